Context: an optimization exercise on an open-source flow, tuned for small area. The choices shown serve that exercise and are no tape-out recipe. Function was checked by simulation only, so behaviour that the tests miss may differ from the original. The runs stand in the order in which they began. Some may have run side by side, so a run need not build on the results above it, and the first need not be the original design. The series may have gaps, and a smaller design here may also do less where the tests do not look.

==> flow/design.v <==
`timescale 1ns/1ps
module cpu_port_top (
    input  logic        CLK,
    input  logic        RESET_n,
    input  logic        CSR_n,
    input  logic        CSW_n,
    input  logic [3:0]  MODE,
    input  logic [7:0]  CD_IN,
    output logic [7:0]  CD_OUT,
    output logic        WAIT_n,
    output logic        INT0_n,
    output logic        INT1_n,
    output logic        vram_we_n,
    output logic        vram_oe_n,
    output logic [18:0] vram_addr,
    output logic [7:0]  vram_din,
    input  logic [7:0]  vram_dout,
    input  logic        vram_busy,
    input  logic        stat_tr,
    input  logic        stat_vr,
    input  logic        stat_hr,
    input  logic        stat_bd,
    input  logic        stat_eo,
    input  logic        stat_ce,
    input  logic        ce_event,
    input  logic        hi_event,
    input  logic        vi_event,
    output logic        srs,
    output logic        mcs,
    output logic        cmd_start,
    output logic [3:0]  cmd_op
);
    logic prev_csr_n, prev_csw_n;
    always_ff @(posedge CLK or negedge RESET_n) begin
        if (!RESET_n) begin
            prev_csr_n <= 1'b1;
            prev_csw_n <= 1'b1;
        end else begin
            prev_csr_n <= CSR_n;
            prev_csw_n <= CSW_n;
        end
    end
    logic rd_edge, wr_edge;
    assign rd_edge = prev_csr_n & ~CSR_n;
    assign wr_edge = prev_csw_n & ~CSW_n;
    logic vram_wr, vram_rd, reg_wr, reg_rd, ptr_wr, int_wr, sys_wr;
    assign vram_wr = wr_edge && MODE == 4'd0 && WAIT_n;
    assign vram_rd = rd_edge && MODE == 4'd0 && WAIT_n;
    assign reg_wr  = wr_edge && MODE == 4'd3;
    assign reg_rd  = rd_edge && MODE == 4'd3;
    assign ptr_wr  = wr_edge && MODE == 4'd4;
    assign int_wr  = wr_edge && MODE == 4'd6;
    assign sys_wr  = wr_edge && MODE == 4'd7;
    logic [7:0] ptr;             
    logic [5:0] idx;
    assign idx = ptr[5:0];
    always_ff @(posedge CLK or negedge RESET_n) begin
        if (!RESET_n) begin
            ptr <= 8'h00;
        end else if (ptr_wr) begin
            ptr <= CD_IN;
        end else if ((reg_wr && !ptr[7]) || (reg_rd && !ptr[6])) begin
            ptr[5:0] <= idx + 6'd1;
        end
    end
    logic strobe;                
    logic acc_rd;                
    logic done;                  
    assign done = !WAIT_n && !strobe && !vram_busy;
    always_ff @(posedge CLK or negedge RESET_n) begin
        if (!RESET_n) begin
            WAIT_n <= 1'b1;
            strobe <= 1'b0;
        end else begin
            if (vram_wr || vram_rd) begin
                WAIT_n <= 1'b0;
                strobe <= 1'b1;
            end else if (strobe) begin
                if (vram_busy) strobe <= 1'b0;
            end else if (done) begin
                WAIT_n <= 1'b1;
            end
        end
    end
    always_ff @(posedge CLK) begin
        if (vram_wr || vram_rd) acc_rd <= vram_rd;
        if (vram_wr) vram_din <= CD_IN;
    end
    assign vram_we_n = !(strobe && !acc_rd);
    assign vram_oe_n = !(strobe && acc_rd);
    logic [7:0]  regs [0:63];
    logic [18:0] waddr, raddr, addr_inc;
    logic        inc_w, inc_r;
    assign waddr     = {regs[2][2:0], regs[1], regs[0]};
    assign raddr     = {regs[5][2:0], regs[4], regs[3]};
    assign vram_addr = acc_rd ? raddr : waddr;
    assign addr_inc  = vram_addr + 19'd1;
    assign inc_w = done && !acc_rd && !regs[2][7];
    assign inc_r = done &&  acc_rd && !regs[5][7];
    logic [7:0]  wdata;
    logic [18:0] adata;
    assign wdata = CD_IN & {8{RESET_n}};
    assign adata = (reg_wr ? {CD_IN[2:0], CD_IN, CD_IN} : addr_inc) & {19{RESET_n}};
    genvar r;
    generate
        for (r = 0; r < 64; r++) begin : g_reg
            logic we;
            assign we = (reg_wr && idx == r) || !RESET_n;
            if (r == 0 || r == 3) begin : g_lo
                always_ff @(posedge CLK)
                    if (we || (r == 0 ? inc_w : inc_r)) regs[r] <= adata[7:0];
            end else if (r == 1 || r == 4) begin : g_mid
                always_ff @(posedge CLK)
                    if (we || (r == 1 ? inc_w : inc_r)) regs[r] <= adata[15:8];
            end else if (r == 2 || r == 5) begin : g_hi
                always_ff @(posedge CLK) begin
                    if (we || (r == 2 ? inc_w : inc_r)) regs[r][2:0] <= adata[18:16];
                    if (we) regs[r][7:3] <= wdata[7:3];
                end
            end else begin : g_gen
                always_ff @(posedge CLK)
                    if (we) regs[r] <= wdata;
            end
        end
    endgenerate
    assign cmd_op = regs[52][7:4];
    always_ff @(posedge CLK or negedge RESET_n) begin
        if (!RESET_n) cmd_start <= 1'b0;
        else          cmd_start <= reg_wr && idx == 6'd52;
    end
    logic [2:0] flags, events;
    assign events = {ce_event, hi_event, vi_event};
    always_ff @(posedge CLK or negedge RESET_n) begin
        if (!RESET_n) flags <= 3'b000;
        else          flags <= (flags | events) & ~(CD_IN[2:0] & {3{int_wr}});
    end
    assign INT0_n = !((flags[2] && regs[9][2]) || (flags[0] && regs[9][0]));
    assign INT1_n = !(flags[1] && regs[9][1]);
    always_ff @(posedge CLK or negedge RESET_n) begin
        if (!RESET_n) begin
            srs <= 1'b0;
            mcs <= 1'b0;
        end else if (sys_wr) begin
            srs <= CD_IN[1];
            mcs <= CD_IN[0];
        end
    end
    always_ff @(posedge CLK or negedge RESET_n) begin
        if (!RESET_n) begin
            CD_OUT <= 8'hFF;
        end else if (done && acc_rd) begin
            CD_OUT <= vram_dout;
        end else if (rd_edge && MODE != 4'd0) begin
            case (MODE)
                4'd3:    CD_OUT <= regs[idx];
                4'd5:    CD_OUT <= {stat_tr, stat_vr, stat_hr, stat_bd, 1'b0, mcs, stat_eo, stat_ce};
                4'd6:    CD_OUT <= {5'b00000, flags | events};
                default: CD_OUT <= 8'hFF;
            endcase
        end
    end
endmodule
==> flow/run.sh <==
#!/bin/bash
# synth_recipe.tcl (not shown) runs the flow's synth.tcl, then flattens the netlist and writes it again
# the make line also repeats each setting of config.mk as NAME=value (left out here)
make -C /OpenROAD-flow-scripts/flow DESIGN_CONFIG=/design/flow/config.mk WORK_HOME=/design/flow/orfs CLKGATE_MAP_FILE= SYNTH_SCRIPT=/design/flow/synth_recipe.tcl finish
==> flow/config.mk <==
export PLATFORM = sky130hd
export DESIGN_NAME = cpu_port_top
export DESIGN_NICKNAME = cpu_port_top
export VERILOG_FILES = /design/flow/design.v
export SDC_FILE = /design/flow/constraint.sdc
export NUM_CORES = 4
export LEC_CHECK = 0
export CAP_MARGIN = 20
export CORE_MARGIN = 2
export CORE_UTILIZATION = 40
export SLEW_MARGIN = 20
==> flow/constraint.sdc <==
create_clock -name core_clock -period 10.0 [get_ports {CLK}]
set_input_delay 2.0000 -clock core_clock [delete_from_list [all_inputs] [get_ports {CLK}]]
set_output_delay 2.0000 -clock core_clock [all_outputs]
set_load 0.01 [all_outputs]
==> run summary, run 1 <==
Synthesis:
- The mapped netlist covers 22800 um2.
- The synthesized netlist devotes about an eighth of its cell area to compound gates.
- The number of distinct library cells after synthesis is 76.
- Of the total synthesized cell area, the portion taken by full adders, half adders and majority gates is less than 1%.
- In this run, synthesis produced a sequential element count of 547.
- The fraction of synthesized cell area in xor and xnor cells is 0.614%.
- The portion of synthesized area spent on multiplexers is under 10%.
- The synthesized netlist cell count is 1599.
- Sequential cells were found to cover 71.4% of the synthesized design area.
- The number of enable flip-flop cells after synthesis is 521.
- After synthesis, the largest family of logic cells by area is compound AO/OA/AOI/OAI gates.
- The number of warning messages in the yosys log is 2.
- In the synthesized netlist the async set-or-reset flop fraction comes to about 4.8%.
- Of the total synthesized cell area, the portion taken by AND, OR, NAND and NOR gates is 10.1%.
- Dividing the synthesized area by the synthesized cell count gives 14.3 um2.
- The top cell type by area accounts for 68.5% of the synthesized area.
- The biggest area contributor in the post-synthesis netlist is sky130_fd_sc_hd__edfxtp_1.
- By area the synthesized netlist is led by sky130_fd_sc_hd__edfxtp_1 69%, sky130_fd_sc_hd__a22oi_1 2.8%, sky130_fd_sc_hd__o21ai_0 1.9%.
- The main flop type after synthesis is sky130_fd_sc_hd__edfxtp_1.

Floorplanning:
- The vertical die dimension is 243 um.
- From left edge to right edge, the die measures about 240 um.
- The number of rows created at floorplan is 87.
- The count of pins on the block boundary is 81.
- The die covers 59000 um2.
- For this configuration, the core starts out at a cell density of between 40% and 50%.
- The core region is 56400 um2.

Timing:
- The minimum setup slack in the final design is 4.79 ns.
- The final-report setup violation count is 0.
- Setup repair after global routing left no endpoint under its margin.
- The pin slew with the least headroom to its limit is roughly 1.2 ns.
- The post-route fraction of the period consumed by the critical path is 52.1%.
- Derived from the worst setup path, the maximum achievable clock frequency is 192 MHz.
- The final critical delay including setup and external delays is 5.21 ns.
- The number of max-slew violations in the final report came to 0.
- The total count of hold-check failures in the final report came to 0.
- In the final timing run, aggregate negative setup slack is 0 ns.
- Clock skew on the completed layout was measured at approximately 0.020 ns.
- The worst slew margin relative to its limit is around 16%.

Critical path:
- The slack of the worst reg-to-reg path is around 5.3 ns.
- STA puts the critical path data required time at around 10 ns.
- The slowest stage of the critical path is the sky130_fd_sc_hd__o21ai_0 cell.
- For this run, the slowest stage of the critical path takes 1.24 ns.
- The critical-path maximum fanout is 25.
- The category of the most critical setup path is in -> reg.
- In this run the critical register-to-register path is launched from ptr[2]$_DFFE_PN0P_.
- Walking the worst path, the cells encountered are clkdlybuf4s50_1 > nand2_1 > or3_1 > nor2_2 > buf_4 > nand2_1 > o21ai_0.
- The length in cells of the worst reg-to-reg path is 6.
- In this design, the critical path's most frequently occurring cell is sky130_fd_sc_hd__nand2_1.
- The critical register-to-register path endpoint is regs[12][1]$_DFFE_PP_.
- The worst setup path is captured at a flip-flop.
- The data arrival at the endpoint of the critical path is 5.44 ns.
- The critical path startpoint category is an input pin.

Finish:
- The fraction of the core area covered by cells at the end of the flow is 46.4%.
- The layout has ~5k filler cells.
- The multi-input combinational cells in the finished layout cover a total of 6000 um2.
- The number of nets in the finished design is about 1.7k.
- Registers take ~16000 um2.
- Cells with a size suffix above 1 make up 10.9% of the layout.
- The area growth from synthesis to layout is 14.6%.

Route:
- The DRC violation count after routing is 0.
- For this block, the initial DRC count from the detailed router was 3426.
- Before antenna repair, the detailed router went through 6 iterations.
- In the routed layout, each cell is associated on average with a via count of 6.81.
- The count of nets left with antenna violations once routing finished came out at 0.
- Dividing the detail-routed wire length by the instance count gives 38.0 um.
- The total wire length is ~93000 um.
- The via count is 16.8k.

Clocking:
- Clock tree synthesis selected as its root buffer the cell sky130_fd_sc_hd__clkbuf_16.
- TritonCTS created 53 clock buffers.
- Counting along the longest clock path gives a buffer depth of 3.
- Gates resized during post-CTS repair numbered 0.
- The tree built by TritonCTS fans out to roughly 550 sinks.
- TritonCTS built the clock tree.
- At the later pin of the worst-skew pair, clock insertion delay measures 0.63 ns.
- The number of post-CTS setup repair buffers is 0.
- The maximum level of the CTS H-tree is 2.
- The hold buffer count at CTS is 0.
- The clock input transition at the sequential cells of the worst setup and hold paths is about 0.060 ns.

Global route:
- Entering global routing, the biggest net connects 62 pins.
- The met1 track demand over resource is 41.7%.
- The total congestion overflow is 0.
- The initial antenna violation count came to 3.
- The most used routing layer is met2.
- The combined global-route utilization of all metal layers is 30.9%.
- The wire length of the first global-routing pass is 127000 um.
- The via count of the first global-routing pass is 15.6k.
- For met3 alone, demand over resource in global routing was 10.3%.
- The met2 usage is 44.4%.

Worst hold path:
- The path with the worst hold slack has its endpoint at CD_OUT[0]$_DFFE_PN1P_.
- The launch point of the worst hold path is CD_OUT[0]$_DFFE_PN1P_.
- The type of the most critical hold path is reg -> reg.
- The worst hold path was traced through 2 stages.

Placement:
- Once detailed placement completed, the half-perimeter wirelength came to 61900 um.
- The number of buffers inserted by port buffering is 80.
- Timing analysis after detailed placement gives a worst setup slack of 4.33 ns.
- The routability congestion estimate is 1.07.

Run:
- The tool flagged a number of max-cap violations equal to 0.

Status:
- The run finished with no timing, DRC or antenna violations.
-- sequential cells by signal, indices dropped and copies added (netlist names) --
| signal | count |
|---|---|
| acc_rd | 1 |
| prev_csr_n | 1 |
| flags | 3 |
| vram_din | 8 |
| strobe | 1 |
| cmd_start | 1 |
| regs | 512 |
| mcs | 1 |
| prev_csw_n | 1 |
| srs | 1 |
| ptr | 8 |
| WAIT_n | 1 |
| CD_OUT | 8 |
-- layout by cell type (no fill, tap or decap), drive strengths merged, types with 26 or more instances in the layout --
cell / netlist / routed
edfxtp: 521 / 521
o21ai: 87 / 87
a22oi: 85 / 85
nand3: 83 / 83
nor2: 82 / 82
nand2: 80 / 80
clkdlybuf4s50: 0 / 79
clkbuf: 65 / 59
a21oi: 49 / 49
buf: 47 / 43
a32oi: 42 / 42
mux2i: 29 / 29
and3: 29 / 29
nand4: 26 / 26
-- cell usage after synthesis, drive strengths merged (13+ instances only) --
master / count
a21oi: 49
a221oi: 14
a22o: 14
a22oi: 85
a31oi: 24
a32oi: 42
and2: 13
and3: 29
buf: 47
clkbuf: 65
dfrtp: 15
edfxtp: 521
inv: 20
mux2: 23
mux2i: 29
nand2: 80
nand3: 83
nand3b: 15
nand4: 26
nor2: 82
nor3: 25
nor4: 13
o21ai: 87
o22ai: 13
xnor2: 13
-- layout make-up --
| type | instances | area share (%) |
|---|---|---|
| clock inverters | 34 | 1.30 |
| well taps | 756 | 3.62 |
| multi-input cells | 920 | 22.9 |
| clock buffers | 58 | 5.22 |
| flip-flops and latches | 547 | 62.4 |
| diodes | 1 | 0.00956 |
| inverters | 20 | 0.287 |
| repair buffers | 123 | 4.28 |
-- worst max-delay path: cells and delay by family --
kind | cells | cell delay [ns]
compound gates | 1 | 1.24
simple gates | 4 | 1.34
buf+inv | 2 | 0.83
-- cells by family after synthesis --
| group | count (synthesis) |
|---|---|
| buffers and inverters | 132 |
| and+or+nand+nor | 436 |
| AOI/OAI and AO/OA | 410 |
| adders and majority gates | 5 |
| xor gates and xnor gates | 16 |
| DFF | 547 |
| muxes | 53 |
-- worst max path at each step --
| stage | start | end | slack (ns) | cells past startpoint |
|---|---|---|---|---|
| 2_1_floorplan | MODE[3] | regs[25][0]$_DFFE_PP_ | 5.94 | 5 |
| 3_3_place_gp | MODE[1] | regs[12][2]$_DFFE_PP_ | 4.39 | 7 |
| 3_5_place_dp | MODE[0] | regs[8][1]$_DFFE_PP_ | 4.33 | 7 |
| 4_1_cts | MODE[0] | regs[8][6]$_DFFE_PP_ | 4.97 | 7 |
| 5_1_grt | MODE[1] | regs[12][1]$_DFFE_PP_ | 4.71 | 7 |
| 6_report | MODE[1] | regs[12][1]$_DFFE_PP_ | 4.79 | 7 |
-- per-layer routing --
layer | part of all wire, % | vias to the layer above
met4 | 6.2 | 2
met5 | 0.015 | -
met3 | 15 | 303
met1 | 37 | 8372
met2 | 42 | 1553
li1 | - | 6527
-- metrics by stage --
stage	hold slack (ns)	cell area, um2	cells
global placement	0.498	24400	2365
global route	0.535	26200	2458
floorplan	0.480	22800	1599
finish	0.513	26200	2459
detailed placement	0.505	24500	2365
CTS	0.517	26200	2457
Power of run 1 is not shown: the default activity estimate is doubtful for this run.
==> run 2: changes to the inputs <==
--- a/flow/design.v
+++ b/flow/design.v
@@ -1 +1,144 @@
+`timescale 1ns/1ps
+module vdp_o22ai (
+    input  logic a1, a2, b1, b2,
+    output logic y
+);
+    assign y = ~((a1 | a2) & (b1 | b2));
+endmodule
+module vdp_nor4 (
+    input  logic a, b, c, d,
+    output logic y
+);
+    assign y = ~(a | b | c | d);
+endmodule
+module vdp_a222oi (
+    input  logic a1, b1, a2, b2, a3, b3,
+    output logic y
+);
+    assign y = ~((a1 & b1) | (a2 & b2) | (a3 & b3));
+endmodule
+module vdp_sel_tail (
+    input  logic p0, p1, a1, b1, a2, b2,
+    output logic y
+);
+    assign y = ~(p0 & p1 & ~((a1 & b1) | (a2 & b2)));
+endmodule
+module vdp_sel8 (
+    input  logic [7:0] d,
+    input  logic [7:0] s,
+    output logic       y
+);
+    logic p0, p1;
+    vdp_a222oi u_p0 (.a1(d[0]), .b1(s[0]), .a2(d[1]), .b2(s[1]), .a3(d[2]), .b3(s[2]), .y(p0));
+    vdp_a222oi u_p1 (.a1(d[3]), .b1(s[3]), .a2(d[4]), .b2(s[4]), .a3(d[5]), .b3(s[5]), .y(p1));
+    vdp_sel_tail u_y (.p0, .p1, .a1(d[6]), .b1(s[6]), .a2(d[7]), .b2(s[7]), .y);
+endmodule
+module vdp_reg_bit (
+    input  logic CLK,
+    input  logic ld,
+    input  logic hold,
+    input  logic d,
+    output logic q
+);
+    always_ff @(posedge CLK)
+        q <= (q & hold) | (d & ld);
+endmodule
+module vdp_nor2 (
+    input  logic a, b,
+    output logic y
+);
+    assign y = ~(a | b);
+endmodule
+module vdp_row_en (
+    input  logic a_n,
+    input  logic b_n,
+    input  logic rst,
+    output logic ld,
+    output logic hold
+);
+    vdp_nor2 u_ld (.a(a_n), .b(b_n), .y(ld));
+    vdp_nor2 u_hold (.a(ld), .b(rst), .y(hold));
+endmodule
+module vdp_register_file (
+    input  logic        CLK,
+    input  logic        RESET_n,
+    input  logic [5:0]  idx,         
+    input  logic        reg_wr,      
+    input  logic [7:0]  CD_IN,
+    input  logic        inc_w,       
+    input  logic        inc_r,       
+    input  logic [18:0] addr_inc,    
+    output logic [7:0]  reg_rdata,   
+    output logic [18:0] vram_waddr,
+    output logic [18:0] vram_raddr,
+    output logic        waddr_ih,
+    output logic        raddr_ih,
+    output logic [2:0]  int_enable,
+    output logic [3:0]  cmd_op
+);
+    logic [7:0] regs [0:63];
+    logic [7:0] a, b, a_n, bw_n;
+    logic       rst;
+    assign rst = ~RESET_n;
+    always_comb begin
+        for (int i = 0; i < 8; i++) begin
+            a[i]    = idx[2:0] == i;
+            a_n[i]  = ~(idx[2:0] == i);
+            b[i]    = idx[5:3] == i;
+            bw_n[i] = ~(idx[5:3] == i && reg_wr);
+        end
+    end
+    logic [18:0] adata;
+    assign adata = reg_wr ? {CD_IN[2:0], CD_IN, CD_IN} : addr_inc;
+    logic ldw, holdw, ldr, holdr;
+    assign ldw   = inc_w & RESET_n;
+    assign holdw = ~inc_w & RESET_n;
+    assign ldr   = inc_r & RESET_n;
+    assign holdr = ~inc_r & RESET_n;
+    genvar r, k;
+    generate
+        for (r = 0; r < 64; r++) begin : g_row
+            logic ld, hold;
+            logic [7:0] ld_b, hold_b, d;
+            vdp_row_en u_en (.a_n(a_n[r % 8]), .b_n(bw_n[r / 8]), .rst, .ld, .hold);
+            if (r <= 5) begin : g_addr
+                localparam int NB = (r == 2 || r == 5) ? 3 : 8;
+                for (k = 0; k < 8; k++) begin : g_b
+                    if (k < NB) begin : g_a
+                        assign ld_b[k]   = ld | (r <= 2 ? ldw : ldr);
+                        assign hold_b[k] = hold & (r <= 2 ? holdw : holdr);
+                        assign d[k]      = adata[(r % 3) * 8 + k];
+                    end else begin : g_c
+                        assign ld_b[k]   = ld;
+                        assign hold_b[k] = hold;
+                        assign d[k]      = CD_IN[k];
+                    end
+                end
+            end else begin : g_gen
+                assign ld_b   = {8{ld}};
+                assign hold_b = {8{hold}};
+                assign d      = CD_IN;
+            end
+            for (k = 0; k < 8; k++) begin : g_bit
+                vdp_reg_bit u_bit (.CLK, .ld(ld_b[k]), .hold(hold_b[k]), .d(d[k]), .q(regs[r][k]));
+            end
+        end
+        for (k = 0; k < 8; k++) begin : g_rd
+            logic [7:0] grp;
+            for (r = 0; r < 8; r++) begin : g_grp
+                vdp_sel8 u_s1 (
+                    .d({regs[8*r+7][k], regs[8*r+6][k], regs[8*r+5][k], regs[8*r+4][k],
+                        regs[8*r+3][k], regs[8*r+2][k], regs[8*r+1][k], regs[8*r][k]}),
+                    .s(a), .y(grp[r]));
+            end
+            vdp_sel8 u_s2 (.d(grp), .s(b), .y(reg_rdata[k]));
+        end
+    endgenerate
+    assign vram_waddr = {regs[2][2:0], regs[1], regs[0]};
+    assign vram_raddr = {regs[5][2:0], regs[4], regs[3]};
+    assign waddr_ih   = regs[2][7];
+    assign raddr_ih   = regs[5][7];
+    assign int_enable = regs[9][2:0];
+    assign cmd_op     = regs[52][7:4];
+endmodule
 `timescale 1ns/1ps
@@ -86,42 +229,24 @@
         if (vram_wr || vram_rd) acc_rd <= vram_rd;
-        if (vram_wr) vram_din <= CD_IN;
-    end
+    end
+    genvar k;
+    generate
+        for (k = 0; k < 8; k++) begin : g_din
+            vdp_reg_bit u_bit (.CLK, .ld(vram_wr), .hold(!vram_wr), .d(CD_IN[k]), .q(vram_din[k]));
+        end
+    endgenerate
     assign vram_we_n = !(strobe && !acc_rd);
     assign vram_oe_n = !(strobe && acc_rd);
-    logic [7:0]  regs [0:63];
     logic [18:0] waddr, raddr, addr_inc;
-    logic        inc_w, inc_r;
-    assign waddr     = {regs[2][2:0], regs[1], regs[0]};
-    assign raddr     = {regs[5][2:0], regs[4], regs[3]};
+    logic        waddr_ih, raddr_ih, inc_w, inc_r;
+    logic [2:0]  int_enable;
+    logic [7:0]  reg_rdata;
     assign vram_addr = acc_rd ? raddr : waddr;
     assign addr_inc  = vram_addr + 19'd1;
-    assign inc_w = done && !acc_rd && !regs[2][7];
-    assign inc_r = done &&  acc_rd && !regs[5][7];
-    logic [7:0]  wdata;
-    logic [18:0] adata;
-    assign wdata = CD_IN & {8{RESET_n}};
-    assign adata = (reg_wr ? {CD_IN[2:0], CD_IN, CD_IN} : addr_inc) & {19{RESET_n}};
-    genvar r;
-    generate
-        for (r = 0; r < 64; r++) begin : g_reg
-            logic we;
-            assign we = (reg_wr && idx == r) || !RESET_n;
-            if (r == 0 || r == 3) begin : g_lo
-                always_ff @(posedge CLK)
-                    if (we || (r == 0 ? inc_w : inc_r)) regs[r] <= adata[7:0];
-            end else if (r == 1 || r == 4) begin : g_mid
-                always_ff @(posedge CLK)
-                    if (we || (r == 1 ? inc_w : inc_r)) regs[r] <= adata[15:8];
-            end else if (r == 2 || r == 5) begin : g_hi
-                always_ff @(posedge CLK) begin
-                    if (we || (r == 2 ? inc_w : inc_r)) regs[r][2:0] <= adata[18:16];
-                    if (we) regs[r][7:3] <= wdata[7:3];
-                end
-            end else begin : g_gen
-                always_ff @(posedge CLK)
-                    if (we) regs[r] <= wdata;
-            end
-        end
-    endgenerate
-    assign cmd_op = regs[52][7:4];
+    assign inc_w = done && !acc_rd && !waddr_ih;
+    assign inc_r = done &&  acc_rd && !raddr_ih;
+    vdp_register_file u_regs (
+        .CLK, .RESET_n, .idx, .reg_wr, .CD_IN, .inc_w, .inc_r, .addr_inc,
+        .reg_rdata, .vram_waddr(waddr), .vram_raddr(raddr), .waddr_ih, .raddr_ih,
+        .int_enable, .cmd_op
+    );
     always_ff @(posedge CLK or negedge RESET_n) begin
@@ -136,4 +261,4 @@
     end
-    assign INT0_n = !((flags[2] && regs[9][2]) || (flags[0] && regs[9][0]));
-    assign INT1_n = !(flags[1] && regs[9][1]);
+    assign INT0_n = !((flags[2] && int_enable[2]) || (flags[0] && int_enable[0]));
+    assign INT1_n = !(flags[1] && int_enable[1]);
     always_ff @(posedge CLK or negedge RESET_n) begin
@@ -154,3 +279,3 @@
             case (MODE)
-                4'd3:    CD_OUT <= regs[idx];
+                4'd3:    CD_OUT <= reg_rdata;
                 4'd5:    CD_OUT <= {stat_tr, stat_vr, stat_hr, stat_bd, 1'b0, mcs, stat_eo, stat_ce};
--- a/flow/config.mk
+++ b/flow/config.mk
@@ -9,3 +9,5 @@
 export CORE_MARGIN = 2
-export CORE_UTILIZATION = 40
+export CORE_UTILIZATION = 55
+export CTS_BUF_LIST = sky130_fd_sc_hd__clkbuf_4
 export SLEW_MARGIN = 20
+export SYNTH_HIERARCHICAL = 1
==> run 2 against run 1 <==
Flip-flop and latch count is the same. Still clean. Critical endpoint is now u_regs.g_row[21].g_bit[2].u_bit.q$_DFF_P_. Core utilization up 17 points. Critical path depth increased by 1. Highest routed layer is now met4. Synthesized cell count is 12% higher. Sequential share of layout area down 15 points. Non-clock buffer count is 20 lower. Via count up 8.4%.
==> run summary, run 2 <==
Status:
- Run status: timing/DRC/antenna clean (unchanged).

Clocking:
- The maximum level of the CTS H-tree is 4 (was 2).
- The number of buffers on the longest clock path is 3 (unchanged).
- The insertion delay to the later sink of the worst-skew pair is 0.83 ns (was 0.63 ns).
- The CTS root buffer is sky130_fd_sc_hd__clkbuf_4 (was sky130_fd_sc_hd__clkbuf_16).
- The number of cells upsized or downsized after cts is 0 (unchanged).
- The CTS tree is done (unchanged).
- The number of post-CTS setup repair buffers is 0 (unchanged).
- The number of buffers created by CTS was 141 (was 53).
- The hold buffer count at CTS is 0 (unchanged).
- The clock input transition at the sequential cells of the worst setup and hold paths is 0.06 ns (about the same).
- The sink count of the clock tree was 547 (unchanged).

Synthesis:
- The number of warning messages in the yosys log was 10 (was 2).
- The synthesized netlist cell count was 1786 (was 1599).
- Most instantiated cells after synthesis: 520 x sky130_fd_sc_hd__a22o_1, 520 x sky130_fd_sc_hd__dfxtp_1, 146 x sky130_fd_sc_hd__nor2_1, 144 x sky130_fd_sc_hd__a222oi_1, 88 x sky130_fd_sc_hd__nand3_1 (was 521 x sky130_fd_sc_hd__edfxtp_1, 86 x sky130_fd_sc_hd__o21ai_0, 85 x sky130_fd_sc_hd__a22oi_1, 83 x sky130_fd_sc_hd__nand3_1, 81 x sky130_fd_sc_hd__nor2_1).
- The flip-flop and latch count after synthesis is 547 (unchanged).
- The main flop type after synthesis is sky130_fd_sc_hd__dfxtp_1 (was sky130_fd_sc_hd__edfxtp_1).
- The number of enable flip-flop cells after synthesis was 1 (was 521).
- The main combinational cell family by area after synthesis is compound AO/OA/AOI/OAI gates (unchanged).
- The simple-gate portion of the synthesized area is 7.87% (was 10.1%).
- The combined area of all synthesized cells is 20700 um2 (was 22800 um2).
- The share of the yosys chip area belonging to registers is 53.7% (was 71.4%).
- The adder-cell share of the synthesized area came to 0.182% (was 0.274%).
- The multiplexer fraction of the synthesized cell area is 2.32% (was 2.50%).
- The library cell occupying the most area in the post-synthesis netlist is sky130_fd_sc_hd__dfxtp_1 (was sky130_fd_sc_hd__edfxtp_1).
- The mean area per synthesized cell is 11.6 um2 (was 14.3 um2).
- The post-synthesis async set-or-reset flop share is 4.75% (unchanged).
- Cells taking the most area after synthesis: sky130_fd_sc_hd__dfxtp_1 50%, sky130_fd_sc_hd__a22o_1 22%, sky130_fd_sc_hd__a222oi_1 7.0% (was sky130_fd_sc_hd__edfxtp_1 69%, sky130_fd_sc_hd__a22oi_1 2.8%, sky130_fd_sc_hd__o21ai_0 1.9%).
- The fraction of synthesized cell area in xor and xnor cells came to 0.762% (was 0.614%).
- The compound-gate portion of the synthesized area came to 33.9% (was 12.6%).
- The number of distinct library cells after synthesis is 57 (was 76).
- The share of the synthesized area in the top cell type came to 50.3% (was 68.5%).

Run:
- The max-capacitance violation count came to 0 (unchanged).

Critical path:
- The critical-path maximum fanout is 28 (was 25).
- The launching element of the worst setup path is MODE[0] (was MODE[1]).
- The data arrival at the endpoint of the critical path is 5.43 ns (was 5.44 ns).
- The endpoint type of the worst setup path is a flip-flop (unchanged).
- The length in cells of the worst reg-to-reg path is 9 (was 6).
- The critical path startpoint category is an input pin (unchanged).
- The category of the most critical setup path is in -> reg (unchanged).
- The launching point of the worst reg2reg path is ptr[2]$_DFFE_PN0P_ (unchanged).
- The required time at the endpoint of the critical path was 10.70 ns (was 10.23 ns).

Timing:
- The final critical delay including setup and external delays is 4.73 ns (was 5.21 ns).
- The peak clock frequency supported by timing was 212 MHz (was 192 MHz).
- The number of max-slew violations in the final report came to 0 (unchanged).
- The pin slew with the least headroom to its limit came to 1.00 ns (was 1.25 ns).
- RSZ-0062 raised after global routing: no (unchanged).
- The post-route fraction of the period consumed by the critical path came to 47.3% (was 52.1%).
- The clock skew after layout is 0.0435 ns (was 0.0196 ns).
- The final-report setup violation count is 0 (unchanged).
- The total negative slack for setup checks was 0 ns (unchanged).
- The total count of hold-check failures in the final report was 0 (unchanged).
- The worst slew margin relative to its limit is 32.1% (was 15.7%).

Floorplanning:
- The full die area is 39200 um2 (was 59000 um2).
- The effective utilization at floorplan came to 55.4% (was 40.5%).
- The number of rows created at floorplan was 71 (was 87).
- The die width was 198 um (was 243 um).
- The standard cell core area was 37300 um2 (was 56400 um2).
- The vertical die dimension is 198 um (was 243 um).
- The count of pins on the block boundary was 81 (unchanged).

Route:
- The number of violations reported at the end of detailed-routing iteration 0 was 2543 (was 3426).
- The number of search-and-repair iterations in the first detailed-routing pass was 14 (was 6).
- The DRC violation count after routing is 0 (unchanged).
- The total wire length is 67500 um (was 93400 um).
- The mean routed wirelength per cell is 26.3 um (was 38.0 um).
- The via count is 18.2k (was 16.8k).
- The detailed-route vias per instance is 7.08 (was 6.81).
- The residual antenna-violating net count after detailed routing was 0 (unchanged).

Finish:
- The proportion of layout cells with a drive suffix above 1 is 14.6% (was 10.9%).
- Commonest non-fill, non-tap cells in the layout: 520 x sky130_fd_sc_hd__a22o_1, 520 x sky130_fd_sc_hd__dfxtp_1, 190 x sky130_fd_sc_hd__clkbuf_4 (was 521 x sky130_fd_sc_hd__edfxtp_1, 85 x sky130_fd_sc_hd__a22oi_1, 83 x sky130_fd_sc_hd__nand3_1).
- The area growth from synthesis to layout is 14.4% (was 14.6%).
- The flip-flop count of the largest register after layout came to 512 (unchanged).
- The largest register by flop count is u_regs.g_row.g_bit.u_bit.q (was regs).
- The number of nets in the finished design is 2034 (was 1704).

Placement:
- The routability congestion estimate is 0.864 (was 1.07).
- The HPWL after detailed placement came to 40400 um (was 61900 um).
- The number of buffers inserted by port buffering is 80 (unchanged).

Global route:
- The total congestion overflow was 0 (unchanged).
- The combined global-route utilization of all metal layers is 34.1% (was 30.9%).
- The initial antenna violation count was 2 (was 3).
- The via count of the first global-routing pass is 17.3k (was 15.6k).
- The largest net degree at the start of global routing is 66 (was 62).
- The wire length of the first global-routing pass came to 103000 um (was 127000 um).

Worst hold path:
- The type of the most critical hold path is reg -> reg (unchanged).
- The launch point of the worst hold path is u_regs.g_row[50].g_bit[0].u_bit.q$_DFF_P_ (was CD_OUT[0]$_DFFE_PN1P_).
- The cell count of the worst hold path is 1 (was 2).
==> run 2: cell types whose count changed in the layout (fill, tap and decap cells not counted), sizes merged, moves of 62 or more <==
cell,delta
a22o,+506
edfxtp,-520
dfxtp,+520
a222oi,+139
nand2,-62
clkbuf,+131
o21ai,-74
nor2,+64
==> run 2: metrics by stage <==
| stage | setup slack [ns] | instance area (um2) | instances | hold WS, ns | util [%] |
|---|---|---|---|---|---|
| 6_report | 5.27 | 23700 | 2564 | 0.484 | 63.4 |
| 5_1_grt | 5.14 | 23700 | 2564 | 0.494 | 63.4 |
| 4_1_cts | 5.28 | 23700 | 2563 | 0.485 | 63.4 |
| 3_5_place_dp | 4.55 | 22000 | 2328 | 0.471 | 59.0 |
| 3_3_place_gp | 4.54 | 22000 | 2328 | 0.466 | 59.0 |
| 2_1_floorplan | 4.69 | 20700 | 1786 | 0.455 | - |
==> run 2: cell families (layout without fill, tap and decap cells) <==
family	Yosys count	after routing
fa+ha+maj	3	3
flops	547	547
xor+xnor	18	18
mux	43	43
buf+inv	45	348
compound gates	804	804
other cells	0	1
simple gates	326	326
==> run 2: worst max-delay path, cell delays in order <==
cell	delay (ns)
sky130_fd_sc_hd__clkdlybuf4s50_1	0.62
sky130_fd_sc_hd__and4bb_2	0.34
sky130_fd_sc_hd__and2_1	0.14
sky130_fd_sc_hd__buf_4	0.44
sky130_fd_sc_hd__nand4bb_1	0.47
sky130_fd_sc_hd__nor2_1	0.76
sky130_fd_sc_hd__nor2_1	0.35
sky130_fd_sc_hd__a22o_1	0.30
==> run 2: final timing paths <==
kind | to | slack [ns]
worst max register to register | CD_OUT[1]$_DFFE_PN1P_ | 5.95
worst min-delay path | u_regs.g_row[50].g_bit[0].u_bit.q$_DFF_P_ | 0.48
worst min register to register | u_regs.g_row[50].g_bit[0].u_bit.q$_DFF_P_ | 0.48
worst max-delay path | u_regs.g_row[21].g_bit[2].u_bit.q$_DFF_P_ | 5.27
max in group asynchronous | srs$_DFFE_PN0P_ | 8.15
min in group asynchronous | strobe$_DFF_PN0_ | 1.27
==> run 2: final cells by class <==
class / instances / area [um2]
clock inverter: 45 / 235
tap: 474 / 593
timing repair buffer: 103 / 928
sequential: 547 / 11100
clock buffer: 190 / 1430
multi-input combinational: 1194 / 9340
fill: 3103 / 13600
antenna: 1 / 2.50
inverter: 10 / 37.5
==> run 2: per-layer routing <==
layer  routed length, um  vias to the layer above  GRT usage [%]
met5                   0                        -              0
met4                2050                        0           13.4
met3                6280                      130           7.53
met2               29600                      983           51.1
met1               29600                     9052           48.1
li1                    -                     8000              -
==> run 2: per-module statistics from Yosys (local to each module, per instance), excerpt <==
module / times used / area [um2] / cells
cpu_port_top: 1 / 2150 / 243
vdp_register_file: 1 / 738 / 87
vdp_reg_bit: 520 / 28.8 / 2
vdp_sel_tail: 72 / 12.5 / 2
vdp_a222oi: 144 / 10.0 / 1
vdp_nor2: 128 / 3.75 / 1
Power of run 2 is not shown: the default activity estimate is doubtful for this run.
==> run 3: changes to the inputs <==
--- a/flow/config.mk
+++ b/flow/config.mk
@@ -10,3 +10,4 @@
 export CORE_UTILIZATION = 55
-export CTS_BUF_LIST = sky130_fd_sc_hd__clkbuf_4
+export CTS_BUF_LIST = sky130_fd_sc_hd__clkbuf_8
+export CTS_CLUSTER_SIZE = 16
 export SLEW_MARGIN = 20
==> run 3 against run 2 <==
Still clean. Sequential share of layout area shrank 0.29 points. Wire length shrank 0.71%. Clock-buffer cell count shrank 78. Design area grew 0.63%.
==> run summary, run 3 <==
Critical path:
- The critical-path maximum fanout is 28 (unchanged).
- The cell with the largest stage delay on the worst path is sky130_fd_sc_hd__or4b_1 (was sky130_fd_sc_hd__nor2_1).
- The delay of the slowest critical-path stage is 0.66 ns (was 0.76 ns).
- The required time at the endpoint of the critical path is 10.54 ns (was 10.70 ns).
- The timing endpoint of the critical path was u_regs.g_row[5].g_bit[1].u_bit.q$_DFF_P_ (was u_regs.g_row[21].g_bit[2].u_bit.q$_DFF_P_).
- The slack of the worst reg-to-reg path was 5.99 ns (was 5.95 ns).
- The launching point of the worst reg2reg path is ptr[2]$_DFFE_PN0P_ (unchanged).
- The critical register-to-register path endpoint is CD_OUT[1]$_DFFE_PN1P_ (unchanged).
- The critical path startpoint category is an input pin (unchanged).
- The data arrival at the endpoint of the critical path was 5.42 ns (was 5.43 ns).
- Cell-by-cell listing of the critical path: clkdlybuf4s50_1 > and4bb_2 > and2_1 > buf_4 > or4b_1 > nor2_1 > nor2_1 > and3b_1 > a22o_1 (was clkdlybuf4s50_1 > and4bb_2 > and2_1 > buf_4 > nand4bb_1 > nor2_1 > nor2_1 > a22o_1).
- The most numerous cell on the critical path is sky130_fd_sc_hd__nor2_1 (unchanged).
- The launching element of the worst setup path is MODE[0] (unchanged).
- The category of the most critical setup path is in -> reg (unchanged).
- The length in cells of the worst reg-to-reg path is 9 (unchanged).
- The endpoint type of the worst setup path is a flip-flop (unchanged).

Timing:
- The peak clock frequency supported by timing was 205 MHz (was 212 MHz).
- The worst slew margin relative to its limit came to 30.9% (was 32.1%).
- RSZ-0062 raised after global routing: no (unchanged).
- The total negative slack for setup checks was 0 ns (unchanged).
- The number of max-slew violations in the final report was 0 (unchanged).
- The clock skew after layout is 0.0194 ns (was 0.0435 ns).
- The post-route fraction of the period consumed by the critical path was 48.8% (was 47.3%).
- The final-report setup violation count is 0 (unchanged).
- The pin slew with the least headroom to its limit is 1.02 ns (was 1.00 ns).
- The final critical delay including setup and external delays is 4.88 ns (was 4.73 ns).
- The total count of hold-check failures in the final report is 0 (unchanged).

Synthesis:
- The library cell occupying the most area in the post-synthesis netlist is sky130_fd_sc_hd__dfxtp_1 (unchanged).
- The combined area of all synthesized cells is 20700 um2 (unchanged).
- The post-synthesis async set-or-reset flop share was 4.75% (unchanged).
- Cells taking the most area after synthesis: sky130_fd_sc_hd__dfxtp_1 50%, sky130_fd_sc_hd__a22o_1 22%, sky130_fd_sc_hd__a222oi_1 7.0% (unchanged).
- The share of the synthesized area in the top cell type is 50.3% (unchanged).
- The number of distinct library cells after synthesis is 57 (unchanged).
- Most instantiated cells after synthesis: 520 x sky130_fd_sc_hd__a22o_1, 520 x sky130_fd_sc_hd__dfxtp_1, 146 x sky130_fd_sc_hd__nor2_1, 144 x sky130_fd_sc_hd__a222oi_1, 88 x sky130_fd_sc_hd__nand3_1 (unchanged).
- The main flop type after synthesis is sky130_fd_sc_hd__dfxtp_1 (unchanged).
- The mean area per synthesized cell is 11.6 um2 (unchanged).
- The synthesized netlist cell count was 1786 (unchanged).
- The share of the yosys chip area belonging to registers is 53.7% (unchanged).
- The number of warning messages in the yosys log came to 10 (unchanged).
- The flip-flop and latch count after synthesis is 547 (unchanged).
- The number of enable flip-flop cells after synthesis is 1 (unchanged).

Floorplanning:
- The count of pins on the block boundary is 81 (unchanged).
- The standard cell core area is 37300 um2 (unchanged).
- The number of rows created at floorplan is 71 (unchanged).
- The effective utilization at floorplan is 55.4% (unchanged).
- The die width is 198 um (unchanged).
- The vertical die dimension is 198 um (unchanged).
- The full die area is 39200 um2 (unchanged).

Global route:
- The combined global-route utilization of all metal layers is 33.7% (was 34.1%).
- The total congestion overflow is 0 (unchanged).
- The via count of the first global-routing pass came to 16.7k (was 17.3k).
- The initial antenna violation count is 1 (was 2).
- The wire length of the first global-routing pass is 102000 um (was 103000 um).
- The largest net degree at the start of global routing came to 66 (unchanged).

Route:
- The mean routed wirelength per cell was 27.0 um (was 26.3 um).
- The residual antenna-violating net count after detailed routing is 0 (unchanged).
- The via count is 17.8k (was 18.2k).
- The number of violations reported at the end of detailed-routing iteration 0 was 2799 (was 2543).
- The total wire length was 67000 um (was 67500 um).
- The number of search-and-repair iterations in the first detailed-routing pass is 14 (unchanged).
- The detailed-route vias per instance is 7.18 (was 7.08).
- The DRC violation count after routing came to 0 (unchanged).

Finish:
- The flip-flop count of the largest register after layout came to 512 (unchanged).
- The proportion of layout cells with a drive suffix above 1 is 11.7% (was 14.6%).
- The number of filler instances in the final layout came to 3017 (was 3103).
- The largest register by flop count is u_regs.g_row.g_bit.u_bit.q (unchanged).
- Commonest non-fill, non-tap cells in the layout: 520 x sky130_fd_sc_hd__a22o_1, 520 x sky130_fd_sc_hd__dfxtp_1, 146 x sky130_fd_sc_hd__nor2_1 (was 520 x sky130_fd_sc_hd__a22o_1, 520 x sky130_fd_sc_hd__dfxtp_1, 190 x sky130_fd_sc_hd__clkbuf_4).
- The number of antenna diodes came to 0 (was 1).
- The number of nets in the finished design is 1979 (was 2034).
- The area growth from synthesis to layout is 15.2% (was 14.4%).

Placement:
- The HPWL after detailed placement is 40400 um (unchanged).
- The number of buffers inserted by port buffering was 80 (unchanged).
- The routability congestion estimate is 0.864 (unchanged).

Clocking:
- The clock input transition at the sequential cells of the worst setup and hold paths is 0.06 ns (about the same).
- The number of post-CTS setup repair buffers is 0 (unchanged).
- The number of buffers created by CTS is 86 (was 141).
- The CTS root buffer is sky130_fd_sc_hd__clkbuf_8 (was sky130_fd_sc_hd__clkbuf_4).
- The insertion delay to the later sink of the worst-skew pair came to 0.64 ns (was 0.83 ns).
- The number of cells upsized or downsized after cts came to 0 (unchanged).
- The number of buffers on the longest clock path is 3 (unchanged).
- The maximum level of the CTS H-tree is 3 (was 4).
- The CTS tree was done (unchanged).
- The sink count of the clock tree is 547 (unchanged).
- The hold buffer count at CTS is 0 (unchanged).

Worst hold path:
- The type of the most critical hold path is reg -> reg (unchanged).

Status:
- Run status: timing/DRC/antenna clean (unchanged).

Run:
- The max-capacitance violation count is 0 (unchanged).
run 3: cell types whose count changed in the layout (fill, tap and decap cells not counted), sizes merged:
| cell | before | now |
|---|---|---|
| clkbuf | 190 | 112 |
| clkinv | 33 | 14 |
| inv | 18 | 31 |
| bufinv | 2 | 3 |
| clkinvlp | 2 | 3 |
| diode | 1 | 0 |
run 3: per-stage QoR:
step | cells | setup WS, ns | utilization, % | hold WS [ns] | instance area [um2]
floorplan | 1786 | 4.69 | - | 0.455 | 20700
global placement | 2328 | 4.54 | 59.0 | 0.466 | 22000
detailed placement | 2328 | 4.55 | 59.0 | 0.471 | 22000
CTS | 2481 | 5.23 | 63.8 | 0.485 | 23800
global route | 2481 | 5.02 | 63.8 | 0.496 | 23800
finish | 2481 | 5.12 | 63.8 | 0.483 | 23800
run 3: kinds of logic (layout without fill, tap and decap cells):
| group | Yosys count | count (layout) | synth area share (%) |
|---|---|---|---|
| AO/OA/AOI/OAI | 804 | 804 | 33.9 |
| flip-flops | 547 | 547 | 53.7 |
| AND/OR/NAND/NOR | 326 | 326 | 7.87 |
| buffers and inverters | 45 | 266 | 1.26 |
| multiplexers | 43 | 43 | 2.32 |
| XOR/XNOR | 18 | 18 | 0.762 |
| adder cells (fa/ha/maj) | 3 | 3 | 0.182 |
run 3: worst max-delay path: cells and delay by family:
family                 cells  cell delay, ns
and+or+nand+nor            6            2.15
buffers and inverters      2            1.06
AOI/OAI and AO/OA          1            0.21
run 3: routing by layer:
metal,GRT usage [%],share of wire [%],vias to the layer above
met2,50.2,44,951
met1,48.3,44,8877
li1,-,-,7839
met3,6.93,9.2,139
met4,12.5,3.4,0
met5,0,0,-
run 3: per-module statistics from Yosys, one instance, submodules excluded, a selection:
module / cell area (um2) / times used / cells inside
cpu_port_top: 2150 / 1 / 243
vdp_a222oi: 10.0 / 144 / 1
vdp_nor2: 3.75 / 128 / 1
vdp_reg_bit: 28.8 / 520 / 2
vdp_register_file: 738 / 1 / 87
vdp_sel_tail: 12.5 / 72 / 2
run 3: how the worst min path moves through the flow:
stage	depth (start not counted)	slack, ns	to	from
floorplan	1	0.46	u_regs.g_row[11].g_bit[0].u_bit.q$_DFF_P_	u_regs.g_row[11].g_bit[0].u_bit.q$_DFF_P_
global route	1	0.50	u_regs.g_row[57].g_bit[1].u_bit.q$_DFF_P_	u_regs.g_row[57].g_bit[1].u_bit.q$_DFF_P_
finish	1	0.48	u_regs.g_row[38].g_bit[3].u_bit.q$_DFF_P_	u_regs.g_row[38].g_bit[3].u_bit.q$_DFF_P_
global placement	1	0.47	u_regs.g_row[8].g_bit[2].u_bit.q$_DFF_P_	u_regs.g_row[8].g_bit[2].u_bit.q$_DFF_P_
detailed placement	1	0.47	u_regs.g_row[43].g_bit[7].u_bit.q$_DFF_P_	u_regs.g_row[43].g_bit[7].u_bit.q$_DFF_P_
CTS	2	0.49	CD_OUT[4]$_DFFE_PN1P_	CD_OUT[4]$_DFFE_PN1P_
run 3: area by class of cell:
cell class	instances	area, um2	area share (%)
Tap cell	474	593	2.49
Clock buffer	112	1540	6.47
Clock inverter	41	272	1.14
Sequential cell	547	11100	46.6
Inverter	10	37.5	0.158
Multi-Input combinational cell	1194	9340	39.2
Timing Repair Buffer	103	928	3.90
Power of run 3 is not shown: the default activity estimate is doubtful for this run.
==> run 4: changes to the inputs <==
--- a/flow/design.v
+++ b/flow/design.v
@@ -35,2 +35,8 @@
 endmodule
+module vdp_ao22 (
+    input  logic a1, b1, a2, b2,
+    output logic y
+);
+    assign y = (a1 & b1) | (a2 & b2);
+endmodule
 module vdp_reg_bit (
@@ -90,4 +96,12 @@
     end
-    logic [18:0] adata;
-    assign adata = reg_wr ? {CD_IN[2:0], CD_IN, CD_IN} : addr_inc;
+    logic [18:0] adata, cd3;
+    logic        wr_n;
+    assign cd3  = {CD_IN[2:0], CD_IN, CD_IN};
+    assign wr_n = ~reg_wr;
+    genvar c;
+    generate
+        for (c = 0; c < 19; c++) begin : g_ad
+            vdp_ao22 u_m (.a1(cd3[c]), .b1(reg_wr), .a2(addr_inc[c]), .b2(wr_n), .y(adata[c]));
+        end
+    endgenerate
     logic ldw, holdw, ldr, holdr;
@@ -176,10 +190,5 @@
     logic prev_csr_n, prev_csw_n;
-    always_ff @(posedge CLK or negedge RESET_n) begin
-        if (!RESET_n) begin
-            prev_csr_n <= 1'b1;
-            prev_csw_n <= 1'b1;
-        end else begin
-            prev_csr_n <= CSR_n;
-            prev_csw_n <= CSW_n;
-        end
+    always_ff @(posedge CLK) begin
+        prev_csr_n <= CSR_n;
+        prev_csw_n <= CSW_n;
     end
@@ -199,11 +208,21 @@
     assign idx = ptr[5:0];
-    always_ff @(posedge CLK or negedge RESET_n) begin
-        if (!RESET_n) begin
-            ptr <= 8'h00;
-        end else if (ptr_wr) begin
-            ptr <= CD_IN;
-        end else if ((reg_wr && !ptr[7]) || (reg_rd && !ptr[6])) begin
-            ptr[5:0] <= idx + 6'd1;
+    logic       ptr_inc, ptr_ld, ptr_hold, ptr_ldi, ptr_holdi, ptr_wr_n;
+    logic [5:0] idx_inc, ptr_d;
+    assign ptr_inc   = (reg_wr && !ptr[7]) || (reg_rd && !ptr[6]);
+    assign ptr_ld    = ptr_wr & RESET_n;
+    assign ptr_hold  = ~ptr_wr & RESET_n;
+    assign ptr_ldi   = (ptr_wr | ptr_inc) & RESET_n;
+    assign ptr_holdi = ~(ptr_wr | ptr_inc) & RESET_n;
+    assign ptr_wr_n  = ~ptr_wr;
+    assign idx_inc   = idx + 6'd1;       
+    genvar k;
+    generate
+        for (k = 0; k < 6; k++) begin : g_ptr
+            vdp_ao22 u_d (.a1(CD_IN[k]), .b1(ptr_wr), .a2(idx_inc[k]), .b2(ptr_wr_n), .y(ptr_d[k]));
+            vdp_reg_bit u_bit (.CLK, .ld(ptr_ldi), .hold(ptr_holdi), .d(ptr_d[k]), .q(ptr[k]));
         end
-    end
+        for (k = 6; k < 8; k++) begin : g_inh
+            vdp_reg_bit u_bit (.CLK, .ld(ptr_ld), .hold(ptr_hold), .d(CD_IN[k]), .q(ptr[k]));
+        end
+    endgenerate
     logic strobe;                
@@ -227,9 +246,11 @@
     end
-    always_ff @(posedge CLK) begin
-        if (vram_wr || vram_rd) acc_rd <= vram_rd;
-    end
-    genvar k;
+    logic go, go_n;
+    assign go   = vram_wr | vram_rd;
+    assign go_n = ~go;
+    vdp_reg_bit u_acc_rd (.CLK, .ld(go), .hold(go_n), .d(vram_rd), .q(acc_rd));
+    logic vram_wr_n;
+    assign vram_wr_n = ~vram_wr;
     generate
         for (k = 0; k < 8; k++) begin : g_din
-            vdp_reg_bit u_bit (.CLK, .ld(vram_wr), .hold(!vram_wr), .d(CD_IN[k]), .q(vram_din[k]));
+            vdp_reg_bit u_bit (.CLK, .ld(vram_wr), .hold(vram_wr_n), .d(CD_IN[k]), .q(vram_din[k]));
         end
@@ -242,3 +263,10 @@
     logic [7:0]  reg_rdata;
-    assign vram_addr = acc_rd ? raddr : waddr;
+    logic acc_wr;
+    assign acc_wr = ~acc_rd;
+    genvar c;
+    generate
+        for (c = 0; c < 19; c++) begin : g_va
+            vdp_ao22 u_m (.a1(raddr[c]), .b1(acc_rd), .a2(waddr[c]), .b2(acc_wr), .y(vram_addr[c]));
+        end
+    endgenerate
     assign addr_inc  = vram_addr + 19'd1;
@@ -251,37 +279,42 @@
     );
-    always_ff @(posedge CLK or negedge RESET_n) begin
-        if (!RESET_n) cmd_start <= 1'b0;
-        else          cmd_start <= reg_wr && idx == 6'd52;
-    end
+    always_ff @(posedge CLK)
+        cmd_start <= reg_wr && idx == 6'd52;
     logic [2:0] flags, events;
     assign events = {ce_event, hi_event, vi_event};
-    always_ff @(posedge CLK or negedge RESET_n) begin
-        if (!RESET_n) flags <= 3'b000;
-        else          flags <= (flags | events) & ~(CD_IN[2:0] & {3{int_wr}});
-    end
+    always_ff @(posedge CLK)
+        flags <= (flags | events) & ~(CD_IN[2:0] & {3{int_wr}}) & {3{RESET_n}};
     assign INT0_n = !((flags[2] && int_enable[2]) || (flags[0] && int_enable[0]));
     assign INT1_n = !(flags[1] && int_enable[1]);
-    always_ff @(posedge CLK or negedge RESET_n) begin
-        if (!RESET_n) begin
-            srs <= 1'b0;
-            mcs <= 1'b0;
-        end else if (sys_wr) begin
-            srs <= CD_IN[1];
-            mcs <= CD_IN[0];
-        end
-    end
-    always_ff @(posedge CLK or negedge RESET_n) begin
-        if (!RESET_n) begin
-            CD_OUT <= 8'hFF;
-        end else if (done && acc_rd) begin
-            CD_OUT <= vram_dout;
-        end else if (rd_edge && MODE != 4'd0) begin
-            case (MODE)
-                4'd3:    CD_OUT <= reg_rdata;
-                4'd5:    CD_OUT <= {stat_tr, stat_vr, stat_hr, stat_bd, 1'b0, mcs, stat_eo, stat_ce};
-                4'd6:    CD_OUT <= {5'b00000, flags | events};
-                default: CD_OUT <= 8'hFF;
-            endcase
+    logic sys_ld, sys_hold;
+    assign sys_ld   = sys_wr & RESET_n;
+    assign sys_hold = ~sys_wr & RESET_n;
+    vdp_reg_bit u_srs (.CLK, .ld(sys_ld), .hold(sys_hold), .d(CD_IN[1]), .q(srs));
+    vdp_reg_bit u_mcs (.CLK, .ld(sys_ld), .hold(sys_hold), .d(CD_IN[0]), .q(mcs));
+    logic       ld_v, ld_3, ld_5, ld_6, ld_ff, cd_hold;
+    logic [7:0] status_byte, int_byte, cd_next;
+    assign ld_v    = done & acc_rd;
+    assign ld_3    = rd_edge && MODE == 4'd3;
+    assign ld_5    = rd_edge && MODE == 4'd5;
+    assign ld_6    = rd_edge && MODE == 4'd6;
+    assign ld_ff   = (rd_edge && MODE != 4'd0 && MODE != 4'd3 && MODE != 4'd5 && MODE != 4'd6) || !RESET_n;
+    assign cd_hold = ~(ld_v | ld_3 | ld_5 | ld_6 | ld_ff);
+    assign status_byte = {stat_tr, stat_vr, stat_hr, stat_bd, 1'b0, mcs, stat_eo, stat_ce};
+    assign int_byte    = {5'b00000, flags | events};
+    generate
+        for (k = 0; k < 8; k++) begin : g_cd
+            logic p;
+            vdp_a222oi u_p (.a1(CD_OUT[k]), .b1(cd_hold), .a2(vram_dout[k]), .b2(ld_v),
+                            .a3(reg_rdata[k]), .b3(ld_3), .y(p));
+            vdp_cd_tail u_t (.p, .st(status_byte[k]), .l5(ld_5), .iv(int_byte[k]), .l6(ld_6),
+                             .lff(ld_ff), .y(cd_next[k]));
         end
-    end
+    endgenerate
+    always_ff @(posedge CLK)
+        CD_OUT <= cd_next;
+endmodule
+module vdp_cd_tail (
+    input  logic p, st, l5, iv, l6, lff,
+    output logic y
+);
+    assign y = ~(p & ~((st & l5) | (iv & l6) | lff));
 endmodule
==> flow/flow/run.sh (new file) <==
#!/bin/bash
set -euo pipefail
export BUFFER_PORTS_ARGS="-buffer_cell sky130_fd_sc_hd__buf_1"
export CTS_ARGS="-sink_clustering_enable -repair_clock_nets -buf_list sky130_fd_sc_hd__clkbuf_8 -sink_clustering_size 14 -sink_clustering_max_diameter 60 -dont_use_dummy_load"
bash standard.sh > standard.log 2>&1
==> flow/standard.sh (new file) <==
#!/bin/bash
# synth_recipe.tcl (not shown) runs the flow's synth.tcl, then flattens the netlist and writes it again
# the make line also repeats each setting of config.mk as NAME=value (left out here)
make -C /OpenROAD-flow-scripts/flow DESIGN_CONFIG=/design/flow/config.mk WORK_HOME=/design/flow/orfs CLKGATE_MAP_FILE= SYNTH_SCRIPT=/design/flow/synth_recipe.tcl "${@:-finish}"
--- a/flow/config.mk
+++ b/flow/config.mk
@@ -10,4 +10,2 @@
 export CORE_UTILIZATION = 55
-export CTS_BUF_LIST = sky130_fd_sc_hd__clkbuf_8
-export CTS_CLUSTER_SIZE = 16
 export SLEW_MARGIN = 20
removed: flow/run.sh
==> run 4 against run 3 <==
First-iteration DRC count decreased by 4.9%. Flip-flop and latch count unchanged. Sequential share of layout area grew 3.5 points. Fmax is 2.9% higher. Wire length is 0.23% lower. Critical path depth up 1. Non-clock buffer count up 1. Area after synthesis down 1.9%. Clock-buffer cell count down 66. Die area shrank 1.9%. Worst setup slack improved by 0.14 ns. Core utilization decreased by 3.8 points.
==> run summary, run 4 <==
Critical path:
- The most numerous cell on the critical path was sky130_fd_sc_hd__nor2_1 (unchanged).
- The length in cells of the worst reg-to-reg path is 8 (was 9).
- The critical-path maximum fanout is 29 (was 28).
- Cell-by-cell listing of the critical path: buf_1 > nand2_1 > or3_1 > nor2_2 > buf_4 > or4b_1 > nor2_1 > nor2_1 > and3b_1 > a22o_1 (was clkdlybuf4s50_1 > and4bb_2 > and2_1 > buf_4 > or4b_1 > nor2_1 > nor2_1 > and3b_1 > a22o_1).
- The total stage count of the critical path is 10 (was 9).
- The cell with the largest stage delay on the worst path is sky130_fd_sc_hd__or4b_1 (unchanged).
- The required time at the endpoint of the critical path came to 10.52 ns (was 10.54 ns).
- The data arrival at the endpoint of the critical path is 5.26 ns (was 5.42 ns).
- The cell class contributing the biggest share of worst-path delay is simple AND/OR/NAND/NOR gates (unchanged).
- The worst path buffer plus inverter count was 2 (unchanged).
- The critical path startpoint category was an input pin (unchanged).
- The endpoint type of the worst setup path is a flip-flop (unchanged).
- The delay of the slowest critical-path stage was 0.65 ns (was 0.66 ns).
- The category of the most critical setup path is in -> reg (unchanged).

Timing:
- The post-route fraction of the period consumed by the critical path is 47.4% (was 48.8%).
- The total count of hold-check failures in the final report is 0 (unchanged).
- The pin slew with the least headroom to its limit is 1.07 ns (was 1.02 ns).
- RSZ-0062 raised after global routing: no (unchanged).
- The worst slew margin relative to its limit is 28.9% (was 30.9%).
- The final critical delay including setup and external delays is 4.74 ns (was 4.88 ns).
- The clock skew after layout was 0.0419 ns (was 0.0194 ns).
- The number of max-slew violations in the final report is 0 (unchanged).
- The peak clock frequency supported by timing is 211 MHz (was 205 MHz).
- The final-report setup violation count was 0 (unchanged).
- The total negative slack for setup checks is 0 ns (unchanged).

Clocking:
- The CTS tree is done (unchanged).
- The number of post-CTS setup repair buffers is 0 (unchanged).
- The number of cells upsized or downsized after cts is 0 (unchanged).
- The maximum level of the CTS H-tree is 2 (was 3).
- The number of buffers on the longest clock path is 3 (unchanged).
- The CTS root buffer is sky130_fd_sc_hd__clkbuf_8 (unchanged).
- The sink count of the clock tree is 547 (unchanged).
- The hold buffer count at CTS is 0 (unchanged).
- The clock input transition at the sequential cells of the worst setup and hold paths is 0.08 ns (was 0.06 ns).
- The number of buffers created by CTS was 46 (was 86).
- The insertion delay to the later sink of the worst-skew pair is 0.66 ns (was 0.64 ns).

Synthesis:
- The combined area of all synthesized cells is 20300 um2 (was 20700 um2).
- The number of enable flip-flop cells after synthesis is 0 (was 1).
- The mean area per synthesized cell is 11.5 um2 (was 11.6 um2).
- Cells taking the most area after synthesis: sky130_fd_sc_hd__dfxtp_1 54%, sky130_fd_sc_hd__a22o_1 25%, sky130_fd_sc_hd__a222oi_1 7.5% (was sky130_fd_sc_hd__dfxtp_1 50%, sky130_fd_sc_hd__a22o_1 22%, sky130_fd_sc_hd__a222oi_1 7.0%).
- Most instantiated cells after synthesis: 575 x sky130_fd_sc_hd__a22o_1, 545 x sky130_fd_sc_hd__dfxtp_1, 152 x sky130_fd_sc_hd__a222oi_1, 140 x sky130_fd_sc_hd__nor2_1, 83 x sky130_fd_sc_hd__nand3_1 (was 520 x sky130_fd_sc_hd__a22o_1, 520 x sky130_fd_sc_hd__dfxtp_1, 146 x sky130_fd_sc_hd__nor2_1, 144 x sky130_fd_sc_hd__a222oi_1, 88 x sky130_fd_sc_hd__nand3_1).
- The number of distinct library cells after synthesis came to 44 (was 57).
- The post-synthesis async set-or-reset flop share is 0.366% (was 4.75%).
- The main flop type after synthesis was sky130_fd_sc_hd__dfxtp_1 (unchanged).
- The synthesized netlist cell count is 1761 (was 1786).
- The share of the yosys chip area belonging to registers is 54.0% (was 53.7%).
- The number of warning messages in the yosys log was 10 (unchanged).
- The share of the synthesized area in the top cell type came to 53.8% (was 50.3%).
- The library cell occupying the most area in the post-synthesis netlist was sky130_fd_sc_hd__dfxtp_1 (unchanged).
- In the post-synthesis netlist, the cell with the most instances is sky130_fd_sc_hd__a22o_1.
- The flip-flop and latch count after synthesis is 547 (unchanged).

Route:
- The number of violations reported at the end of detailed-routing iteration 0 is 2663 (was 2799).
- The total wire length was 66800 um (was 67000 um).
- The mean routed wirelength per cell came to 28.3 um (was 27.0 um).
- The DRC violation count after routing is 0 (unchanged).
- The number of search-and-repair iterations in the first detailed-routing pass is 10 (was 14).
- The via count is 17.4k (was 17.8k).
- The detailed-route vias per instance was 7.39 (was 7.18).
- The residual antenna-violating net count after detailed routing came to 0 (unchanged).

Finish:
- The number of antenna diodes is 0 (unchanged).
- The filler-free cell count of the finished design came to 2359 (was 2481).
- The area growth from synthesis to layout is 7.86% (was 15.2%).
- The number of filler instances in the final layout was 3143 (was 3017).
- The most common library cell in the layout ignoring fill and taps is sky130_fd_sc_hd__a22o_1.
- The total area of multi-input combinational cells is 9160 um2 (was 9340 um2).
- The proportion of layout cells with a drive suffix above 1 is 5.39% (was 11.7%).
- The largest register by flop count is u_regs.g_row.g_bit.u_bit.q (unchanged).
- The largest registers in the layout are u_regs.g_row.g_bit.u_bit.q x512, CD_OUT x8, g_din.u_bit.q x8.
- The total area of sequential cells came to 11000 um2 (was 11100 um2).
- The flip-flop count of the largest register after layout came to 512 (unchanged).
- Commonest non-fill, non-tap cells in the layout: 575 x sky130_fd_sc_hd__a22o_1, 545 x sky130_fd_sc_hd__dfxtp_1, 152 x sky130_fd_sc_hd__a222oi_1 (was 520 x sky130_fd_sc_hd__a22o_1, 520 x sky130_fd_sc_hd__dfxtp_1, 146 x sky130_fd_sc_hd__nor2_1).
- The number of nets in the finished design was 1930 (was 1979).

Worst hold path:
- The type of the most critical hold path is reg -> reg (unchanged).
- The cell count of the worst hold path came to 1 (unchanged).

Floorplanning:
- The die width is 196 um (was 198 um).
- The number of rows created at floorplan is 70 (was 71).
- The count of pins on the block boundary is 81 (unchanged).
- The effective utilization at floorplan is 55.7% (was 55.4%).
- The standard cell core area is 36400 um2 (was 37300 um2).
- The full die area came to 38400 um2 (was 39200 um2).
- The vertical die dimension is 196 um (was 198 um).

Global route:
- The wire length of the first global-routing pass came to 100000 um (was 102000 um).
- The combined global-route utilization of all metal layers is 34.0% (was 33.7%).
- The total congestion overflow is 0 (unchanged).
- The largest net degree at the start of global routing was 66 (unchanged).
- The initial antenna violation count is 0 (was 1).
- The via count of the first global-routing pass is 16.2k (was 16.7k).

Placement:
- The number of buffers inserted by port buffering came to 80 (unchanged).
- The routability congestion estimate is 0.893 (was 0.864).
- The HPWL after detailed placement is 39800 um (was 40400 um).
- The number of instances in the placed design is 2313 (was 2328).

Run:
- The max-capacitance violation count is 0 (unchanged).

Status:
- Run status: timing/DRC/antenna clean (unchanged).
==> run 4: per-module statistics from Yosys, one instance, submodules excluded, a selection <==
module	cell area, um2	flops+latches	copies in the design	cells
cpu_port_top	1090	16	1	141
vdp_register_file	494	0	1	66
vdp_reg_bit	28.8	1	531	2
vdp_cd_tail	16.3	0	8	3
vdp_sel_tail	12.5	0	72	2
vdp_nor2	3.75	0	128	1
==> run 4: final cells by class <==
cell class | count | area share (%)
tap | 468 | 2.68
clock buffer | 46 | 2.89
sequential | 547 | 50.1
timing repair buffer | 104 | 2.24
multi-input combinational | 1181 | 41.9
inverter | 13 | 0.223
==> run 4: path summary, 6_finish.rpt <==
| check | startpoint | end | slack, ns |
|---|---|---|---|
| min in group asynchronous | RESET_n | strobe$_DFF_PN0_ | 1.31 |
| max in group asynchronous | RESET_n | WAIT_n$_DFFE_PN1P_ | 8.43 |
| max | MODE[1] | u_regs.g_row[2].g_bit[2].u_bit.q$_DFF_P_ | 5.26 |
| min reg2reg | u_regs.g_row[39].g_bit[2].u_bit.q$_DFF_P_ | u_regs.g_row[39].g_bit[2].u_bit.q$_DFF_P_ | 0.49 |
| max reg2reg | g_ptr[2].u_bit.q$_DFF_P_ | CD_OUT[4]$_DFF_P_ | 5.95 |
| min | u_regs.g_row[39].g_bit[2].u_bit.q$_DFF_P_ | u_regs.g_row[39].g_bit[2].u_bit.q$_DFF_P_ | 0.49 |
==> run 4: per-stage QoR <==
stage / util [%] / instance area [um2] / setup WS (ns) / hold slack, ns
finish: 60.1 / 21900 / 5.26 / 0.488
global route: 60.1 / 21900 / 5.11 / 0.501
CTS: 60.1 / 21900 / 5.39 / 0.491
detailed placement: 58.3 / 21200 / 4.72 / 0.470
global placement: 58.3 / 21200 / 4.80 / 0.466
floorplan: - / 20300 / 5.03 / 0.455
==> run 4: logic make-up after synthesis <==
logic type / Yosys count / share of synthesized area (%)
simple gates: 333 / 8.17
xor+xnor: 23 / 0.993
flops: 547 / 54.0
fa+ha+maj: 3 / 0.185
buf+inv: 38 / 1.06
compound gates: 816 / 35.5
other cells: 1 / 0.0185
==> run 4: worst reg2reg max path, cell delays in order (launching register included) <==
cell and delay, ns:
sky130_fd_sc_hd__dfxtp_1 0.74, sky130_fd_sc_hd__and3b_2 0.52, sky130_fd_sc_hd__buf_4 0.42, sky130_fd_sc_hd__a222oi_1 0.55
sky130_fd_sc_hd__nand3_1 0.30, sky130_fd_sc_hd__a222oi_1 0.64, sky130_fd_sc_hd__nand3_1 0.29, sky130_fd_sc_hd__a222oi_1 0.38
sky130_fd_sc_hd__nand4b_1 0.12
==> run 4: layer usage <==
layer  GRT usage, %  part of all wire, %  vias up
li1               -                    -     7655
met1           48.5                   43     8690
met2           49.9                   43      939
met3           7.37                  9.9      144
met4           13.9                  3.6        0
met5              0                    0        -
Power of run 4 is not shown: the default activity estimate is doubtful for this run.
==> run 5: changes to the inputs <==
--- a/flow/design.v
+++ b/flow/design.v
@@ -307,4 +307,10 @@
                             .a3(reg_rdata[k]), .b3(ld_3), .y(p));
-            vdp_cd_tail u_t (.p, .st(status_byte[k]), .l5(ld_5), .iv(int_byte[k]), .l6(ld_6),
-                             .lff(ld_ff), .y(cd_next[k]));
+            if (k < 3) begin : g_i
+                vdp_cd_tail u_t (.p, .st(status_byte[k]), .l5(ld_5), .iv(int_byte[k]), .l6(ld_6),
+                                 .lff(ld_ff), .y(cd_next[k]));
+            end else if (k != 3) begin : g_s
+                vdp_cd_tail_s u_t (.p, .st(status_byte[k]), .l5(ld_5), .lff(ld_ff), .y(cd_next[k]));
+            end else begin : g_z
+                vdp_nand2b u_t (.p, .lff(ld_ff), .y(cd_next[k]));
+            end
         end
@@ -320 +326,13 @@
 endmodule
+module vdp_cd_tail_s (
+    input  logic p, st, l5, lff,
+    output logic y
+);
+    assign y = ~(p & ~((st & l5) | lff));
+endmodule
+module vdp_nand2b (
+    input  logic p, lff,
+    output logic y
+);
+    assign y = ~(p & ~lff);
+endmodule
==> flow/flow/run.sh (replaced) <==
#!/bin/bash
set -euo pipefail
export BUFFER_PORTS_ARGS="-buffer_cell sky130_fd_sc_hd__buf_1"
export CTS_ARGS="-sink_clustering_enable -repair_clock_nets -buf_list sky130_fd_sc_hd__clkbuf_8 -sink_clustering_size 17 -sink_clustering_max_diameter 60 -dont_use_dummy_load"
bash standard.sh > standard.log 2>&1
==> run 5 against run 4 <==
Critical path depth stayed put. Flip-flop and latch count stayed put. Clock-buffer cell count is 5 lower. Register-to-register slack hardly changed. Wire length is 1.1% lower. Cell count is 0.64% lower. First-iteration DRC count is 6.8% lower. Still clean on timing, DRC and antenna. Critical path type unchanged. Critical endpoint is now u_regs.g_row[2].g_bit[0].u_bit.q$_DFF_P_. Global-route usage is 0.31 points lower. Worst setup slack better by 0.099 ns.
==> run summary, run 5 <==
Synthesis:
- The synthesized netlist cell count is 1754 (was 1761).
- The share of the yosys chip area belonging to registers is 54.1% (was 54.0%).
- The main flop type after synthesis is sky130_fd_sc_hd__dfxtp_1 (unchanged).
- Cells taking the most area after synthesis: sky130_fd_sc_hd__dfxtp_1 54%, sky130_fd_sc_hd__a22o_1 25%, sky130_fd_sc_hd__a222oi_1 7.5% (unchanged).
- The number of enable flip-flop cells after synthesis is 0 (unchanged).
- The share of the synthesized area in the top cell type is 53.9% (was 53.8%).
- The number of distinct library cells after synthesis was 43 (was 44).
- The most used standard cell by instance count after synthesis is sky130_fd_sc_hd__a22o_1 (unchanged).
- The post-synthesis async set-or-reset flop share is 0.366% (unchanged).
- Most instantiated cells after synthesis: 575 x sky130_fd_sc_hd__a22o_1, 545 x sky130_fd_sc_hd__dfxtp_1, 152 x sky130_fd_sc_hd__a222oi_1, 140 x sky130_fd_sc_hd__nor2_1, 83 x sky130_fd_sc_hd__nand3_1 (unchanged).
- The mean area per synthesized cell is 11.5 um2 (about the same).
- The library cell occupying the most area in the post-synthesis netlist is sky130_fd_sc_hd__dfxtp_1 (unchanged).
- The number of warning messages in the yosys log is 10 (unchanged).
- The flip-flop and latch count after synthesis is 547 (unchanged).
- The combined area of all synthesized cells is 20300 um2 (about the same).

Clocking:
- The number of cells upsized or downsized after cts is 0 (unchanged).
- The clock input transition at the sequential cells of the worst setup and hold paths is 0.08 ns (about the same).
- The insertion delay to the later sink of the worst-skew pair came to 0.67 ns (was 0.66 ns).
- The sink count of the clock tree is 547 (unchanged).
- The number of post-CTS setup repair buffers is 0 (unchanged).
- The maximum level of the CTS H-tree is 2 (unchanged).
- The CTS root buffer is sky130_fd_sc_hd__clkbuf_8 (unchanged).
- The CTS tree is done (unchanged).
- The number of buffers on the longest clock path was 3 (unchanged).
- The hold buffer count at CTS was 0 (unchanged).
- The number of buffers created by CTS was 41 (was 46).

Finish:
- The area growth from synthesis to layout was 7.49% (was 7.86%).
- The proportion of layout cells with a drive suffix above 1 is 5.22% (was 5.39%).
- The number of nets in the finished design is 1915 (was 1930).
- Top Registers: u_regs.g_row.g_bit.u_bit.q x512, CD_OUT x8, g_din.u_bit.q x8 (unchanged).
- Commonest non-fill, non-tap cells in the layout: 575 x sky130_fd_sc_hd__a22o_1, 545 x sky130_fd_sc_hd__dfxtp_1, 152 x sky130_fd_sc_hd__a222oi_1 (unchanged).
- The flip-flop count of the largest register after layout is 512 (unchanged).
- The number of antenna diodes is 0 (unchanged).
- The most common library cell in the layout ignoring fill and taps is sky130_fd_sc_hd__a22o_1 (unchanged).
- The largest register by flop count is u_regs.g_row.g_bit.u_bit.q (unchanged).

Critical path:
- The length in cells of the worst reg-to-reg path is 8 (unchanged).
- The launching element of the worst setup path is MODE[0] (was MODE[1]).
- The critical register-to-register path endpoint is CD_OUT[1]$_DFF_P_ (was CD_OUT[4]$_DFF_P_).
- The data arrival at the endpoint of the critical path came to 5.17 ns (was 5.26 ns).
- The launching point of the worst reg2reg path is g_ptr[1].u_bit.q$_DFF_P_ (was g_ptr[2].u_bit.q$_DFF_P_).
- The slack of the worst reg-to-reg path is 5.96 ns (was 5.95 ns).
- The category of the most critical setup path was in -> reg (unchanged).
- The required time at the endpoint of the critical path is 10.53 ns (was 10.52 ns).
- The critical-path maximum fanout is 29 (unchanged).
- The critical path startpoint category is an input pin (unchanged).
- The timing endpoint of the critical path was u_regs.g_row[2].g_bit[0].u_bit.q$_DFF_P_ (was u_regs.g_row[2].g_bit[2].u_bit.q$_DFF_P_).
- The endpoint type of the worst setup path is a flip-flop (unchanged).

Timing:
- The worst hold margin is 0.479 ns (was 0.488 ns).
- The pin slew with the least headroom to its limit is 1.03 ns (was 1.07 ns).
- The minimum setup slack in the final design is 5.36 ns (was 5.26 ns).
- The number of max-slew violations in the final report is 0 (unchanged).
- The worst slew margin relative to its limit was 31.0% (was 28.9%).
- The total count of hold-check failures in the final report is 0 (unchanged).
- The clock skew after layout was 0.0746 ns (was 0.0419 ns).
- The post-route fraction of the period consumed by the critical path is 46.4% (was 47.4%).
- The final-report setup violation count was 0 (unchanged).
- The final critical delay including setup and external delays is 4.64 ns (was 4.74 ns).
- The total negative slack for setup checks was 0 ns (unchanged).
- RSZ-0062 raised after global routing: no (unchanged).
- The peak clock frequency supported by timing came to 215 MHz (was 211 MHz).

Placement:
- The HPWL after detailed placement is 40400 um (was 39800 um).
- The routability congestion estimate is 0.845 (was 0.893).
- The worst setup slack after placement is 4.84 ns (was 4.72 ns).
- The number of buffers inserted by port buffering is 80 (unchanged).

Floorplanning:
- The standard cell core area is 36400 um2 (unchanged).
- The vertical die dimension was 196 um (about the same).
- The effective utilization at floorplan is 55.6% (was 55.7%).
- The full die area was 38400 um2 (about the same).
- The count of pins on the block boundary is 81 (unchanged).
- The die width is 196 um (about the same).
- The number of rows created at floorplan is 70 (unchanged).

Global route:
- The total congestion overflow came to 0 (unchanged).
- The combined global-route utilization of all metal layers is 33.6% (was 34.0%).
- The via count of the first global-routing pass is 16.5k (was 16.2k).
- The wire length of the first global-routing pass is 101000 um (was 100000 um).
- The largest net degree at the start of global routing is 66 (unchanged).
- The initial antenna violation count is 2 (was 0).

Route:
- The number of violations reported at the end of detailed-routing iteration 0 is 2481 (was 2663).
- The total wire length was 66100 um (was 66800 um).
- The mean routed wirelength per cell is 28.2 um (was 28.3 um).
- The number of search-and-repair iterations in the first detailed-routing pass is 14 (was 10).
- The via count is 17.3k (was 17.4k).
- The DRC violation count after routing is 0 (unchanged).
- The residual antenna-violating net count after detailed routing came to 0 (unchanged).
- The detailed-route vias per instance was 7.38 (was 7.39).

Worst hold path:
- The type of the most critical hold path is reg -> reg (unchanged).

Run:
- The max-capacitance violation count is 0 (unchanged).

Status:
- Run status: timing/DRC/antenna clean (unchanged).
[run 5: logic make-up after synthesis]
logic type / share of synthesized area [%]
AO/OA/AOI/OAI: 35.6
AND/OR/NAND/NOR: 8.04
adder cells (fa/ha/maj): 0.185
flip-flops: 54.1
XOR/XNOR: 0.995
buffers and inverters: 1.06
[run 5: worst max-delay path, cell delays in order]
cell and delay (ns):
sky130_fd_sc_hd__buf_1 0.22, sky130_fd_sc_hd__nand2_1 0.13, sky130_fd_sc_hd__or3_1 0.37, sky130_fd_sc_hd__nor2_2 0.09, sky130_fd_sc_hd__buf_4 0.38, sky130_fd_sc_hd__or4b_1 0.66, sky130_fd_sc_hd__nor2_1 0.53, sky130_fd_sc_hd__nor2_1 0.27
sky130_fd_sc_hd__and3b_1 0.29, sky130_fd_sc_hd__a22o_1 0.21
[run 5: per-stage QoR]
stage / util [%] / cells / cell area (um2)
6_report: 59.7 / 2344 / 21800
5_1_grt: 59.7 / 2344 / 21800
4_1_cts: 59.7 / 2344 / 21800
3_5_place_dp: 58.2 / 2303 / 21200
3_3_place_gp: 58.2 / 2303 / 21200
2_1_floorplan: - / 1754 / 20300
[run 5: layout make-up]
| cell class | instances | area (um2) |
|---|---|---|
| timing repair buffer | 106 | 505 |
| clock buffer | 41 | 564 |
| fill | 3097 | 14700 |
| multi-input combinational | 1169 | 9100 |
| sequential | 547 | 11000 |
| tap | 468 | 586 |
| inverter | 13 | 48.8 |
[run 5: worst min path at each step]
stage | end | slack, ns | from | cells after the start
after global placement | u_regs.g_row[56].g_bit[3].u_bit.q$_DFF_P_ | 0.47 | u_regs.g_row[56].g_bit[3].u_bit.q$_DFF_P_ | 1
after detailed placement | u_regs.g_row[51].g_bit[5].u_bit.q$_DFF_P_ | 0.47 | u_regs.g_row[51].g_bit[5].u_bit.q$_DFF_P_ | 1
after global routing | u_regs.g_row[38].g_bit[7].u_bit.q$_DFF_P_ | 0.50 | u_regs.g_row[38].g_bit[7].u_bit.q$_DFF_P_ | 1
after CTS | u_regs.g_row[57].g_bit[5].u_bit.q$_DFF_P_ | 0.48 | u_regs.g_row[57].g_bit[5].u_bit.q$_DFF_P_ | 1
final | u_regs.g_row[57].g_bit[5].u_bit.q$_DFF_P_ | 0.48 | u_regs.g_row[57].g_bit[5].u_bit.q$_DFF_P_ | 1
after floorplan | u_regs.g_row[11].g_bit[0].u_bit.q$_DFF_P_ | 0.46 | u_regs.g_row[11].g_bit[0].u_bit.q$_DFF_P_ | 1
[run 5: routing by layer]
metal	track usage (%)	up-vias	routed length (um)
li1	-	7616	-
met2	50.7	928	28700
met3	6.60	112	6410
met5	0	-	0
met1	49.1	8648	29300
met4	9.60	0	1660
[run 5: modules after synthesis (local to each module, per instance), a selection]
module	cells inside	area (um2)	flops+latches	copies in the design
cpu_port_top	140	1090	16	1
vdp_a222oi	1	10.0	0	152
vdp_ao22	1	8.76	0	44
vdp_cd_tail	3	16.3	0	3
vdp_cd_tail_s	2	11.3	0	4
vdp_nand2b	1	6.26	0	1
vdp_nor2	1	3.75	0	128
vdp_reg_bit	2	28.8	1	531
vdp_register_file	66	494	0	1
vdp_sel_tail	2	12.5	0	72
Power of run 5 is not shown: the default activity estimate is doubtful for this run.
==> run 6: changes to the inputs <==
--- a/flow/design.v
+++ b/flow/design.v
@@ -82,3 +82,4 @@
     output logic [2:0]  int_enable,
-    output logic [3:0]  cmd_op
+    output logic [3:0]  cmd_op,
+    output logic        wr_cmd       
 );
@@ -111,2 +112,3 @@
     assign holdr = ~inc_r & RESET_n;
+    logic [63:0] row_ld;
     genvar r, k;
@@ -117,2 +119,3 @@
             vdp_row_en u_en (.a_n(a_n[r % 8]), .b_n(bw_n[r / 8]), .rst, .ld, .hold);
+            assign row_ld[r] = ld;
             if (r <= 5) begin : g_addr
@@ -156,2 +159,3 @@
     assign cmd_op     = regs[52][7:4];
+    assign wr_cmd     = row_ld[52];
 endmodule
@@ -263,2 +267,3 @@
     logic [7:0]  reg_rdata;
+    logic        wr_cmd;
     logic acc_wr;
@@ -277,6 +282,6 @@
         .reg_rdata, .vram_waddr(waddr), .vram_raddr(raddr), .waddr_ih, .raddr_ih,
-        .int_enable, .cmd_op
+        .int_enable, .cmd_op, .wr_cmd
     );
     always_ff @(posedge CLK)
-        cmd_start <= reg_wr && idx == 6'd52;
+        cmd_start <= wr_cmd;
     logic [2:0] flags, events;
--- a/flow/config.mk
+++ b/flow/config.mk
@@ -7,6 +7,6 @@
 export LEC_CHECK = 0
-export CAP_MARGIN = 20
+export CAP_MARGIN = 5
 export CORE_MARGIN = 2
 export CORE_UTILIZATION = 55
-export SLEW_MARGIN = 20
+export SLEW_MARGIN = 5
 export SYNTH_HIERARCHICAL = 1
==> run 6 against run 5 <==
Cell count barely moved. Fmax rose by 1.1%. Register-to-register slack got worse by 0.13 ns. Still clean. Worst setup slack improved by 0.053 ns. Critical path type unchanged. Clock-buffer cell count did not move.
==> run summary, run 6 <==
Floorplanning:
- The vertical die dimension is 196 um (about the same).
- The number of rows created at floorplan came to 70 (unchanged).
- The full die area is 38300 um2 (was 38400 um2).
- The standard cell core area is 36400 um2 (unchanged).
- The die width is 196 um (about the same).
- The effective utilization at floorplan is 55.5% (was 55.6%).
- The count of pins on the block boundary is 81 (unchanged).

Timing:
- The worst slew margin relative to its limit was 29.5% (was 31.0%).
- The peak clock frequency supported by timing was 218 MHz (was 215 MHz).
- RSZ-0062 raised after global routing: no (unchanged).
- The minimum setup slack in the final design is 5.41 ns (was 5.36 ns).
- The final-report setup violation count came to 0 (unchanged).
- The clock skew after layout was 0.0576 ns (was 0.0746 ns).
- The number of max-slew violations in the final report is 0 (unchanged).
- The post-route fraction of the period consumed by the critical path was 45.9% (was 46.4%).
- The pin slew with the least headroom to its limit was 1.05 ns (was 1.03 ns).
- The total negative slack for setup checks is 0 ns (unchanged).
- The total count of hold-check failures in the final report came to 0 (unchanged).
- The final critical delay including setup and external delays is 4.59 ns (was 4.64 ns).

Status:
- Run status: timing/DRC/antenna clean (unchanged).

Clocking:
- The clock input transition at the sequential cells of the worst setup and hold paths is 0.10 ns (was 0.08 ns).
- The insertion delay to the later sink of the worst-skew pair is 0.63 ns (was 0.67 ns).
- The number of cells upsized or downsized after cts is 0 (unchanged).
- The CTS tree was done (unchanged).
- The number of post-CTS setup repair buffers is 0 (unchanged).
- The number of buffers created by CTS was 41 (unchanged).
- The hold buffer count at CTS is 0 (unchanged).
- The sink count of the clock tree came to 547 (unchanged).
- The maximum level of the CTS H-tree is 2 (unchanged).
- The number of buffers on the longest clock path is 3 (unchanged).
- The CTS root buffer is sky130_fd_sc_hd__clkbuf_8 (unchanged).

Finish:
- Top Registers: u_regs.g_row.g_bit.u_bit.q x512, CD_OUT x8, g_din.u_bit.q x8 (unchanged).
- The total area of multi-input combinational cells is 9090 um2 (was 9100 um2).
- The largest register by flop count is u_regs.g_row.g_bit.u_bit.q (unchanged).
- The number of filler instances in the final layout is 3071 (was 3097).
- The area growth from synthesis to layout came to 7.51% (was 7.49%).
- The proportion of layout cells with a drive suffix above 1 is 5.18% (was 5.22%).
- The total area of sequential cells is 11000 um2 (unchanged).
- Commonest non-fill, non-tap cells in the layout: 575 x sky130_fd_sc_hd__a22o_1, 545 x sky130_fd_sc_hd__dfxtp_1, 152 x sky130_fd_sc_hd__a222oi_1 (unchanged).
- The flip-flop count of the largest register after layout is 512 (unchanged).
- The number of nets in the finished design is 1912 (was 1915).
- The most common library cell in the layout ignoring fill and taps is sky130_fd_sc_hd__a22o_1 (unchanged).

Route:
- The number of search-and-repair iterations in the first detailed-routing pass was 14 (unchanged).
- The residual antenna-violating net count after detailed routing is 0 (unchanged).
- The DRC violation count after routing is 0 (unchanged).
- The detailed-route vias per instance is 7.37 (was 7.38).
- The mean routed wirelength per cell is 28.2 um (about the same).
- The via count is 17.3k (about the same).
- The number of violations reported at the end of detailed-routing iteration 0 is 2813 (was 2481).
- The total wire length came to 66200 um (was 66100 um).

Synthesis:
- The flip-flop and latch count after synthesis is 547 (unchanged).
- The main flop type after synthesis was sky130_fd_sc_hd__dfxtp_1 (unchanged).
- The synthesized netlist cell count is 1751 (was 1754).
- The most used standard cell by instance count after synthesis is sky130_fd_sc_hd__a22o_1 (unchanged).
- The number of enable flip-flop cells after synthesis came to 0 (unchanged).
- Cells taking the most area after synthesis: sky130_fd_sc_hd__dfxtp_1 54%, sky130_fd_sc_hd__a22o_1 25%, sky130_fd_sc_hd__a222oi_1 7.5% (unchanged).
- The share of the yosys chip area belonging to registers is 54.2% (was 54.1%).
- The number of warning messages in the yosys log is 10 (unchanged).
- The library cell occupying the most area in the post-synthesis netlist is sky130_fd_sc_hd__dfxtp_1 (unchanged).
- The post-synthesis async set-or-reset flop share is 0.366% (unchanged).
- Most instantiated cells after synthesis: 575 x sky130_fd_sc_hd__a22o_1, 545 x sky130_fd_sc_hd__dfxtp_1, 152 x sky130_fd_sc_hd__a222oi_1, 142 x sky130_fd_sc_hd__nor2_1, 87 x sky130_fd_sc_hd__nand3_1 (was 575 x sky130_fd_sc_hd__a22o_1, 545 x sky130_fd_sc_hd__dfxtp_1, 152 x sky130_fd_sc_hd__a222oi_1, 140 x sky130_fd_sc_hd__nor2_1, 83 x sky130_fd_sc_hd__nand3_1).
- The mean area per synthesized cell is 11.6 um2 (was 11.5 um2).
- The combined area of all synthesized cells is 20200 um2 (was 20300 um2).
- The share of the synthesized area in the top cell type came to 53.9% (about the same).
- The number of distinct library cells after synthesis is 41 (was 43).

Global route:
- The initial antenna violation count is 1 (was 2).
- The largest net degree at the start of global routing is 66 (unchanged).
- The combined global-route utilization of all metal layers was 34.0% (was 33.6%).
- The wire length of the first global-routing pass is 101000 um (about the same).
- The via count of the first global-routing pass was 16.3k (was 16.5k).
- The total congestion overflow is 0 (unchanged).

Critical path:
- The endpoint type of the worst setup path is a flip-flop (unchanged).
- The worst path buffer plus inverter count was 2 (unchanged).
- The critical path startpoint category is an input pin (unchanged).
- The data arrival at the endpoint of the critical path was 5.13 ns (was 5.17 ns).
- The delay of the slowest critical-path stage came to 0.65 ns (was 0.66 ns).
- The most numerous cell on the critical path was sky130_fd_sc_hd__nor2_1 (unchanged).
- The category of the most critical setup path is in -> reg (unchanged).
- Cell-by-cell listing of the critical path: buf_1 > nand2_1 > or3_1 > nor2_2 > buf_4 > or4b_1 > nor2_1 > nor2_1 > and3b_1 > a22o_1 (unchanged).
- The required time at the endpoint of the critical path is 10.54 ns (was 10.53 ns).
- The critical-path maximum fanout came to 28 (was 29).
- The cell class contributing the biggest share of worst-path delay is simple AND/OR/NAND/NOR gates (unchanged).
- The cell with the largest stage delay on the worst path is sky130_fd_sc_hd__or4b_1 (unchanged).

Placement:
- The routability congestion estimate came to 0.884 (was 0.845).
- The worst setup slack after placement is 4.85 ns (was 4.84 ns).
- The HPWL after detailed placement is 40100 um (was 40400 um).
- The number of buffers inserted by port buffering was 80 (unchanged).

Worst hold path:
- The type of the most critical hold path is reg -> reg (unchanged).

Run:
- The max-capacitance violation count was 0 (unchanged).
==> run 6: layout make-up <==
type | count | share of cell area (%)
Antenna cell | 1 | 0.0115
Clock buffer | 41 | 2.60
Inverter | 12 | 0.207
Multi-Input combinational cell | 1169 | 41.8
Sequential cell | 547 | 50.4
Tap cell | 468 | 2.69
Timing Repair Buffer | 105 | 2.29
==> run 6: path summary, 6_finish.rpt <==
check	start	endpoint	slack, ns	cells after the start
worst min-delay path	u_regs.g_row[61].g_bit[2].u_bit.q$_DFF_P_	u_regs.g_row[61].g_bit[2].u_bit.q$_DFF_P_	0.48	1
min in group asynchronous	RESET_n	strobe$_DFF_PN0_	1.31	2
worst max register to register	g_ptr[2].u_bit.q$_DFF_P_	CD_OUT[4]$_DFF_P_	5.83	8
worst min register to register	u_regs.g_row[61].g_bit[2].u_bit.q$_DFF_P_	u_regs.g_row[61].g_bit[2].u_bit.q$_DFF_P_	0.48	1
worst max-delay path	MODE[1]	u_regs.g_row[5].g_bit[0].u_bit.q$_DFF_P_	5.41	10
max in group asynchronous	RESET_n	WAIT_n$_DFFE_PN1P_	8.43	2
==> run 6: cells by family after synthesis <==
logic type	count (synthesis)	synth area share (%)
compound gates	816	35.6
flops	547	54.2
simple gates	328	8.03
buf+inv	35	1.01
xor+xnor	23	0.996
fa+ha+maj	2	0.124
==> run 6: per-module statistics from Yosys, one instance, submodules excluded, a selection <==
module,flip-flops and latches,times used,cells,cell area (um2)
vdp_register_file,0,1,66,494
vdp_reg_bit,1,531,2,28.8
cpu_port_top,16,1,137,1060
vdp_cd_tail_s,0,4,2,11.3
vdp_cd_tail,0,3,3,16.3
vdp_a222oi,0,152,1,10.0
==> run 6: per-layer routing <==
layer,vias up,track usage (%),routed length [um]
li1,7627,-,-
met1,8597,49.8,29100
met2,919,51.4,28700
met3,122,4.97,6520
met4,0,11.6,1920
met5,-,0,0
==> run 6: per-stage QoR <==
stage / area, um2 / hold slack (ns) / util (%) / std cells
finish: 21700 / 0.483 / 59.7 / 2343
global route: 21700 / 0.497 / 59.7 / 2342
CTS: 21700 / 0.485 / 59.7 / 2342
detailed placement: 21200 / 0.470 / 58.1 / 2301
global placement: 21200 / 0.465 / 58.1 / 2301
floorplan: 20200 / 0.455 / - / 1751
Power of run 6 is not shown: the default activity estimate is doubtful for this run.
==> run 7: changes to the inputs <==
--- a/flow/design.v
+++ b/flow/design.v
@@ -51,2 +51,21 @@
 endmodule
+module vdp_dec3 (
+    input  logic [2:0] x,
+    output logic [7:0] y
+);
+    always_comb
+        for (int i = 0; i < 8; i++) y[i] = x == i;
+endmodule
+module vdp_inv (
+    input  logic a,
+    output logic y
+);
+    assign y = ~a;
+endmodule
+module vdp_nand2 (
+    input  logic a, b,
+    output logic y
+);
+    assign y = ~(a & b);
+endmodule
 module vdp_nor2 (
@@ -89,10 +108,11 @@
     assign rst = ~RESET_n;
-    always_comb begin
-        for (int i = 0; i < 8; i++) begin
-            a[i]    = idx[2:0] == i;
-            a_n[i]  = ~(idx[2:0] == i);
-            b[i]    = idx[5:3] == i;
-            bw_n[i] = ~(idx[5:3] == i && reg_wr);
+    vdp_dec3 u_deca (.x(idx[2:0]), .y(a));
+    vdp_dec3 u_decb (.x(idx[5:3]), .y(b));
+    genvar i;
+    generate
+        for (i = 0; i < 8; i++) begin : g_dec
+            vdp_inv   u_an (.a(a[i]), .y(a_n[i]));
+            vdp_nand2 u_bw (.a(b[i]), .b(reg_wr), .y(bw_n[i]));
         end
-    end
+    endgenerate
     logic [18:0] adata, cd3;
==> run 7 against run 6 <==
Sequential share of layout area barely moved. First-iteration DRC count rose by 1.7%. Via count fell by 0.10%. Worst setup slack improved by 0.24 ns. Clock-buffer cell count did not move. Wire length fell by 0.48%. Critical path depth fell by 1.
==> run summary, run 7 <==
Status:
- Run status: timing/DRC/antenna clean (unchanged).

Clocking:
- The insertion delay to the later sink of the worst-skew pair was 0.61 ns (was 0.63 ns).
- The CTS root buffer is sky130_fd_sc_hd__clkbuf_8 (unchanged).
- The hold buffer count at CTS was 0 (unchanged).
- The maximum level of the CTS H-tree is 2 (unchanged).
- The number of buffers created by CTS came to 41 (unchanged).
- The clock input transition at the sequential cells of the worst setup and hold paths was 0.08 ns (was 0.10 ns).
- The number of post-CTS setup repair buffers is 0 (unchanged).
- The number of cells upsized or downsized after cts is 0 (unchanged).
- The number of buffers on the longest clock path is 3 (unchanged).
- The sink count of the clock tree is 547 (unchanged).
- The CTS tree is done (unchanged).

Timing:
- The final-report setup violation count came to 0 (unchanged).
- The minimum setup slack in the final design was 5.65 ns (was 5.41 ns).
- The post-route fraction of the period consumed by the critical path is 43.5% (was 45.9%).
- RSZ-0062 raised after global routing: no (unchanged).
- The final critical delay including setup and external delays is 4.35 ns (was 4.59 ns).
- The number of max-slew violations in the final report was 0 (unchanged).
- The total count of hold-check failures in the final report is 0 (unchanged).
- The total negative slack for setup checks is 0 ns (unchanged).
- The pin slew with the least headroom to its limit is 1.23 ns (was 1.05 ns).
- The worst slew margin relative to its limit is 17.9% (was 29.5%).
- The clock skew after layout is 0.0396 ns (was 0.0576 ns).
- The peak clock frequency supported by timing is 230 MHz (was 218 MHz).
- The worst hold margin is 0.492 ns (was 0.483 ns).

Finish:
- The most common library cell in the layout ignoring fill and taps is sky130_fd_sc_hd__a22o_1 (unchanged).
- Top Registers: u_regs.g_row.g_bit.u_bit.q x512, CD_OUT x8, g_din.u_bit.q x8 (unchanged).
- The proportion of layout cells with a drive suffix above 1 was 5.95% (was 5.18%).
- The total area of sequential cells is 11000 um2 (unchanged).
- The flip-flop count of the largest register after layout came to 512 (unchanged).
- Commonest non-fill, non-tap cells in the layout: 575 x sky130_fd_sc_hd__a22o_1, 545 x sky130_fd_sc_hd__dfxtp_1, 152 x sky130_fd_sc_hd__a222oi_1 (unchanged).
- The number of antenna diodes is 0 (was 1).
- The number of nets in the finished design is 1920 (was 1912).
- The filler-free cell count of the finished design is 2350 (was 2343).
- The total area of multi-input combinational cells came to 8990 um2 (was 9090 um2).
- The number of filler instances in the final layout is 3105 (was 3071).
- The largest register by flop count is u_regs.g_row.g_bit.u_bit.q (unchanged).
- The area growth from synthesis to layout is 7.92% (was 7.51%).

Synthesis:
- The flip-flop and latch count after synthesis is 547 (unchanged).
- The main flop type after synthesis was sky130_fd_sc_hd__dfxtp_1 (unchanged).
- Cells taking the most area after synthesis: sky130_fd_sc_hd__dfxtp_1 54%, sky130_fd_sc_hd__a22o_1 25%, sky130_fd_sc_hd__a222oi_1 7.6% (was sky130_fd_sc_hd__dfxtp_1 54%, sky130_fd_sc_hd__a22o_1 25%, sky130_fd_sc_hd__a222oi_1 7.5%).
- The mean area per synthesized cell is 11.5 um2 (was 11.6 um2).
- The number of warning messages in the yosys log is 11 (was 10).
- The most used standard cell by instance count after synthesis is sky130_fd_sc_hd__a22o_1 (unchanged).
- The share of the yosys chip area belonging to registers came to 54.4% (was 54.2%).
- The share of the synthesized area in the top cell type is 54.2% (was 53.9%).
- The library cell occupying the most area in the post-synthesis netlist is sky130_fd_sc_hd__dfxtp_1 (unchanged).
- The number of distinct library cells after synthesis is 39 (was 41).
- The number of enable flip-flop cells after synthesis is 0 (unchanged).
- The synthesized netlist cell count came to 1745 (was 1751).
- The combined area of all synthesized cells is 20100 um2 (was 20200 um2).
- Most instantiated cells after synthesis: 575 x sky130_fd_sc_hd__a22o_1, 545 x sky130_fd_sc_hd__dfxtp_1, 152 x sky130_fd_sc_hd__a222oi_1, 142 x sky130_fd_sc_hd__nor2_1, 86 x sky130_fd_sc_hd__nand3_1 (was 575 x sky130_fd_sc_hd__a22o_1, 545 x sky130_fd_sc_hd__dfxtp_1, 152 x sky130_fd_sc_hd__a222oi_1, 142 x sky130_fd_sc_hd__nor2_1, 87 x sky130_fd_sc_hd__nand3_1).
- The post-synthesis async set-or-reset flop share is 0.366% (unchanged).

Floorplanning:
- The full die area is 38200 um2 (was 38300 um2).
- The effective utilization at floorplan came to 55.4% (was 55.5%).
- The standard cell core area is 36300 um2 (was 36400 um2).
- The vertical die dimension is 195 um (was 196 um).
- The count of pins on the block boundary is 81 (unchanged).
- The number of rows created at floorplan is 70 (unchanged).
- The die width is 195 um (was 196 um).

Global route:
- The initial antenna violation count is 0 (was 1).
- The wire length of the first global-routing pass is 99600 um (was 101000 um).
- The combined global-route utilization of all metal layers was 33.5% (was 34.0%).
- The via count of the first global-routing pass is 16.2k (was 16.3k).
- The total congestion overflow is 0 (unchanged).
- The largest net degree at the start of global routing came to 66 (unchanged).

Placement:
- The HPWL after detailed placement is 40100 um (about the same).
- The routability congestion estimate was 0.893 (was 0.884).
- The worst setup slack after placement is 5.11 ns (was 4.85 ns).
- The number of instances in the placed design is 2309 (was 2301).
- The number of buffers inserted by port buffering is 80 (unchanged).

Route:
- The via count is 17.2k (was 17.3k).
- The mean routed wirelength per cell is 28.0 um (was 28.2 um).
- The total wire length was 65900 um (was 66200 um).
- The DRC violation count after routing is 0 (unchanged).
- The residual antenna-violating net count after detailed routing is 0 (unchanged).
- The detailed-route vias per instance came to 7.34 (was 7.37).
- The number of search-and-repair iterations in the first detailed-routing pass came to 13 (was 14).
- The number of violations reported at the end of detailed-routing iteration 0 is 2860 (was 2813).

Critical path:
- The critical-path maximum fanout is 28 (unchanged).
- The required time at the endpoint of the critical path came to 10.48 ns (was 10.54 ns).
- The data arrival at the endpoint of the critical path is 4.83 ns (was 5.13 ns).
- The endpoint type of the worst setup path is a flip-flop (unchanged).
- The category of the most critical setup path is in -> reg (unchanged).
- The critical path startpoint category is an input pin (unchanged).

Run:
- The max-capacitance violation count is 0 (unchanged).

Worst hold path:
- The type of the most critical hold path is reg -> reg (unchanged).
==> run 7: cell count changes in the layout (fill, tap and decap cells not counted), moves of 6 or more <==
cell                      change
sky130_fd_sc_hd__buf_4        +8
sky130_fd_sc_hd__and3b_2      +6
sky130_fd_sc_hd__and3b_1      -6
sky130_fd_sc_hd__nand2_1      +8
sky130_fd_sc_hd__inv_1        +8
==> run 7: per-layer routing <==
metal / global-route usage (%) / vias to the layer above / part of all wire [%]
li1: - / 7595 / -
met1: 48.4 / 8605 / 44
met2: 51.6 / 929 / 44
met3: 5.73 / 118 / 8.8
met4: 9.39 / 0 / 2.6
met5: 0 / - / 0
==> run 7: through the flow <==
| stage | area, um2 | util (%) |
|---|---|---|
| 2_1_floorplan | 20100 | - |
| 3_3_place_gp | 21200 | 58.3 |
| 3_5_place_dp | 21200 | 58.3 |
| 4_1_cts | 21700 | 59.8 |
| 5_1_grt | 21700 | 59.8 |
| 6_report | 21700 | 59.8 |
==> run 7: Yosys stat by module, one instance, submodules excluded, excerpt <==
| module | cells inside | cell area (um2) |
|---|---|---|
| vdp_sel_tail | 2 | 12.5 |
| vdp_reg_bit | 2 | 28.8 |
| vdp_nor2 | 1 | 3.75 |
| vdp_ao22 | 1 | 8.76 |
| vdp_inv | 1 | 3.75 |
| vdp_a222oi | 1 | 10.0 |
| vdp_dec3 | 8 | 65.1 |
| vdp_nand2 | 1 | 3.75 |
| cpu_port_top | 137 | 1060 |
| vdp_cd_tail | 3 | 16.3 |
| vdp_cd_tail_s | 2 | 11.3 |
| vdp_register_file | 28 | 221 |
| vdp_nand2b | 1 | 6.26 |
==> run 7: kinds of logic after synthesis <==
family                   synth area share (%)
AO/OA/AOI/OAI                            35.8
flip-flops                               54.4
AND/OR/NAND/NOR                          7.60
buffers and inverters                    1.04
XOR/XNOR                                 1.00
adder cells (fa/ha/maj)                 0.124
==> run 7: final timing paths <==
path | depth (start not counted) | start | slack, ns | endpoint
worst min register to register | 1 | g_inh[6].u_bit.q$_DFF_P_ | 0.49 | g_inh[6].u_bit.q$_DFF_P_
worst min-delay path | 1 | g_inh[6].u_bit.q$_DFF_P_ | 0.49 | g_inh[6].u_bit.q$_DFF_P_
max in group asynchronous | 2 | RESET_n | 8.38 | WAIT_n$_DFFE_PN1P_
worst max register to register | 7 | g_ptr[2].u_bit.q$_DFF_P_ | 6.32 | u_regs.g_row[52].g_bit[3].u_bit.q$_DFF_P_
min in group asynchronous | 2 | RESET_n | 1.36 | strobe$_DFF_PN0_
worst max-delay path | 9 | MODE[1] | 5.65 | u_regs.g_row[51].g_bit[3].u_bit.q$_DFF_P_
==> run 7: cell type report <==
| type | count | area share, % |
|---|---|---|
| clock buffer | 41 | 2.60 |
| inverter | 20 | 0.345 |
| multi-input combinational | 1161 | 41.4 |
| sequential | 547 | 50.4 |
| tap | 468 | 2.69 |
| timing repair buffer | 113 | 2.57 |
==> run 7: critical path, stage by stage <==
cell and delay, ns:
sky130_fd_sc_hd__buf_1 0.20, sky130_fd_sc_hd__nand2_1 0.13, sky130_fd_sc_hd__or3_1 0.38, sky130_fd_sc_hd__nor2_2 0.09, sky130_fd_sc_hd__buf_4 0.38, sky130_fd_sc_hd__nand2_1 0.34, sky130_fd_sc_hd__nor2_1 0.64, sky130_fd_sc_hd__nor2_1 0.34
sky130_fd_sc_hd__a22o_1 0.29
Power of run 7 is not shown: the default activity estimate is doubtful for this run.
==> run 8: changes to the inputs <==
--- a/flow/flow/run.sh
+++ b/flow/flow/run.sh
@@ -2,2 +2,3 @@
 set -euo pipefail
+export REMOVE_ABC_BUFFERS=1
 export BUFFER_PORTS_ARGS="-buffer_cell sky130_fd_sc_hd__buf_1"
==> run 8 against run 7 <==
Die area is the same. Clock-buffer cell count grew 2. First-iteration DRC count shrank 18%. Sequential share of layout area grew 0.14 points. Non-clock buffer count shrank 12. Cell count shrank 0.43%. Clock skew grew 0.019 ns. Fmax shrank 1.1%. Critical path type unchanged. Critical endpoint is now u_regs.g_row[12].g_bit[3].u_bit.q$_DFF_P_. Largest cell class unchanged.
==> run summary, run 8 <==
Floorplanning:
- The count of pins on the block boundary is 81 (unchanged).
- The number of rows created at floorplan was 70 (unchanged).
- The vertical die dimension is 195 um (unchanged).
- The standard cell core area came to 36300 um2 (unchanged).
- The full die area is 38200 um2 (unchanged).
- The effective utilization at floorplan was 55.4% (unchanged).
- The die width is 195 um (unchanged).

Clocking:
- The number of buffers created by CTS is 43 (was 41).
- The clock input transition at the sequential cells of the worst setup and hold paths is 0.08 ns (about the same).
- The maximum level of the CTS H-tree is 2 (unchanged).
- The number of cells upsized or downsized after cts is 0 (unchanged).
- The hold buffer count at CTS came to 0 (unchanged).
- The sink count of the clock tree is 547 (unchanged).
- The number of post-CTS setup repair buffers is 0 (unchanged).
- The insertion delay to the later sink of the worst-skew pair is 0.62 ns (was 0.61 ns).
- The CTS root buffer is sky130_fd_sc_hd__clkbuf_8 (unchanged).
- The number of buffers on the longest clock path was 3 (unchanged).
- The CTS tree is done (unchanged).

Worst hold path:
- The launch point of the worst hold path is u_regs.g_row[63].g_bit[7].u_bit.q$_DFF_P_ (was g_inh[6].u_bit.q$_DFF_P_).
- The type of the most critical hold path is reg -> reg (unchanged).
- The cell count of the worst hold path was 1 (unchanged).

Finish:
- The number of filler instances in the final layout is 3173 (was 3105).
- The filler-free cell count of the finished design is 2340 (was 2350).
- Top Registers: u_regs.g_row.g_bit.u_bit.q x512, CD_OUT x8, g_din.u_bit.q x8 (unchanged).
- The flip-flop count of the largest register after layout is 512 (unchanged).
- The number of nets in the finished design is 1910 (was 1920).
- The most common library cell in the layout ignoring fill and taps is sky130_fd_sc_hd__a22o_1 (unchanged).
- The area growth from synthesis to layout is 7.62% (was 7.92%).
- The final standard cell area without fillers is 21700 um2 (about the same).
- The number of antenna diodes came to 0 (unchanged).
- The largest register by flop count is u_regs.g_row.g_bit.u_bit.q (unchanged).
- Commonest non-fill, non-tap cells in the layout: 575 x sky130_fd_sc_hd__a22o_1, 545 x sky130_fd_sc_hd__dfxtp_1, 152 x sky130_fd_sc_hd__a222oi_1 (unchanged).
- The fraction of the core area covered by cells at the end of the flow is 59.6% (was 59.8%).
- The proportion of layout cells with a drive suffix above 1 was 5.45% (was 5.95%).

Synthesis:
- The flip-flop and latch count after synthesis is 547 (unchanged).
- The number of distinct library cells after synthesis is 39 (unchanged).
- The library cell occupying the most area in the post-synthesis netlist is sky130_fd_sc_hd__dfxtp_1 (unchanged).
- The mean area per synthesized cell is 11.5 um2 (unchanged).
- The multiplexer fraction of the synthesized cell area is 0% (unchanged).
- Most instantiated cells after synthesis: 575 x sky130_fd_sc_hd__a22o_1, 545 x sky130_fd_sc_hd__dfxtp_1, 152 x sky130_fd_sc_hd__a222oi_1, 142 x sky130_fd_sc_hd__nor2_1, 86 x sky130_fd_sc_hd__nand3_1 (unchanged).
- The simple-gate portion of the synthesized area is 7.60% (unchanged).
- The compound-gate portion of the synthesized area is 35.8% (unchanged).
- The main flop type after synthesis was sky130_fd_sc_hd__dfxtp_1 (unchanged).
- The share of the yosys chip area belonging to registers is 54.4% (unchanged).
- The adder-cell share of the synthesized area is 0.124% (unchanged).
- The synthesized netlist cell count is 1745 (unchanged).
- The combined area of all synthesized cells was 20100 um2 (unchanged).
- The number of warning messages in the yosys log is 11 (unchanged).
- The share of the synthesized area in the top cell type is 54.2% (unchanged).
- The fraction of synthesized cell area in xor and xnor cells is 1.00% (unchanged).
- The number of enable flip-flop cells after synthesis is 0 (unchanged).
- The post-synthesis async set-or-reset flop share is 0.366% (unchanged).
- Cells taking the most area after synthesis: sky130_fd_sc_hd__dfxtp_1 54%, sky130_fd_sc_hd__a22o_1 25%, sky130_fd_sc_hd__a222oi_1 7.6% (unchanged).
- The most used standard cell by instance count after synthesis is sky130_fd_sc_hd__a22o_1 (unchanged).
- The main combinational cell family by area after synthesis is compound AO/OA/AOI/OAI gates (unchanged).

Global route:
- The most used routing layer is met1 (was met2).
- The combined global-route utilization of all metal layers is 33.9% (was 33.5%).
- The largest net degree at the start of global routing is 66 (unchanged).
- The wire length of the first global-routing pass is 101000 um (was 99600 um).
- The met1 track demand over resource is 49.5% (was 48.4%).
- The met2 usage is 48.9% (was 51.6%).
- The via count of the first global-routing pass is 16.3k (was 16.2k).
- The met3 usage in global routing is 6.55% (was 5.73%).
- The initial antenna violation count is 0 (unchanged).
- The total congestion overflow is 0 (unchanged).

Critical path:
- The category of the most critical setup path is in -> reg (unchanged).
- The launching point of the worst reg2reg path is g_ptr[2].u_bit.q$_DFF_P_ (unchanged).
- The critical path startpoint category was an input pin (unchanged).
- The length in cells of the worst reg-to-reg path is 6 (was 7).
- The endpoint type of the worst setup path is a flip-flop (unchanged).
- The launching element of the worst setup path is MODE[1] (unchanged).
- The required time at the endpoint of the critical path is 10.50 ns (was 10.48 ns).
- The critical-path maximum fanout came to 28 (unchanged).
- The data arrival at the endpoint of the critical path is 4.90 ns (was 4.83 ns).

Placement:
- The HPWL after detailed placement is 39900 um (was 40100 um).
- The cell area reported after detailed placement was 21100 um2 (was 21200 um2).
- The number of instances in the placed design came to 2297 (was 2309).
- The routability congestion estimate is 0.882 (was 0.893).
- The number of buffers inserted by port buffering is 80 (unchanged).

Timing:
- The peak clock frequency supported by timing is 227 MHz (was 230 MHz).
- The final critical delay including setup and external delays is 4.40 ns (was 4.35 ns).
- The total negative slack for setup checks is 0 ns (unchanged).
- The clock skew after layout was 0.0585 ns (was 0.0396 ns).
- The worst slew margin relative to its limit is 20.4% (was 17.9%).
- The final-report setup violation count is 0 (unchanged).
- The total count of hold-check failures in the final report is 0 (unchanged).
- RSZ-0062 raised after global routing: no (unchanged).
- The post-route fraction of the period consumed by the critical path is 44.0% (was 43.5%).
- The number of max-slew violations in the final report was 0 (unchanged).
- The pin slew with the least headroom to its limit was 1.18 ns (was 1.23 ns).

Route:
- The number of violations reported at the end of detailed-routing iteration 0 is 2354 (was 2860).
- The via count is 17.3k (was 17.2k).
- The residual antenna-violating net count after detailed routing was 0 (unchanged).
- The DRC violation count after routing is 0 (unchanged).
- The mean routed wirelength per cell is 28.4 um (was 28.0 um).
- The total wire length is 66500 um (was 65900 um).
- The detailed-route vias per instance is 7.39 (was 7.34).
- The number of search-and-repair iterations in the first detailed-routing pass is 13 (unchanged).

Run:
- The max-capacitance violation count is 0 (unchanged).

Status:
- Run status: timing/DRC/antenna clean (unchanged).
-- run 8: worst paths after layout --
path / end / slack (ns)
worst max-delay path: u_regs.g_row[12].g_bit[3].u_bit.q$_DFF_P_ / 5.60
worst min-delay path: u_regs.g_row[63].g_bit[7].u_bit.q$_DFF_P_ / 0.49
worst max register to register: u_regs.g_row[40].g_bit[5].u_bit.q$_DFF_P_ / 5.72
worst min register to register: u_regs.g_row[63].g_bit[7].u_bit.q$_DFF_P_ / 0.49
max in group asynchronous: WAIT_n$_DFFE_PN1P_ / 8.38
min in group asynchronous: strobe$_DFF_PN0_ / 1.36
-- run 8: cell families after synthesis --
kind of cell               Yosys count
and+or+nand+nor                    320
adders and majority gates            2
xor gates and xnor gates            23
buffers and inverters               37
DFF                                547
AOI/OAI and AO/OA                  816
-- run 8: worst max-delay path: stages --
cell and delay, ns:
sky130_fd_sc_hd__buf_1 0.22, sky130_fd_sc_hd__nand2_1 0.14, sky130_fd_sc_hd__or3_1 0.38, sky130_fd_sc_hd__nor2_2 0.10, sky130_fd_sc_hd__buf_4 0.40, sky130_fd_sc_hd__nand2_1 0.32, sky130_fd_sc_hd__nor2_1 0.68, sky130_fd_sc_hd__nor2_1 0.36
sky130_fd_sc_hd__a22o_1 0.29
-- run 8: area by class of cell --
| class | count | area [um2] | area share (%) |
|---|---|---|---|
| flip-flops and latches | 547 | 11000 | 50.6 |
| multi-input cells | 1161 | 8990 | 41.5 |
| clock buffers | 43 | 592 | 2.73 |
| well taps | 468 | 586 | 2.70 |
| repair buffers | 101 | 468 | 2.16 |
| inverters | 20 | 75.1 | 0.346 |
-- run 8: stage by stage --
| stage | hold slack (ns) | setup slack [ns] |
|---|---|---|
| 2_1_floorplan | 0.455 | 4.24 |
| 3_3_place_gp | 0.466 | 5.16 |
| 3_5_place_dp | 0.470 | 5.11 |
| 4_1_cts | 0.488 | 5.69 |
| 5_1_grt | 0.506 | 5.46 |
| 6_report | 0.485 | 5.60 |
-- run 8: metal layers --
layer / wire length [um] / share of wire [%] / vias to the layer above
met5: 0 / 0 / -
met1: 29000 / 44 / 8624
met2: 27900 / 42 / 918
li1: - / - / 7585
met4: 2940 / 4.4 / 0
met3: 6560 / 9.9 / 161
-- run 8: modules after synthesis, one instance, submodules excluded, excerpt --
module	cell area (um2)	flip-flops and latches
vdp_register_file	221	0
vdp_nor2	3.75	0
vdp_inv	3.75	0
vdp_reg_bit	28.8	1
vdp_dec3	65.1	0
cpu_port_top	1060	16
vdp_cd_tail_s	11.3	0
vdp_cd_tail	16.3	0
vdp_sel_tail	12.5	0
vdp_nand2	3.75	0
Power of run 8 is not shown: the default activity estimate is doubtful for this run.
==> run 9: changes to the inputs <==
==> flow/flow/run.sh (replaced) <==
#!/bin/bash
set -euo pipefail
export REMOVE_ABC_BUFFERS=1
export BUFFER_PORTS_ARGS="-buffer_cell sky130_fd_sc_hd__buf_1"
export CTS_ARGS="-sink_clustering_enable -repair_clock_nets -buf_list sky130_fd_sc_hd__clkbuf_8 -sink_clustering_size 19 -sink_clustering_max_diameter 50 -dont_use_dummy_load"
bash standard.sh > standard.log 2>&1
--- a/flow/config.mk
+++ b/flow/config.mk
@@ -9,3 +9,4 @@
 export CORE_MARGIN = 2
-export CORE_UTILIZATION = 55
+export CORE_UTILIZATION = 60
+export PLACE_DENSITY = 0.66
 export SLEW_MARGIN = 5
==> run 9 against run 8 <==
Still clean. Design area barely moved. Cell count down 0.73%. Register-to-register slack gained 0.15 ns. Critical path type unchanged.
==> run summary, run 9 <==
Critical path:
- The critical path startpoint category is an input pin (unchanged).
- The cell class contributing the biggest share of worst-path delay is simple AND/OR/NAND/NOR gates (unchanged).
- The data arrival at the endpoint of the critical path is 4.90 ns (about the same).
- The worst path buffer plus inverter count is 2 (unchanged).
- The cell with the largest stage delay on the worst path is sky130_fd_sc_hd__nor2_1 (unchanged).
- The slack of the worst reg-to-reg path is 5.87 ns (was 5.72 ns).
- The delay of the slowest critical-path stage was 0.57 ns (was 0.68 ns).
- Cell-by-cell listing of the critical path: buf_1 > nand2_1 > or3_1 > nor2_2 > buf_4 > nand2_1 > nor2_1 > nor2_1 > and3b_2 > a22o_1 (was buf_1 > nand2_1 > or3_1 > nor2_2 > buf_4 > nand2_1 > nor2_1 > nor2_1 > a22o_1).
- The required time at the endpoint of the critical path came to 10.44 ns (was 10.50 ns).
- The endpoint type of the worst setup path is a flip-flop (unchanged).
- The category of the most critical setup path is in -> reg (unchanged).
- The critical-path maximum fanout is 28 (unchanged).

Clocking:
- The number of buffers on the longest clock path is 3 (unchanged).
- The CTS tree is done (unchanged).
- The number of buffers created by CTS came to 44 (was 43).
- The number of cells upsized or downsized after cts was 0 (unchanged).
- The number of post-CTS setup repair buffers is 0 (unchanged).
- The insertion delay to the later sink of the worst-skew pair came to 0.62 ns (about the same).
- The hold buffer count at CTS is 0 (unchanged).
- The CTS root buffer is sky130_fd_sc_hd__clkbuf_8 (unchanged).
- The sink count of the clock tree is 547 (unchanged).
- The clock input transition at the sequential cells of the worst setup and hold paths is 0.07 ns (was 0.08 ns).
- The maximum level of the CTS H-tree came to 2 (unchanged).

Finish:
- The largest register by flop count is u_regs.g_row.g_bit.u_bit.q (unchanged).
- The area growth from synthesis to layout came to 7.63% (was 7.62%).
- Top Registers: u_regs.g_row.g_bit.u_bit.q x512, CD_OUT x8, g_din.u_bit.q x8 (unchanged).
- The proportion of layout cells with a drive suffix above 1 is 5.60% (was 5.45%).
- The number of nets in the finished design came to 1913 (was 1910).
- The number of filler instances in the final layout is 2709 (was 3173).
- Commonest non-fill, non-tap cells in the layout: 575 x sky130_fd_sc_hd__a22o_1, 545 x sky130_fd_sc_hd__dfxtp_1, 152 x sky130_fd_sc_hd__a222oi_1 (unchanged).
- The total area of sequential cells is 11000 um2 (unchanged).
- The filler-free cell count of the finished design is 2323 (was 2340).
- The number of antenna diodes is 0 (unchanged).
- The most common library cell in the layout ignoring fill and taps is sky130_fd_sc_hd__a22o_1 (unchanged).
- The total area of multi-input combinational cells is 8990 um2 (about the same).
- The flip-flop count of the largest register after layout is 512 (unchanged).

Placement:
- The HPWL after detailed placement is 39000 um (was 39900 um).
- The worst setup slack after placement came to 5.09 ns (was 5.11 ns).
- The routability congestion estimate is 0.893 (was 0.882).
- The number of buffers inserted by port buffering is 80 (unchanged).
- The number of instances in the placed design was 2279 (was 2297).

Global route:
- The combined global-route utilization of all metal layers came to 35.2% (was 33.9%).
- The via count of the first global-routing pass came to 16.2k (was 16.3k).
- The wire length of the first global-routing pass came to 97800 um (was 101000 um).
- The initial antenna violation count came to 0 (unchanged).
- The total congestion overflow is 0 (unchanged).
- The largest net degree at the start of global routing is 66 (unchanged).

Timing:
- The worst slew margin relative to its limit came to 24.4% (was 20.4%).
- The clock skew after layout is 0.0733 ns (was 0.0585 ns).
- The total count of hold-check failures in the final report is 0 (unchanged).
- The final critical delay including setup and external delays is 4.46 ns (was 4.40 ns).
- The minimum setup slack in the final design is 5.54 ns (was 5.60 ns).
- The total negative slack for setup checks is 0 ns (unchanged).
- RSZ-0062 raised after global routing: no (unchanged).
- The pin slew with the least headroom to its limit was 1.13 ns (was 1.18 ns).
- The final-report setup violation count was 0 (unchanged).
- The number of max-slew violations in the final report is 0 (unchanged).
- The post-route fraction of the period consumed by the critical path is 44.6% (was 44.0%).
- The peak clock frequency supported by timing came to 224 MHz (was 227 MHz).
- The worst hold margin is 0.487 ns (was 0.485 ns).

Synthesis:
- The mean area per synthesized cell is 11.5 um2 (unchanged).
- The main flop type after synthesis is sky130_fd_sc_hd__dfxtp_1 (unchanged).
- The number of warning messages in the yosys log is 11 (unchanged).
- The most used standard cell by instance count after synthesis was sky130_fd_sc_hd__a22o_1 (unchanged).
- The post-synthesis async set-or-reset flop share is 0.366% (unchanged).
- The share of the yosys chip area belonging to registers is 54.4% (unchanged).
- The flip-flop and latch count after synthesis is 547 (unchanged).
- The share of the synthesized area in the top cell type came to 54.2% (unchanged).
- Cells taking the most area after synthesis: sky130_fd_sc_hd__dfxtp_1 54%, sky130_fd_sc_hd__a22o_1 25%, sky130_fd_sc_hd__a222oi_1 7.6% (unchanged).
- The synthesized netlist cell count came to 1745 (unchanged).
- Most instantiated cells after synthesis: 575 x sky130_fd_sc_hd__a22o_1, 545 x sky130_fd_sc_hd__dfxtp_1, 152 x sky130_fd_sc_hd__a222oi_1, 142 x sky130_fd_sc_hd__nor2_1, 86 x sky130_fd_sc_hd__nand3_1 (unchanged).
- The number of distinct library cells after synthesis is 39 (unchanged).
- The number of enable flip-flop cells after synthesis was 0 (unchanged).
- The library cell occupying the most area in the post-synthesis netlist was sky130_fd_sc_hd__dfxtp_1 (unchanged).
- The combined area of all synthesized cells is 20100 um2 (unchanged).

Floorplanning:
- The die width is 187 um (was 195 um).
- The count of pins on the block boundary was 81 (unchanged).
- The effective utilization at floorplan is 60.5% (was 55.4%).
- The standard cell core area is 33300 um2 (was 36300 um2).
- The number of rows created at floorplan came to 67 (was 70).
- The full die area came to 35100 um2 (was 38200 um2).
- The vertical die dimension came to 187 um (was 195 um).

Route:
- The via count is 17.4k (was 17.3k).
- The number of search-and-repair iterations in the first detailed-routing pass is 13 (unchanged).
- The total wire length is 63700 um (was 66500 um).
- The detailed-route vias per instance is 7.49 (was 7.39).
- The mean routed wirelength per cell came to 27.4 um (was 28.4 um).
- The residual antenna-violating net count after detailed routing was 0 (unchanged).
- The DRC violation count after routing was 0 (unchanged).
- The number of violations reported at the end of detailed-routing iteration 0 came to 2871 (was 2354).

Worst hold path:
- The type of the most critical hold path is reg -> reg (unchanged).

Run:
- The max-capacitance violation count is 0 (unchanged).

Status:
- Run status: timing/DRC/antenna clean (unchanged).
## run 9: through the flow
stage                     area, um2  utilization [%]
final                         21700             65.1
after global routing          21700             65.1
after CTS                     21700             65.1
after detailed placement      21100             63.3
after global placement        21100             63.3
after floorplan               20000                -
## run 9: final cells by class
| type | instances | area share, % |
|---|---|---|
| Timing Repair Buffer | 103 | 2.23 |
| Clock buffer | 44 | 2.79 |
| Tap cell | 448 | 2.59 |
| Inverter | 20 | 0.346 |
| Multi-Input combinational cell | 1161 | 41.5 |
| Sequential cell | 547 | 50.6 |
## run 9: modules after synthesis, one instance, submodules excluded, excerpt
module,cells,flip-flops and latches,copies in the design,area [um2]
vdp_sel_tail,2,0,72,12.5
vdp_dec3,8,0,2,65.1
cpu_port_top,137,16,1,1060
vdp_cd_tail_s,2,0,4,11.3
vdp_nand2,1,0,8,3.75
vdp_reg_bit,2,1,531,28.8
vdp_nand2b,1,0,1,6.26
vdp_inv,1,0,8,3.75
vdp_nor2,1,0,128,3.75
vdp_a222oi,1,0,152,10.0
vdp_ao22,1,0,44,8.76
vdp_cd_tail,3,0,3,16.3
vdp_register_file,28,0,1,221
## run 9: layer usage
| layer | wire length [um] | global-route usage (%) | up-vias |
|---|---|---|---|
| li1 | - | - | 7594 |
| met1 | 27100 | 50.5 | 8569 |
| met2 | 27700 | 53.2 | 1077 |
| met3 | 6440 | 5.82 | 169 |
| met4 | 2490 | 13.9 | 0 |
| met5 | 0 | 0 | - |
## run 9: worst reg2reg max path: stages, from the launching register on
cell	delay, ns
sky130_fd_sc_hd__dfxtp_1	0.45
sky130_fd_sc_hd__nor3_2	0.97
sky130_fd_sc_hd__buf_4	0.69
sky130_fd_sc_hd__inv_1	0.60
sky130_fd_sc_hd__nor2_1	0.69
sky130_fd_sc_hd__nor2_1	0.34
sky130_fd_sc_hd__a22o_1	0.30
## run 9: path summary, 6_finish.rpt
kind,start,endpoint,cells past startpoint
worst max-delay path,MODE[1],u_regs.g_row[5].g_bit[1].u_bit.q$_DFF_P_,10
worst min-delay path,u_regs.g_row[41].g_bit[3].u_bit.q$_DFF_P_,u_regs.g_row[41].g_bit[3].u_bit.q$_DFF_P_,1
worst max register to register,g_ptr[2].u_bit.q$_DFF_P_,u_regs.g_row[32].g_bit[6].u_bit.q$_DFF_P_,6
worst min register to register,u_regs.g_row[41].g_bit[3].u_bit.q$_DFF_P_,u_regs.g_row[41].g_bit[3].u_bit.q$_DFF_P_,1
max in group asynchronous,RESET_n,WAIT_n$_DFFE_PN1P_,2
min in group asynchronous,RESET_n,strobe$_DFF_PN0_,2
## run 9: cell families (layout without fill, tap and decap cells)
family,after synthesis,after routing,synth area share [%]
flip-flops,547,547,54.4
buffers and inverters,37,167,1.04
AO/OA/AOI/OAI,816,816,35.8
XOR/XNOR,23,23,1.00
adder cells (fa/ha/maj),2,2,0.124
AND/OR/NAND/NOR,320,320,7.60
Power of run 9 is not shown: the default activity estimate is doubtful for this run.

[separate check: timing with driven ports]
The flow's constraints put no driver on any port. The routed layouts listed below were extracted and timed again, unchanged, in two steps. Step 1 sets driving cells, clkbuf_16 on the clock port and buf_2 on the other inputs (assumed; they add their load-dependent delay and slew). Step 2 times the ports against the registers' clock, not the clock port: input delays grow and output delays shrink by t, the midpoint of the rising clock arrivals with the driver on. Three values: ideal ports, drivers, drivers and shift; two values: the first two.
| run | shift t [ns] | setup WS [ns] | worst setup path at the end |
|---|---|---|---|
| run 1 | 0.680 | 4.792 / 4.827 / 4.147 | input to register |
| run 2 | 0.859 | 5.273 / 5.260 / 4.445 | input to register |
| run 3 | 0.689 | 5.117 / 5.146 / 4.458 | input to register |
| run 4 | 0.691 | 5.257 / 5.285 / 4.595 | input to register |
| run 5 | 0.688 | 5.355 / 5.387 / 4.699 | input to register |
| run 6 | 0.663 | 5.408 / 5.439 / 4.776 | input to register |
| run 7 | 0.641 | 5.646 / 5.676 / 5.035 | input to register |
| run 8 | 0.648 | 5.596 / 5.627 / 4.979 | input to register |
| run 9 | 0.631 | 5.540 / 5.565 / 4.933 | input to register |
After both steps every run listed still meets setup and hold. For run 2, which loses most, drivers alone change the setup slack by -0.013 ns; drivers and shift together by -0.828 ns.
